From an optimization exercise on the open Yosys and OpenROAD flow, aimed at a short achievable clock period and few clock cycles per item; shortcuts taken in it are not production practice.
Function was checked by simulation only, so behaviour that the tests miss may differ from the original.
Runs are listed by start time; runs that overlapped did not see each other's results, and the first one shown may already differ from the original design.
The series may have gaps, and a smaller design here may also do less where the tests do not look.
No driver is modelled on the clock port, so clocking that relies on it looks cheaper here than on a real chip.
No activity file was given, so power comes from the tool's default toggle rates.

`design/flow/config.mk`:
```
export PLATFORM = sky130hd
export DESIGN_NAME = superscalar_core
export DESIGN_NICKNAME = superscalar_core
export VERILOG_FILES = /design/flow/design.v
export SDC_FILE = /design/flow/constraint.sdc
export NUM_CORES = 8
export LEC_CHECK = 0
export CAP_MARGIN = 20
export CELL_PAD_IN_SITES_DETAIL_PLACEMENT = 1
export CELL_PAD_IN_SITES_GLOBAL_PLACEMENT = 2
export CORE_MARGIN = 2
export CORE_UTILIZATION = 25
export PLACE_DENSITY = 0.35
export SETUP_SLACK_MARGIN = 0.15
export SLEW_MARGIN = 20
```
`design/flow/constraint.sdc`:
```
create_clock -name core_clock -period 6.0 [get_ports {clk}]
set_input_delay 1.2000 -clock core_clock [delete_from_list [all_inputs] [get_ports {clk}]]
set_output_delay 1.2000 -clock core_clock [all_outputs]
set_load 0.01 [all_outputs]
```
`design/flow/design.v`:
```
`timescale 1ns/10ps
package cpu_pkg;
    localparam int XLEN = 32;
    localparam int REG_ADDR_W = 5;
    localparam int NUM_REGS = 32;
    localparam int INSN_W = 32;
    localparam int IMM_W = 12;
    localparam int SHAMT_W = 5;
    localparam logic [6:0] OPC_OP = 7'b0110011;
    localparam logic [6:0] OPC_OP_IMM = 7'b0010011;
    localparam logic [2:0] F3_ADD_SUB = 3'b000;
    localparam logic [2:0] F3_SLL = 3'b001;
    localparam logic [2:0] F3_SLT = 3'b010;
    localparam logic [2:0] F3_XOR = 3'b100;
    localparam logic [2:0] F3_SRL = 3'b101;
    localparam logic [2:0] F3_OR = 3'b110;
    localparam logic [2:0] F3_AND = 3'b111;
    localparam logic [6:0] F7_BASE = 7'b0000000;
    localparam logic [6:0] F7_ALT = 7'b0100000;
    localparam logic [3:0] ALU_ADD = 4'd0;
    localparam logic [3:0] ALU_SUB = 4'd1;
    localparam logic [3:0] ALU_AND = 4'd2;
    localparam logic [3:0] ALU_OR  = 4'd3;
    localparam logic [3:0] ALU_XOR = 4'd4;
    localparam logic [3:0] ALU_SLT = 4'd5;
    localparam logic [3:0] ALU_SLL = 4'd6;
    localparam logic [3:0] ALU_SRL = 4'd7;
endpackage
`timescale 1ns/10ps
module issue_decode (
    input  logic        clk,
    input  logic        rst,
    input  logic [63:0] insn_i,
    input  logic [1:0]  insn_valid_i,
    output logic [1:0]  insn_accept_o,
    output logic [9:0]  rd_addr_a_o,
    output logic [9:0]  rd_addr_b_o,
    input  logic [63:0] rd_data_a_i,
    input  logic [63:0] rd_data_b_i,
    output logic [1:0]  dx_valid_o,
    output logic [1:0]  dx_writes_o,
    output logic [9:0]  dx_rd_o,
    output logic [7:0]  dx_alu_op_o,
    output logic [63:0] dx_operand_a_o,
    output logic [63:0] dx_operand_b_o,
    input  logic [1:0]  xr_valid_i,
    input  logic [9:0]  xr_rd_i
);
    localparam int ISSUE_WIDTH = 2;
    logic [31:0]     w      [ISSUE_WIDTH];
    logic [6:0]      opcode [ISSUE_WIDTH];
    logic [2:0]      funct3 [ISSUE_WIDTH];
    logic [6:0]      funct7 [ISSUE_WIDTH];
    logic [4:0]      rs1    [ISSUE_WIDTH];
    logic [4:0]      rs2    [ISSUE_WIDTH];
    logic [4:0]      rd     [ISSUE_WIDTH];
    logic [11:0]     imm12  [ISSUE_WIDTH];
    logic [3:0]      dec_op        [ISSUE_WIDTH];
    logic [cpu_pkg::XLEN-1:0] dec_operand_b [ISSUE_WIDTH];
    logic [ISSUE_WIDTH-1:0] dec_legal;
    logic [ISSUE_WIDTH-1:0] dec_zext;
    logic [ISSUE_WIDTH-1:0] dec_writes;
    logic [ISSUE_WIDTH-1:0] sb_hit;
    logic [ISSUE_WIDTH-1:0] cross_hit;
    logic [ISSUE_WIDTH-1:0] accept;
    function automatic logic reads_reg(input logic [31:0] iw, input logic [4:0] r);
        reads_reg = (r != 5'd0) && (iw[19:15] == r || (iw[6:0] == cpu_pkg::OPC_OP && iw[24:20] == r));
    endfunction
    always_comb begin
        for (int k = 0; k < ISSUE_WIDTH; k++) begin
            w[k] = insn_i[k*32 +: 32];
            opcode[k] = w[k][6:0];
            rd[k] = w[k][11:7];
            funct3[k] = w[k][14:12];
            rs1[k] = w[k][19:15];
            rs2[k] = w[k][24:20];
            funct7[k] = w[k][31:25];
            imm12[k] = w[k][31:20];
            rd_addr_a_o[k*5 +: 5] = rs1[k];
            rd_addr_b_o[k*5 +: 5] = rs2[k];
        end
    end
    always_comb begin
        for (int k = 0; k < ISSUE_WIDTH; k++) begin
            dec_op[k] = cpu_pkg::ALU_ADD;
            dec_legal[k] = 1'b0;
            dec_zext[k] = 1'b0;
            if (opcode[k] == cpu_pkg::OPC_OP) begin
                dec_legal[k] = funct7[k] == cpu_pkg::F7_BASE;
                case (funct3[k])
                    cpu_pkg::F3_ADD_SUB: begin
                        dec_legal[k] = (funct7[k] == cpu_pkg::F7_BASE) || (funct7[k] == cpu_pkg::F7_ALT);
                        dec_op[k] = (funct7[k] == cpu_pkg::F7_ALT) ? cpu_pkg::ALU_SUB : cpu_pkg::ALU_ADD;
                    end
                    cpu_pkg::F3_SLL: dec_op[k] = cpu_pkg::ALU_SLL;
                    cpu_pkg::F3_SLT: dec_op[k] = cpu_pkg::ALU_SLT;
                    cpu_pkg::F3_XOR: dec_op[k] = cpu_pkg::ALU_XOR;
                    cpu_pkg::F3_SRL: dec_op[k] = cpu_pkg::ALU_SRL;
                    cpu_pkg::F3_OR: dec_op[k] = cpu_pkg::ALU_OR;
                    cpu_pkg::F3_AND: dec_op[k] = cpu_pkg::ALU_AND;
                    default: dec_legal[k] = 1'b0;
                endcase
            end else if (opcode[k] == cpu_pkg::OPC_OP_IMM) begin
                dec_legal[k] = 1'b1;
                dec_zext[k] = (funct3[k] == cpu_pkg::F3_XOR) || (funct3[k] == cpu_pkg::F3_OR) || (funct3[k] == cpu_pkg::F3_AND);
                case (funct3[k])
                    cpu_pkg::F3_ADD_SUB: dec_op[k] = cpu_pkg::ALU_ADD;
                    cpu_pkg::F3_SLT: dec_op[k] = cpu_pkg::ALU_SLT;
                    cpu_pkg::F3_XOR: dec_op[k] = cpu_pkg::ALU_XOR;
                    cpu_pkg::F3_OR: dec_op[k] = cpu_pkg::ALU_OR;
                    cpu_pkg::F3_AND: dec_op[k] = cpu_pkg::ALU_AND;
                    cpu_pkg::F3_SLL: begin
                        dec_op[k] = cpu_pkg::ALU_SLL;
                        dec_legal[k] = funct7[k] == cpu_pkg::F7_BASE;
                    end
                    cpu_pkg::F3_SRL: begin
                        dec_op[k] = cpu_pkg::ALU_SRL;
                        dec_legal[k] = funct7[k] == cpu_pkg::F7_BASE;
                    end
                    default: dec_legal[k] = 1'b0;
                endcase
            end
            dec_writes[k] = dec_legal[k] && rd[k] != 5'd0;
            if (opcode[k] == cpu_pkg::OPC_OP) begin
                dec_operand_b[k] = rd_data_b_i[k*32 +: 32];
            end else if (dec_zext[k]) begin
                dec_operand_b[k] = {{(cpu_pkg::XLEN-cpu_pkg::IMM_W){1'b0}}, imm12[k]};
            end else begin
                dec_operand_b[k] = {{(cpu_pkg::XLEN-cpu_pkg::IMM_W){imm12[k][cpu_pkg::IMM_W-1]}}, imm12[k]};
            end
        end
    end
    always_comb begin
        for (int k = 0; k < ISSUE_WIDTH; k++) begin
            sb_hit[k] = 1'b0;
            cross_hit[k] = 1'b0;
            for (int j = 0; j < ISSUE_WIDTH; j++) begin
                if (dx_valid_o[j] && dx_writes_o[j] && reads_reg(w[k], dx_rd_o[j*5 +: 5])) begin
                    sb_hit[k] = 1'b1;
                end
                if (xr_valid_i[j] && reads_reg(w[k], xr_rd_i[j*5 +: 5])) begin
                    sb_hit[k] = 1'b1;
                end
                if (j < k && dec_writes[j] && reads_reg(w[k], rd[j])) begin
                    cross_hit[k] = 1'b1;
                end
            end
        end
    end
    always_comb begin
        logic chain;
        chain = 1'b1;
        for (int k = 0; k < ISSUE_WIDTH; k++) begin
            accept[k] = chain && insn_valid_i[k] && !sb_hit[k] && !cross_hit[k];
            chain = accept[k];
        end
    end
    assign insn_accept_o = accept;
    always_ff @(posedge clk or posedge rst) begin
        if (rst) begin
            dx_valid_o <= '0;
            dx_writes_o <= '0;
        end else begin
            dx_valid_o <= accept;
            dx_writes_o <= accept & dec_writes;
        end
    end
    always_ff @(posedge clk) begin
        for (int k = 0; k < ISSUE_WIDTH; k++) begin
            dx_rd_o[k*5 +: 5] <= rd[k];
            dx_alu_op_o[k*4 +: 4] <= dec_op[k];
            dx_operand_a_o[k*32 +: 32] <= rd_data_a_i[k*32 +: 32];
            dx_operand_b_o[k*32 +: 32] <= dec_operand_b[k];
        end
    end
endmodule
`timescale 1ns/10ps
module execute_lanes (
    input  logic        clk,
    input  logic        rst,
    input  logic [1:0]  dx_valid_i,
    input  logic [1:0]  dx_writes_i,
    input  logic [9:0]  dx_rd_i,
    input  logic [7:0]  dx_alu_op_i,
    input  logic [63:0] dx_operand_a_i,
    input  logic [63:0] dx_operand_b_i,
    output logic [1:0]  xr_valid_o,
    output logic [9:0]  xr_rd_o,
    output logic [63:0] xr_result_o
);
    localparam int ISSUE_WIDTH = 2;
    logic [cpu_pkg::XLEN-1:0] alu_result [ISSUE_WIDTH];
    function automatic logic [cpu_pkg::XLEN-1:0] alu_eval(
        input logic [3:0]      op,
        input logic [cpu_pkg::XLEN-1:0] a,
        input logic [cpu_pkg::XLEN-1:0] b
    );
        case (op)
            cpu_pkg::ALU_ADD: alu_eval = a + b;
            cpu_pkg::ALU_SUB: alu_eval = a - b;
            cpu_pkg::ALU_AND: alu_eval = a & b;
            cpu_pkg::ALU_OR: alu_eval = a | b;
            cpu_pkg::ALU_XOR: alu_eval = a ^ b;
            cpu_pkg::ALU_SLT: alu_eval = {{(cpu_pkg::XLEN-1){1'b0}}, $signed(a) < $signed(b)};
            cpu_pkg::ALU_SLL: alu_eval = a << b[cpu_pkg::SHAMT_W-1:0];
            cpu_pkg::ALU_SRL: alu_eval = a >> b[cpu_pkg::SHAMT_W-1:0];
            default: alu_eval = '0;
        endcase
    endfunction
    always_comb begin
        for (int k = 0; k < ISSUE_WIDTH; k++) begin
            alu_result[k] = alu_eval(dx_alu_op_i[k*4 +: 4], dx_operand_a_i[k*32 +: 32],
                                     dx_operand_b_i[k*32 +: 32]);
        end
    end
    always_ff @(posedge clk or posedge rst) begin
        if (rst) begin
            xr_valid_o <= '0;
        end else begin
            xr_valid_o <= dx_valid_i & dx_writes_i;
        end
    end
    always_ff @(posedge clk) begin
        for (int k = 0; k < ISSUE_WIDTH; k++) begin
            xr_rd_o[k*5 +: 5] <= dx_rd_i[k*5 +: 5];
            xr_result_o[k*32 +: 32] <= alu_result[k];
        end
    end
endmodule
`timescale 1ns/10ps
module writeback_regfile (
    input  logic        clk,
    input  logic        rst,
    input  logic [9:0]  rd_addr_a_i,
    input  logic [9:0]  rd_addr_b_i,
    output logic [63:0] rd_data_a_o,
    output logic [63:0] rd_data_b_o,
    input  logic [1:0]  xr_valid_i,
    input  logic [9:0]  xr_rd_i,
    input  logic [63:0] xr_result_i,
    output logic [1:0]  wb_valid_o,
    output logic [9:0]  wb_rd_o,
    output logic [63:0] wb_data_o
);
    localparam int ISSUE_WIDTH = 2;
    logic [cpu_pkg::XLEN-1:0] regs [cpu_pkg::NUM_REGS];
    always_ff @(posedge clk or posedge rst) begin
        if (rst) begin
            for (int r = 0; r < cpu_pkg::NUM_REGS; r++) begin
                regs[r] <= '0;
            end
        end else begin
            for (int k = 0; k < ISSUE_WIDTH; k++) begin
                if (xr_valid_i[k] && xr_rd_i[k*5 +: 5] != 5'd0) begin
                    regs[xr_rd_i[k*5 +: 5]] <= xr_result_i[k*32 +: 32];
                end
            end
        end
    end
    always_comb begin
        for (int k = 0; k < ISSUE_WIDTH; k++) begin
            rd_data_a_o[k*32 +: 32] = (rd_addr_a_i[k*5 +: 5] == 5'd0) ? '0 : regs[rd_addr_a_i[k*5 +: 5]];
            rd_data_b_o[k*32 +: 32] = (rd_addr_b_i[k*5 +: 5] == 5'd0) ? '0 : regs[rd_addr_b_i[k*5 +: 5]];
        end
    end
    always_ff @(posedge clk or posedge rst) begin
        if (rst) begin
            wb_valid_o <= '0;
        end else begin
            wb_valid_o <= xr_valid_i;
        end
    end
    always_ff @(posedge clk) begin
        wb_rd_o <= xr_rd_i;
        wb_data_o <= xr_result_i;
    end
endmodule
`timescale 1ns/10ps
module superscalar_core (
    input  logic        clk,
    input  logic        rst,
    input  logic [63:0] insn_i,
    input  logic [1:0]  insn_valid_i,
    output logic [1:0]  insn_accept_o,
    output logic [1:0]  wb_valid_o,
    output logic [9:0]  wb_rd_o,
    output logic [63:0] wb_data_o
);
    logic [9:0]  rd_addr_a;
    logic [9:0]  rd_addr_b;
    logic [63:0] rd_data_a;
    logic [63:0] rd_data_b;
    logic [1:0]  dx_valid;
    logic [1:0]  dx_writes;
    logic [9:0]  dx_rd;
    logic [7:0]  dx_alu_op;
    logic [63:0] dx_operand_a;
    logic [63:0] dx_operand_b;
    logic [1:0]  xr_valid;
    logic [9:0]  xr_rd;
    logic [63:0] xr_result;
    issue_decode issue_decode_i (
        .clk            (clk),
        .rst            (rst),
        .insn_i         (insn_i),
        .insn_valid_i   (insn_valid_i),
        .insn_accept_o  (insn_accept_o),
        .rd_addr_a_o    (rd_addr_a),
        .rd_addr_b_o    (rd_addr_b),
        .rd_data_a_i    (rd_data_a),
        .rd_data_b_i    (rd_data_b),
        .dx_valid_o     (dx_valid),
        .dx_writes_o    (dx_writes),
        .dx_rd_o        (dx_rd),
        .dx_alu_op_o    (dx_alu_op),
        .dx_operand_a_o (dx_operand_a),
        .dx_operand_b_o (dx_operand_b),
        .xr_valid_i     (xr_valid),
        .xr_rd_i        (xr_rd)
    );
    execute_lanes execute_lanes_i (
        .clk            (clk),
        .rst            (rst),
        .dx_valid_i     (dx_valid),
        .dx_writes_i    (dx_writes),
        .dx_rd_i        (dx_rd),
        .dx_alu_op_i    (dx_alu_op),
        .dx_operand_a_i (dx_operand_a),
        .dx_operand_b_i (dx_operand_b),
        .xr_valid_o     (xr_valid),
        .xr_rd_o        (xr_rd),
        .xr_result_o    (xr_result)
    );
    writeback_regfile writeback_regfile_i (
        .clk         (clk),
        .rst         (rst),
        .rd_addr_a_i (rd_addr_a),
        .rd_addr_b_i (rd_addr_b),
        .rd_data_a_o (rd_data_a),
        .rd_data_b_o (rd_data_b),
        .xr_valid_i  (xr_valid),
        .xr_rd_i     (xr_rd),
        .xr_result_i (xr_result),
        .wb_valid_o  (wb_valid_o),
        .wb_rd_o     (wb_rd_o),
        .wb_data_o   (wb_data_o)
    );
endmodule
```
`design/flow/run.sh`:
```
#!/bin/bash
# synth_recipe.tcl (not shown) runs the flow's synth.tcl, then flattens the netlist and writes it again
# the make line also repeats each setting of config.mk as NAME=value (left out here)
make -C /OpenROAD-flow-scripts/flow DESIGN_CONFIG=/design/flow/config.mk WORK_HOME=/design/flow/orfs CLKGATE_MAP_FILE= SYNTH_SCRIPT=/design/flow/synth_recipe.tcl finish
```
==> results.tsv, run 1 <==
metric	value	unit
die outline width	613	um
level count of the clock H-tree	4	
CTS tree	built	
CP endpoint kind	output port	
worst slew margin relative to its limit	7.83	%
worst min-delay path class	reg -> reg	
dominant cells by area after synthesis	dfrtp_1 (27%), mux2i_1 (9.5%), a22oi_1 (7.1%)	
maximum cell stage delay along the critical path	790	ps
Pwr per Cell Area	218	nW/um2
most frequently used flop master after synthesis	dfrtp_1	
leading cell types by count after synthesis	nor2_1 (1069), dfrtp_1 (1000), a21oi_1 (984), clkbuf_1 (966), mux2i_1 (876)	
unrepaired setup endpoints after global routing	no	
biggest area consumer among synthesized cells	dfrtp_1	
hold buffer count at cts	0	
largest net degree at the start of global routing	105	
row cnt	223	
count of nets left with antenna violations after detail routing	0	
most numerous cell in the Yosys netlist	nor2_1	
crit path DAT	4510	ps
fin nets	11304	
vias in the first global route	109578	
outcome	no timing/DRC/antenna violations	
Clk pin slew, worst setup/hold paths	50	ps
chip height	613	um
final setup vio count	0	
share of cells above drive strength 1	14.1	%
count of flip-flops with a built-in enable after synthesis	0	
post-layout minimum cycle time	5710	ps
global router's overall resource usage	49.5	%
DR WL/cell	59.2	um
maximum fanout along the worst path	5	
antenna violations before repair	166	
GRT met3 Usage	23.6	%
number of buffers inserted by post-CTS setup repair	0	
critical path, cell by cell	clkdlybuf4s50_1, buf_4, xnor2_1, nand3_1, nor3_1, o21ai_0, nand4_1, nor4_4, clkdlybuf4s50_1	
Avg Synthesized Cell Area	8.41	um2
slew at the pin closest to its max-slew limit	1370	ps
buffer cell driving the clock tree root	clkbuf_16	
worst ir drop on vdd	0.201	mV
Synth Net Count	11312	
classification of the worst setup path	in -> out	
busiest layer in global routing	met2	
Async S/R FF share, synth	77.4	%
portion of synthesized cell area occupied by the leading cell type	27.0	%
reg-to-reg setup timing slack	1260	ps
Yosys cell types	95	
area of the mapped netlist	92600	um2
final wirelength	962	mm
number of buffers on the longest clock path	4	
Fmax achieved	175	MHz
vias per inst	7.35	
sequential area share after synthesis	33.3	%
post-cts gate resize count	3	
signed area change from the synthesized netlist to the final layout	21.1	%
top-level I/O count	146	
DR iter-0 viols	22153	
Syn. warnings	15	
initial standard-cell utilization of the core	25.1	%
met1 global-route usage	59.4	%
post-route worst hold slack	376	ps
global-route wire length before repair	1220	mm
Residual DRC	0	
total leakage power	48.6	nW
gpl congestion	1.06	
HPWL Detailed	645	mm
number of pins with negative max-slew slack in the final report	0	
met2 usage	68.2	%
via count	119471	
flip-flop and latch count after synthesis	1292	
total grt overflow	0	
die outline area	375000	um2
max-capacitance violation count	0	
final total negative setup slack	0	ps
fin crit share	95.1	%
Core ar.	369000	um2
count of input and output buffers	145	
instance count of the mapped netlist	11012	
clock net sink count	1292	
later-pin clock latency in the skew report	970	ps
worst-path cell with the longest stage delay	clkdlybuf4s50_1	
Worst EP required	4800	ps
Worst Setup Start Kind	input port	
Most common cell on crit path	clkdlybuf4s50_1	
CTS Buf Count	177	
final clock skew	58.6	ps
final-report hold violation count	0	
DR pass1 iterations	11	
layer usage:
metal	routed length [um]	part of all wire, %	vias up
met5	1170	0.12	-
met4	83000	8.6	85
met3	125000	13	3882
met2	386000	40	11775
met1	367000	38	61283
li1	-	-	42446
where the power goes:
part | total (mW) | switching, mW | internal [mW]
clock network | 11.6 | 5.03 | 6.61
logic | 3.58 | 2.76 | 0.821
registers | 9.23 | 0.377 | 8.86
layout by cell type, fill, tap and decap left out, drive strengths merged, types with 30 or more instances in the layout:
cell / n
nand3: 238
o221ai: 30
a222oi: 128
nand4: 262
ha: 228
xor2: 49
clkbuf: 254
buf: 830
xnor2: 71
inv: 223
a22oi: 873
nor3: 186
dfxtp: 292
dfrtp: 1000
a31oi: 82
a22o: 461
nor4: 53
or3: 30
diode: 152
a21oi: 984
clkdlybuf4s50: 143
a221oi: 498
mux4: 82
nor2b: 37
o22ai: 69
o21ai: 675
a21o: 36
nor2: 1069
nand2b: 47
clkinv: 38
a32oi: 117
a211oi: 50
mux2i: 877
nand2: 787
worst max-delay path, delay by kind of cell:
family                 cells  cell delay, ps
buffers and inverters      3            1760
XOR/XNOR                   1             140
AO/OA/AOI/OAI              1             310
AND/OR/NAND/NOR            4            1080
cell families after synthesis:
| logic type | count (synthesis) | share of synthesized area [%] |
|---|---|---|
| compound gates | 4215 | 31.6 |
| simple gates | 2807 | 13.5 |
| buf+inv | 1373 | 5.66 |
| flops | 1292 | 33.3 |
| mux | 973 | 11.7 |
| fa+ha+maj | 232 | 3.17 |
| xor+xnor | 120 | 1.13 |
metrics by stage:
stage | worst slack, ps | area [um2] | instances | utilization [%] | power [mW]
after floorplan | -8980 | 92600 | 11012 | - | 10.6
after global placement | -700 | 105000 | 15752 | 28.5 | 12.7
after detailed placement | -39.7 | 106000 | 15771 | 28.6 | 12.7
after CTS | 337 | 112000 | 16096 | 30.3 | 24.3
after global routing | 247 | 112000 | 16122 | 30.3 | 24.8
final | 292 | 112000 | 16252 | 30.4 | 24.5
registers in the layout (all words and copies together), names as in the netlist, 6 cells and up:
register and count:
issue_decode_i.dx_rd_o 10, writeback_regfile_i.regs 992, execute_lanes_i.xr_rd_o 10, issue_decode_i.dx_operand_b_o 64, execute_lanes_i.xr_result_o 64, writeback_regfile_i.wb_data_o 64
issue_decode_i.dx_operand_a_o 64, issue_decode_i.dx_alu_op_o 6, writeback_regfile_i.wb_rd_o 10
worst paths after layout:
check | from | to | cells after the start
worst max register to register | issue_decode_i.dx_operand_a_o[7] | execute_lanes_i.xr_result_o[29] | 11
max in group asynchronous | rst | writeback_regfile_i.regs[6][10] | 4
worst min register to register | execute_lanes_i.xr_result_o[32] | writeback_regfile_i.wb_data_o[32] | 0
worst max-delay path | insn_i[19] | insn_accept_o[1] | 9
min in group asynchronous | rst | writeback_regfile_i.regs[23][13] | 2
worst min-delay path | execute_lanes_i.xr_result_o[32] | writeback_regfile_i.wb_data_o[32] | 0
cell type report:
type / instances / area, um2
Fill cell: 42246 / 257000
Multi-Input combinational cell: 8347 / 58400
Sequential cell: 1292 / 30900
Timing Repair Buffer: 973 / 9430
Tap cell: 4950 / 6190
Clock buffer: 254 / 5150
Clock inverter: 71 / 868
Inverter: 213 / 803
Antenna cell: 152 / 380
Testbench counts, summed over its fixed seeds: cycles 21,204, items 12,800.
==> inputs of run 2 (changes only) <==
==> design/flow/design.v (replaced) <==
`timescale 1ns/10ps
package cpu_pkg;
    localparam int XLEN = 32;
    localparam int REG_ADDR_W = 5;
    localparam int NUM_REGS = 32;
    localparam int W = 2;
    localparam int QD = 8;
    localparam logic [6:0] OPC_OP = 7'b0110011;
    localparam logic [6:0] OPC_OP_IMM = 7'b0010011;
    localparam int S_ADD = 0;    
    localparam int S_SLT = 1;
    localparam int S_SLL = 2;
    localparam int S_SRL = 3;
    localparam int S_XOR = 4;
    localparam int S_OR  = 5;
    localparam int S_AND = 6;
    localparam int NSEL = 7;
endpackage
`timescale 1ns/10ps
module issue_decode (
    input  logic        clk,
    input  logic        rst,
    input  logic [63:0] insn_i,
    input  logic [1:0]  insn_valid_i,
    output logic [1:0]  insn_accept_o,
    output logic [cpu_pkg::W*32-1:0] rf_sel_a_o,
    output logic [cpu_pkg::W*32-1:0] rf_sel_b_o,
    input  logic [cpu_pkg::W*32-1:0] rf_data_a_i,
    input  logic [cpu_pkg::W*32-1:0] rf_data_b_i,
    input  logic [cpu_pkg::W*32-1:0] r_data_i,
    output logic [cpu_pkg::W-1:0]    dx_v_o,
    output logic [cpu_pkg::W*5-1:0]  dx_rd_o,
    output logic [cpu_pkg::W*cpu_pkg::NSEL-1:0] dx_sel_o,
    output logic [cpu_pkg::W-1:0]    dx_sub_o,
    output logic                     dx_skip_o,    
    output logic [cpu_pkg::W*32-1:0] is_a_o,
    output logic [cpu_pkg::W*32-1:0] is_b_o,
    output logic [cpu_pkg::W*cpu_pkg::W-1:0] is_fa_o,
    output logic [cpu_pkg::W*cpu_pkg::W-1:0] is_fb_o,
    output logic [cpu_pkg::W*cpu_pkg::NSEL-1:0] is_sel_o,
    output logic [cpu_pkg::W-1:0]    is_sub_o
);
    localparam int W = cpu_pkg::W;      
    localparam int QD = cpu_pkg::QD;
    localparam int NSEL = cpu_pkg::NSEL;
    localparam int HP = 3;              
    logic [31:0]     f_w    [2];
    logic [1:0]      f_a;
    logic [1:0]      keep;
    logic [4:0]      p_rd   [2];
    logic [4:0]      p_rs1  [2];
    logic [1:0]      p_u1;
    logic [1:0]      p_u2;
    logic [11:0]     p_imm  [2];    
    logic [1:0]      p_useimm;
    logic [1:0]      p_zext;
    logic [NSEL-1:0] p_sel  [2];
    logic [1:0]      p_sub;
    always_comb begin
        for (int k = 0; k < 2; k++) begin
            logic [31:0] w;
            logic [6:0] opc;
            logic [2:0] f3;
            logic [6:0] f7;
            logic       legal;
            logic       isop;
            w = f_w[k];
            opc = w[6:0];
            f3 = w[14:12];
            f7 = w[31:25];
            isop = (opc == cpu_pkg::OPC_OP);
            legal = 1'b0;
            if (isop) begin
                if (f3 == 3'b000) legal = (f7 == 7'b0000000) || (f7 == 7'b0100000);
                else legal = (f3 != 3'b011) && (f7 == 7'b0000000);
            end else if (opc == cpu_pkg::OPC_OP_IMM) begin
                if (f3 == 3'b001 || f3 == 3'b101) legal = (f7 == 7'b0000000);
                else legal = (f3 != 3'b011);
            end
            p_rd[k] = w[11:7];
            p_rs1[k] = w[19:15];
            keep[k] = legal && (w[11:7] != 5'd0);
            p_u1[k] = (w[19:15] != 5'd0);
            p_u2[k] = isop && (w[24:20] != 5'd0);
            p_imm[k] = w[31:20];
            p_useimm[k] = !isop;
            p_zext[k] = (f3 == 3'b100) || (f3 == 3'b110) || (f3 == 3'b111);
            p_sel[k] = '0;
            p_sel[k][cpu_pkg::S_ADD] = (f3 == 3'b000);
            p_sel[k][cpu_pkg::S_SLT] = (f3 == 3'b010);
            p_sel[k][cpu_pkg::S_SLL] = (f3 == 3'b001);
            p_sel[k][cpu_pkg::S_SRL] = (f3 == 3'b101);
            p_sel[k][cpu_pkg::S_XOR] = (f3 == 3'b100);
            p_sel[k][cpu_pkg::S_OR]  = (f3 == 3'b110);
            p_sel[k][cpu_pkg::S_AND] = (f3 == 3'b111);
            p_sub[k] = (f3 == 3'b010) || (isop && f3 == 3'b000 && f7[5]);
        end
    end
    logic [QD-1:0]   q_v;
    logic [4:0]      q_rd     [QD];
    logic [4:0]      q_rs1    [QD];
    logic [QD-1:0]   q_u1;
    logic [QD-1:0]   q_u2;
    logic [11:0]     q_imm    [QD];
    logic [QD-1:0]   q_useimm;
    logic [QD-1:0]   q_zext;
    logic [NSEL-1:0] q_sel    [QD];
    logic [QD-1:0]   q_sub;
    logic            full2;       
    logic            pair;        
    logic            skip;        
    logic [W-1:0]    iss;
    logic [2:0]      ns;          
    logic [QD-1:0]   v_after;
    logic [QD-1:0]   v_next;
    logic [QD-1:0]   ff;          
    logic [1:0]      acc;
    logic [1:0]      kin;
    always_comb begin
        iss[0] = q_v[0];
        iss[1] = pair || skip;
        ns[0] = !q_v[0];
        ns[1] = q_v[0] && !iss[1];
        ns[2] = iss[1];
        for (int i = 0; i < QD; i++) begin
            v_after[i] = 1'b0;
            for (int s = 0; s <= 2; s++) begin
                if (i + s < QD) v_after[i] = v_after[i] | (ns[s] & q_v[i+s]);
            end
        end
        acc[0] = insn_valid_i[0];
        acc[1] = insn_valid_i[0] && insn_valid_i[1] && !full2;
        kin = f_a & keep;
        for (int i = 0; i < QD; i++) begin
            ff[i] = !v_after[i] && (i == 0 || v_after[(i == 0) ? 0 : i - 1]);
        end
        for (int i = 0; i < QD; i++) begin
            v_next[i] = v_after[i] || (ff[i] && (kin[0] || kin[1]))
                      || (i >= 1 && ff[(i == 0) ? 0 : i - 1] && kin[0] && kin[1]);
        end
    end
    assign insn_accept_o = acc;
    logic           rdy_next;
    always_comb begin
        case ({acc[1], acc[0]})
            2'b00: rdy_next = !v_next[QD-1];
            2'b01: rdy_next = !v_next[QD-2];
            default: rdy_next = !v_next[QD-3];
        endcase
    end
    always_ff @(posedge clk or posedge rst) begin
        if (rst) begin
            q_v <= '0;
            f_a <= '0;
            full2 <= 1'b0;
            pair <= 1'b0;
            skip <= 1'b0;
        end else begin
            q_v <= v_next;
            f_a <= acc;
            full2 <= !rdy_next;
            pair <= pair_next;
            skip <= skip_next;
        end
    end
    always_ff @(posedge clk) begin
        f_w[0] <= insn_i[31:0];
        f_w[1] <= insn_i[63:32];
    end
    logic [4:0]      nq_rd     [QD];
    logic [4:0]      nq_rs1    [QD];
    logic [QD-1:0]   nq_u1;
    logic [QD-1:0]   nq_u2;
    logic [11:0]     nq_imm    [QD];
    logic [QD-1:0]   nq_useimm;
    logic [QD-1:0]   nq_zext;
    logic [NSEL-1:0] nq_sel    [QD];
    logic [QD-1:0]   nq_sub;
    always_comb begin
        for (int i = 0; i < QD; i++) begin
            if (v_after[i]) begin
                logic [2:0] sh;
                sh = ns;
                if (i == 0 && skip) sh = 3'b010;
                nq_rd[i] = '0; nq_rs1[i] = '0; nq_u1[i] = 1'b0; nq_u2[i] = 1'b0;
                nq_useimm[i] = 1'b0; nq_zext[i] = 1'b0; nq_sub[i] = 1'b0; nq_imm[i] = '0;
                nq_sel[i] = '0;
                for (int s = 0; s <= 2; s++) begin
                    if (i + s < QD) begin
                        nq_rd[i] = nq_rd[i] | ({5{sh[s]}} & q_rd[i+s]);
                        nq_rs1[i] = nq_rs1[i] | ({5{sh[s]}} & q_rs1[i+s]);
                        nq_u1[i] = nq_u1[i] | (sh[s] & q_u1[i+s]);
                        nq_u2[i] = nq_u2[i] | (sh[s] & q_u2[i+s]);
                        nq_useimm[i] = nq_useimm[i] | (sh[s] & q_useimm[i+s]);
                        nq_zext[i] = nq_zext[i] | (sh[s] & q_zext[i+s]);
                        nq_sub[i] = nq_sub[i] | (sh[s] & q_sub[i+s]);
                        nq_imm[i] = nq_imm[i] | ({12{sh[s]}} & q_imm[i+s]);
                        nq_sel[i] = nq_sel[i] | ({NSEL{sh[s]}} & q_sel[i+s]);
                    end
                end
            end else begin
                int m;
                m = (ff[i] && kin[0]) ? 0 : 1;
                nq_rd[i] = p_rd[m];
                nq_rs1[i] = p_rs1[m];
                nq_u1[i] = p_u1[m];
                nq_u2[i] = p_u2[m];
                nq_imm[i] = p_imm[m];
                nq_useimm[i] = p_useimm[m];
                nq_zext[i] = p_zext[m];
                nq_sel[i] = p_sel[m];
                nq_sub[i] = p_sub[m];
            end
        end
    end
    always_ff @(posedge clk) begin
        for (int i = 0; i < QD; i++) begin
            q_rd[i] <= nq_rd[i];
            q_rs1[i] <= nq_rs1[i];
            q_u1[i] <= nq_u1[i];
            q_u2[i] <= nq_u2[i];
            q_useimm[i] <= nq_useimm[i];
            q_zext[i] <= nq_zext[i];
            q_sub[i] <= nq_sub[i];
            q_imm[i] <= nq_imm[i];
            q_sel[i] <= nq_sel[i];
        end
    end
    function automatic logic [W-1:0] youngest(input logic [W-1:0] hit);
        for (int j = 0; j < W; j++) begin
            youngest[j] = hit[j];
            for (int i = j + 1; i < W; i++) begin
                if (hit[i]) youngest[j] = 1'b0;
            end
        end
    endfunction
    function automatic logic reads(input logic u1, input logic [4:0] rs1, input logic u2,
                                   input logic [4:0] rs2, input logic [4:0] r);
        reads = (u1 && rs1 == r) || (u2 && rs2 == r);
    endfunction
    logic [31:0]  h_oh1  [HP];     
    logic [31:0]  h_oh2  [HP];     
    logic [W-1:0] h_byp1 [HP];     
    logic [W-1:0] h_byp2 [HP];
    logic [W-1:0] h_fwd1 [HP];     
    logic [W-1:0] h_fwd2 [HP];
    logic [4:0]   lane_rd [W];     
    always_comb begin
        lane_rd[0] = q_rd[0];
        lane_rd[1] = skip ? q_rd[2] : q_rd[1];
    end
    always_ff @(posedge clk) begin
        for (int k = 0; k < HP; k++) begin
            logic [W-1:0] b1, b2, f1, f2;
            for (int r = 0; r < 32; r++) begin
                h_oh1[k][r] <= (r != 0) && nq_rs1[k] == 5'(r);
                h_oh2[k][r] <= (r != 0) && nq_u2[k] && nq_imm[k][4:0] == 5'(r);
            end
            for (int j = 0; j < W; j++) begin
                b1[j] = dx_v_o[j] && nq_u1[k] && dx_rd_o[j*5 +: 5] == nq_rs1[k];
                b2[j] = dx_v_o[j] && nq_u2[k] && dx_rd_o[j*5 +: 5] == nq_imm[k][4:0];
                f1[j] = iss[j] && nq_u1[k] && lane_rd[j] == nq_rs1[k];
                f2[j] = iss[j] && nq_u2[k] && lane_rd[j] == nq_imm[k][4:0];
            end
            h_byp1[k] <= youngest(b1);
            h_byp2[k] <= youngest(b2);
            h_fwd1[k] <= youngest(f1);
            h_fwd2[k] <= youngest(f2);
        end
    end
    logic pair_next;
    logic skip_next;
    always_comb begin
        logic raw10, raw20, raw21, war21, waw21;
        raw10 = reads(nq_u1[1], nq_rs1[1], nq_u2[1], nq_imm[1][4:0], nq_rd[0]);
        raw20 = reads(nq_u1[2], nq_rs1[2], nq_u2[2], nq_imm[2][4:0], nq_rd[0]);
        raw21 = reads(nq_u1[2], nq_rs1[2], nq_u2[2], nq_imm[2][4:0], nq_rd[1]);
        war21 = reads(nq_u1[1], nq_rs1[1], nq_u2[1], nq_imm[1][4:0], nq_rd[2]);
        waw21 = (nq_rd[2] == nq_rd[1]);
        pair_next = v_next[1] && !raw10;
        skip_next = !pair_next && v_next[2] && !raw20 && !raw21 && !war21 && !waw21;
    end
    logic [31:0]     l_oh1  [W];
    logic [31:0]     l_oh2  [W];
    logic [W-1:0]    l_byp1 [W];
    logic [W-1:0]    l_byp2 [W];
    logic [W-1:0]    l_fwd1 [W];
    logic [W-1:0]    l_fwd2 [W];
    logic [4:0]      l_rd   [W];
    logic [11:0]     l_imm  [W];
    logic [W-1:0]    l_useimm;
    logic [W-1:0]    l_zext;
    logic [NSEL-1:0] l_sel  [W];
    logic [W-1:0]    l_sub;
    always_comb begin
        l_oh1[0] = h_oh1[0];
        l_oh2[0] = h_oh2[0];
        l_byp1[0] = h_byp1[0];
        l_byp2[0] = h_byp2[0];
        l_fwd1[0] = h_fwd1[0];
        l_fwd2[0] = h_fwd2[0];
        l_rd[0] = q_rd[0];
        l_imm[0] = q_imm[0];
        l_useimm[0] = q_useimm[0];
        l_zext[0] = q_zext[0];
        l_sel[0] = q_sel[0];
        l_sub[0] = q_sub[0];
        l_oh1[1] = skip ? h_oh1[2] : h_oh1[1];
        l_oh2[1] = skip ? h_oh2[2] : h_oh2[1];
        l_byp1[1] = skip ? h_byp1[2] : h_byp1[1];
        l_byp2[1] = skip ? h_byp2[2] : h_byp2[1];
        l_fwd1[1] = skip ? h_fwd1[2] : h_fwd1[1];
        l_fwd2[1] = skip ? h_fwd2[2] : h_fwd2[1];
        l_rd[1] = skip ? q_rd[2] : q_rd[1];
        l_imm[1] = skip ? q_imm[2] : q_imm[1];
        l_useimm[1] = skip ? q_useimm[2] : q_useimm[1];
        l_zext[1] = skip ? q_zext[2] : q_zext[1];
        l_sel[1] = skip ? q_sel[2] : q_sel[1];
        l_sub[1] = skip ? q_sub[2] : q_sub[1];
    end
    logic [31:0]  op_a   [W];
    logic [31:0]  op_b   [W];
    always_comb begin
        for (int k = 0; k < W; k++) begin
            rf_sel_a_o[k*32 +: 32] = l_oh1[k];
            rf_sel_b_o[k*32 +: 32] = l_oh2[k];
        end
    end
    always_comb begin
        for (int k = 0; k < W; k++) begin
            op_a[k] = {32{!(|l_byp1[k])}} & rf_data_a_i[k*32 +: 32];
            op_b[k] = {32{!(|l_byp2[k])}} & rf_data_b_i[k*32 +: 32];
            for (int j = 0; j < W; j++) begin
                op_a[k] = op_a[k] | ({32{l_byp1[k][j]}} & r_data_i[j*32 +: 32]);
                op_b[k] = op_b[k] | ({32{l_byp2[k][j]}} & r_data_i[j*32 +: 32]);
            end
            if (l_useimm[k]) begin
                op_b[k] = l_zext[k] ? {20'd0, l_imm[k]} : {{20{l_imm[k][11]}}, l_imm[k]};
            end
        end
    end
    always_ff @(posedge clk or posedge rst) begin
        if (rst) begin
            dx_v_o <= '0;
            dx_skip_o <= 1'b0;
        end else begin
            dx_v_o <= iss;
            dx_skip_o <= skip;
        end
    end
    always_ff @(posedge clk) begin
        for (int k = 0; k < W; k++) begin
            dx_rd_o[k*5 +: 5] <= l_rd[k];
            dx_sel_o[k*NSEL +: NSEL] <= l_sel[k];
            dx_sub_o[k] <= l_sub[k];
        end
    end
    always_comb begin
        for (int k = 0; k < W; k++) begin
            is_a_o[k*32 +: 32] = op_a[k];
            is_b_o[k*32 +: 32] = op_b[k] ^ {32{l_sub[k]}};
            is_fa_o[k*W +: W] = l_fwd1[k];
            is_fb_o[k*W +: W] = l_fwd2[k];
            is_sel_o[k*NSEL +: NSEL] = l_sel[k];
            is_sub_o[k] = l_sub[k];
        end
    end
endmodule
`timescale 1ns/10ps
module execute_lanes (
    input  logic        clk,
    input  logic        rst,
    input  logic [cpu_pkg::W-1:0]    dx_v_i,
    input  logic [cpu_pkg::W*5-1:0]  dx_rd_i,
    input  logic [cpu_pkg::W*cpu_pkg::NSEL-1:0] dx_sel_i,
    input  logic [cpu_pkg::W-1:0]    dx_sub_i,
    input  logic                     dx_skip_i,    
    input  logic [cpu_pkg::W*32-1:0] is_a_i,
    input  logic [cpu_pkg::W*32-1:0] is_b_i,
    input  logic [cpu_pkg::W*cpu_pkg::W-1:0] is_fa_i,
    input  logic [cpu_pkg::W*cpu_pkg::W-1:0] is_fb_i,
    input  logic [cpu_pkg::W*cpu_pkg::NSEL-1:0] is_sel_i,
    input  logic [cpu_pkg::W-1:0]    is_sub_i,
    output logic [cpu_pkg::W-1:0]    r_v_o,
    output logic [cpu_pkg::W*5-1:0]  r_rd_o,
    output logic [cpu_pkg::W*32-1:0] r_data_o,
    output logic [cpu_pkg::W*32-1:0] r_we_o,
    output logic [cpu_pkg::W-1:0]    wb_valid_o,
    output logic [cpu_pkg::W*5-1:0]  wb_rd_o,
    output logic [cpu_pkg::W*32-1:0] wb_data_o
);
    localparam int W = cpu_pkg::W;
    localparam int NSEL = cpu_pkg::NSEL;
    logic [31:0] x_a  [W];     
    logic [31:0] x_bx [W];
    logic [31:0] x_al [W];     
    logic [4:0]  x_bl [W];
    logic [31:0] x_ar [W];     
    logic [4:0]  x_br [W];
    logic [31:0] u_out [W][NSEL];
    logic [31:0] res   [W];
    always_comb begin
        for (int j = 0; j < W; j++) begin
            logic [32:0] sum;
            logic [NSEL-1:0] sel;
            logic sub, slt, b31;
            sel = dx_sel_i[j*NSEL +: NSEL];
            sub = dx_sub_i[j];
            sum = {x_a[j], 1'b1} + {x_bx[j], sub};
            b31 = x_bx[j][31] ^ sub;
            slt = (x_a[j][31] ^ b31) ? x_a[j][31] : sum[32];
            u_out[j][cpu_pkg::S_ADD] = {32{sel[cpu_pkg::S_ADD]}} & sum[32:1];
            u_out[j][cpu_pkg::S_SLT] = {31'd0, sel[cpu_pkg::S_SLT] & slt};
            u_out[j][cpu_pkg::S_SLL] = x_al[j] << x_bl[j];
            u_out[j][cpu_pkg::S_SRL] = x_ar[j] >> x_br[j];
            u_out[j][cpu_pkg::S_XOR] = {32{sel[cpu_pkg::S_XOR]}} & (x_a[j] ^ x_bx[j]);
            u_out[j][cpu_pkg::S_OR]  = {32{sel[cpu_pkg::S_OR]}}  & (x_a[j] | x_bx[j]);
            u_out[j][cpu_pkg::S_AND] = {32{sel[cpu_pkg::S_AND]}} & (x_a[j] & x_bx[j]);
            res[j] = '0;
            for (int u = 0; u < NSEL; u++) res[j] = res[j] | u_out[j][u];
        end
    end
    always_ff @(posedge clk) begin
        for (int k = 0; k < W; k++) begin
            logic [NSEL-1:0] op;
            logic sh_l, sh_r, ar, sub;
            logic [31:0] a, bx, al, ar_v;
            logic [4:0]  bl, br;
            op = is_sel_i[k*NSEL +: NSEL];
            sub = is_sub_i[k];
            sh_l = op[cpu_pkg::S_SLL];
            sh_r = op[cpu_pkg::S_SRL];
            ar = !sh_l && !sh_r;
            a = {32{ar && !(|is_fa_i[k*W +: W])}} & is_a_i[k*32 +: 32];
            bx = {32{ar && !(|is_fb_i[k*W +: W])}} & is_b_i[k*32 +: 32];
            al = {32{sh_l && !(|is_fa_i[k*W +: W])}} & is_a_i[k*32 +: 32];
            bl = {5{sh_l && !(|is_fb_i[k*W +: W])}} & is_b_i[k*32 +: 5];
            ar_v = {32{sh_r && !(|is_fa_i[k*W +: W])}} & is_a_i[k*32 +: 32];
            br = {5{sh_r && !(|is_fb_i[k*W +: W])}} & is_b_i[k*32 +: 5];
            for (int j = 0; j < W; j++) begin
                for (int u = 0; u < NSEL; u++) begin
                    logic fa, fb;
                    fa = is_fa_i[k*W + j];
                    fb = is_fb_i[k*W + j];
                    a = a | ({32{ar && fa}} & u_out[j][u]);
                    bx = bx | ({32{ar && fb && !sub}} & u_out[j][u])
                            | ({32{ar && fb && sub && dx_sel_i[j*NSEL + u]}} & ~u_out[j][u]);
                    al = al | ({32{sh_l && fa}} & u_out[j][u]);
                    bl = bl | ({5{sh_l && fb}} & u_out[j][u][4:0]);
                    ar_v = ar_v | ({32{sh_r && fa}} & u_out[j][u]);
                    br = br | ({5{sh_r && fb}} & u_out[j][u][4:0]);
                end
            end
            x_a[k] <= a;
            x_bx[k] <= bx;
            x_al[k] <= al;
            x_bl[k] <= bl;
            x_ar[k] <= ar_v;
            x_br[k] <= br;
        end
    end
    logic        h_v;
    logic        h_gap;
    logic [4:0]  h_rd;
    logic [31:0] h_data;
    logic        first_h;      
    logic [1:0]  o_v;
    logic [4:0]  o_rd   [2];
    logic [31:0] o_data [2];
    always_comb begin
        first_h = h_v && !h_gap;
        o_v[0] = h_v || dx_v_i[0];
        o_rd[0] = first_h ? h_rd : dx_rd_i[4:0];
        o_data[0] = first_h ? h_data : res[0];
        if (h_v) begin
            o_v[1] = h_gap || dx_v_i[0];
            o_rd[1] = first_h ? dx_rd_i[4:0] : h_rd;
            o_data[1] = first_h ? res[0] : h_data;
        end else begin
            o_v[1] = dx_v_i[1] && !dx_skip_i;
            o_rd[1] = dx_rd_i[9:5];
            o_data[1] = res[1];
        end
    end
    always_ff @(posedge clk or posedge rst) begin
        if (rst) begin
            r_v_o <= '0;
            r_we_o <= '0;
            wb_valid_o <= '0;
            h_v <= 1'b0;
            h_gap <= 1'b0;
        end else begin
            r_v_o <= dx_v_i;
            wb_valid_o <= o_v;
            h_v <= dx_v_i[1] && (dx_skip_i || h_v);
            h_gap <= dx_skip_i;
            for (int k = 0; k < W; k++) begin
                for (int r = 0; r < 32; r++) begin
                    logic later;
                    later = 1'b0;
                    for (int j = k + 1; j < W; j++) begin
                        later = later | (dx_v_i[j] && dx_rd_i[j*5 +: 5] == 5'(r));
                    end
                    r_we_o[k*32 + r] <= (r != 0) && dx_v_i[k] && dx_rd_i[k*5 +: 5] == 5'(r) && !later;
                end
            end
        end
    end
    always_ff @(posedge clk) begin
        h_rd <= dx_rd_i[9:5];
        h_data <= res[1];
        for (int k = 0; k < W; k++) begin
            r_rd_o[k*5 +: 5] <= dx_rd_i[k*5 +: 5];
            r_data_o[k*32 +: 32] <= res[k];
            wb_rd_o[k*5 +: 5] <= o_rd[k] & {5{o_v[k]}};
            wb_data_o[k*32 +: 32] <= o_data[k] & {32{o_v[k]}};
        end
    end
endmodule
`timescale 1ns/10ps
module writeback_regfile (
    input  logic        clk,
    input  logic        rst,
    input  logic [cpu_pkg::W*32-1:0] rf_sel_a_i,
    input  logic [cpu_pkg::W*32-1:0] rf_sel_b_i,
    output logic [cpu_pkg::W*32-1:0] rf_data_a_o,
    output logic [cpu_pkg::W*32-1:0] rf_data_b_o,
    input  logic [cpu_pkg::W-1:0]    r_v_i,
    input  logic [cpu_pkg::W*5-1:0]  r_rd_i,
    input  logic [cpu_pkg::W*32-1:0] r_data_i,
    input  logic [cpu_pkg::W*32-1:0] r_we_i
);
    localparam int W = cpu_pkg::W;
    logic [31:0] regs [32];
    always_ff @(posedge clk or posedge rst) begin
        if (rst) begin
            for (int r = 1; r < 32; r++) regs[r] <= '0;
        end else begin
            for (int r = 1; r < 32; r++) begin
                for (int k = 0; k < W; k++) begin
                    if (r_we_i[k*32 + r]) regs[r] <= r_data_i[k*32 +: 32];
                end
            end
        end
    end
    assign regs[0] = '0;
    always_comb begin
        for (int k = 0; k < W; k++) begin
            rf_data_a_o[k*32 +: 32] = '0;
            rf_data_b_o[k*32 +: 32] = '0;
            for (int r = 1; r < 32; r++) begin
                rf_data_a_o[k*32 +: 32] = rf_data_a_o[k*32 +: 32]
                    | ({32{rf_sel_a_i[k*32 + r]}} & regs[r]);
                rf_data_b_o[k*32 +: 32] = rf_data_b_o[k*32 +: 32]
                    | ({32{rf_sel_b_i[k*32 + r]}} & regs[r]);
            end
        end
    end
endmodule
`timescale 1ns/10ps
module superscalar_core (
    input  logic        clk,
    input  logic        rst,
    input  logic [63:0] insn_i,
    input  logic [1:0]  insn_valid_i,
    output logic [1:0]  insn_accept_o,
    output logic [1:0]  wb_valid_o,
    output logic [9:0]  wb_rd_o,
    output logic [63:0] wb_data_o
);
    localparam int W = cpu_pkg::W;
    localparam int NSEL = cpu_pkg::NSEL;
    logic [W*32-1:0] rf_sel_a;
    logic [W*32-1:0] rf_sel_b;
    logic [W*32-1:0] rf_data_a;
    logic [W*32-1:0] rf_data_b;
    logic [W-1:0]    dx_v;
    logic [W*5-1:0]  dx_rd;
    logic [W*NSEL-1:0] dx_sel;
    logic [W-1:0]    dx_sub;
    logic            dx_skip;
    logic [W*32-1:0] is_a;
    logic [W*32-1:0] is_b;
    logic [W*W-1:0]  is_fa;
    logic [W*W-1:0]  is_fb;
    logic [W*NSEL-1:0] is_sel;
    logic [W-1:0]    is_sub;
    logic [W-1:0]    r_v;
    logic [W*5-1:0]  r_rd;
    logic [W*32-1:0] r_data;
    logic [W*32-1:0] r_we;
    issue_decode issue_decode_i (
        .clk           (clk),
        .rst           (rst),
        .insn_i        (insn_i),
        .insn_valid_i  (insn_valid_i),
        .insn_accept_o (insn_accept_o),
        .rf_sel_a_o    (rf_sel_a),
        .rf_sel_b_o    (rf_sel_b),
        .rf_data_a_i   (rf_data_a),
        .rf_data_b_i   (rf_data_b),
        .r_data_i      (r_data),
        .dx_v_o        (dx_v),
        .dx_rd_o       (dx_rd),
        .dx_sel_o      (dx_sel),
        .dx_sub_o      (dx_sub),
        .dx_skip_o     (dx_skip),
        .is_a_o        (is_a),
        .is_b_o        (is_b),
        .is_fa_o       (is_fa),
        .is_fb_o       (is_fb),
        .is_sel_o      (is_sel),
        .is_sub_o      (is_sub)
    );
    execute_lanes execute_lanes_i (
        .clk      (clk),
        .rst      (rst),
        .dx_v_i   (dx_v),
        .dx_rd_i  (dx_rd),
        .dx_sel_i (dx_sel),
        .dx_sub_i (dx_sub),
        .dx_skip_i (dx_skip),
        .is_a_i   (is_a),
        .is_b_i   (is_b),
        .is_fa_i  (is_fa),
        .is_fb_i  (is_fb),
        .is_sel_i (is_sel),
        .is_sub_i (is_sub),
        .r_v_o    (r_v),
        .r_rd_o   (r_rd),
        .r_data_o (r_data),
        .r_we_o   (r_we),
        .wb_valid_o (wb_valid_o),
        .wb_rd_o  (wb_rd_o),
        .wb_data_o (wb_data_o)
    );
    writeback_regfile writeback_regfile_i (
        .clk         (clk),
        .rst         (rst),
        .rf_sel_a_i  (rf_sel_a),
        .rf_sel_b_i  (rf_sel_b),
        .rf_data_a_o (rf_data_a),
        .rf_data_b_o (rf_data_b),
        .r_v_i       (r_v),
        .r_rd_i      (r_rd),
        .r_data_i    (r_data),
        .r_we_i      (r_we)
    );
endmodule
==> design/flow/flow/run.sh (new file) <==
#!/bin/bash
# The standard layout with: plain buffers (not delay cells) on the ports,
# sizing not limited to the same footprint, the offer/accept pins placed
# together, and an extra timing repair pass after clock tree synthesis.
set -euo pipefail
F=$(pwd)/flow
bash standard.sh MATCH_CELL_FOOTPRINT=0 \
  "BUFFER_PORTS_ARGS=-buffer_cell sky130_fd_sc_hd__buf_4" \
  PRE_IO_PLACEMENT_TCL=$F/io.tcl POST_CTS_TCL=$F/post_cts.tcl \
  finish > standard_flow.log 2>&1
==> design/flow/flow/io.tcl (new file) <==
# keep the offer valid inputs next to the accept outputs, and put the clock
# pin in the middle of an edge, close to the centre of the clock tree
set_io_pin_constraint -group -order -pin_names {insn_valid_i[0] insn_accept_o[0] insn_valid_i[1] insn_accept_o[1]}
set die [[ord::get_db_block] getDieArea]
set dbu [[ord::get_db_tech] getDbUnitsPerMicron]
set ymid [expr { ([$die yMin] + [$die yMax]) / 2.0 / $dbu }]
set_io_pin_constraint -pin_names {clk} -region "left:[expr { $ymid - 10 }]-[expr { $ymid + 10 }]"
==> design/flow/flow/post_cts.tcl (new file) <==
# a second, stronger timing repair after the standard one
log_cmd repair_design -slew_margin 70 -cap_margin 50
log_cmd repair_timing -setup -setup_margin $::env(SETUP_SLACK_MARGIN) -repair_tns 100 -verbose
set result [catch { detailed_placement } msg]
if { $result != 0 } {
  error "Detailed placement failed after the extra repair: $msg"
}
check_placement -verbose
==> design/flow/standard.sh (new file) <==
#!/bin/bash
# synth_recipe.tcl (not shown) runs the flow's synth.tcl, then flattens the netlist and writes it again
# the make line also repeats each setting of config.mk as NAME=value (left out here)
make -C /OpenROAD-flow-scripts/flow DESIGN_CONFIG=/design/flow/config.mk WORK_HOME=/design/flow/orfs CLKGATE_MAP_FILE= SYNTH_SCRIPT=/design/flow/synth_recipe.tcl "${@:-finish}"
==> design/flow/config.mk (replaced) <==
export PLATFORM = sky130hd
export DESIGN_NAME = superscalar_core
export DESIGN_NICKNAME = superscalar_core
export VERILOG_FILES = /design/flow/design.v
export SDC_FILE = /design/flow/constraint.sdc
export NUM_CORES = 8
export LEC_CHECK = 0
export ABC_CLOCK_PERIOD_IN_PS = 2500
export CAP_MARGIN = 40
export CELL_PAD_IN_SITES_DETAIL_PLACEMENT = 1
export CELL_PAD_IN_SITES_GLOBAL_PLACEMENT = 2
export CORE_MARGIN = 2
export CORE_UTILIZATION = 40
export PLACE_DENSITY = 0.55
export SETUP_SLACK_MARGIN = 3.2
export SLEW_MARGIN = 60
export TNS_END_PERCENT = 10
removed: design/flow/run.sh
==> run 2 against run 1 <==
  * The flow now stops in 5_1_grt
  * Area after synthesis rose by 41%
  * Synthesized cell count grew 40%
==> results.tsv, run 2 <==
metric	value	unit	change
outcome	stopped before the end		
stage at which the flow ended	5_1_grt		
error that stopped the run	[ERROR GRT-0116] Global routing finished with congestion. Check the congestion regions in the DRC Viewer.		
flip-flop and latch count after synthesis	2065		+60%
area of the mapped netlist	131000	um2	+41%
count of input and output buffers	145		unchanged
clock net sink count	2065		+60%
biggest area consumer among synthesized cells	dfrtp_1		
total grt overflow	190		
dominant cells by area after synthesis	dfrtp_1 (21%), dfxtp_1 (15%), mux2i_1 (9.0%)		
HPWL Detailed	767	mm	+19%
sequential area share after synthesis	35.7	%	+2.4 points
most frequently used flop master after synthesis	dfrtp_1		
vias in the first global route	190839		
top-level I/O count	146		unchanged
Avg Synthesized Cell Area	8.51	um2	+1.2%
initial standard-cell utilization of the core	40.1	%	+15 points
leading cell types by count after synthesis	nand2_1 (1886), o21ai_0 (1506), clkbuf_1 (1426), mux2i_1 (1172), dfrtp_1 (1074)		
most numerous cell in the Yosys netlist	nand2_1		
global-route wire length before repair	1790	mm	
Cell Area, Placed	145000	um2	+37%
count of flip-flops with a built-in enable after synthesis	0		unchanged
Async S/R FF share, synth	52.0	%	-25 points
chip height	576	um	-6.0%
gpl congestion	1.22		+15%
Yosys cell types	103		+8.4%
largest net degree at the start of global routing	113		
die outline width	576	um	-6.0%
portion of synthesized cell area occupied by the leading cell type	20.5	%	-6.5 points
instance count of the mapped netlist	15375		+40%
Synth Net Count	15573		+38%
global router's overall resource usage	78.0	%	
Syn. warnings	46		+31
row cnt	210		-5.8%
## run 2: kinds of logic after synthesis
family	Yosys count	share of synthesized area (%)
flops	2065	35.7
xor+xnor	273	1.85
mux	1387	11.8
simple gates	4028	13.8
compound gates	5420	29.5
buf+inv	2070	6.03
fa+ha+maj	132	1.27
## run 2: power groups by stage
stage / registers [mW] / logic (mW) / clock network, mW
after detailed placement: 14.7 / 3.10 / 0
after global placement: 14.7 / 2.98 / 0
after floorplan: 14.5 / 1.76 / 0
## run 2: worst min-delay path by stage
stage | start | end | slack (ps) | cells after the start
3_5_place_dp | issue_decode_i.q_sel[0][6] | issue_decode_i.dx_sel_o[6] | 350 | 0
3_3_place_gp | issue_decode_i.q_sel[0][6] | issue_decode_i.dx_sel_o[6] | 340 | 0
2_1_floorplan | issue_decode_i.q_rd[0][1] | issue_decode_i.dx_rd_o[1] | 330 | 0
## run 2: per-layer routing
layer	GRT overflow	track usage, %
met4	84	70.2
met1	4	81.6
met5	0	37.0
met2	95	89.5
met3	7	67.6
## run 2: per-stage QoR
stage	total power [mW]	std cells	setup WS [ps]
after floorplan	16.2	15375	-10010
after global placement	17.7	19091	579
after detailed placement	17.8	19267	1250
Testbench counts for the RTL of run 2, summed over its fixed seeds: cycles 6,954, items 12,800.
==> inputs of run 3 (changes only) <==
--- a/design/flow/design.v
+++ b/design/flow/design.v
@@ -5,5 +5,5 @@
     localparam int NUM_REGS = 32;
     localparam int W = 2;
-    localparam int QD = 8;
+    localparam int QD = 12;
     localparam logic [6:0] OPC_OP = 7'b0110011;
     localparam logic [6:0] OPC_OP_IMM = 7'b0010011;
@@ -33,5 +33,5 @@
     output logic [cpu_pkg::W*cpu_pkg::NSEL-1:0] dx_sel_o,
     output logic [cpu_pkg::W-1:0]    dx_sub_o,
-    output logic                     dx_skip_o,    
+    output logic [cpu_pkg::W*4-1:0]  dx_tag_o,     
     output logic [cpu_pkg::W*32-1:0] is_a_o,
     output logic [cpu_pkg::W*32-1:0] is_b_o,
@@ -44,5 +44,5 @@
     localparam int QD = cpu_pkg::QD;
     localparam int NSEL = cpu_pkg::NSEL;
-    localparam int HP = 3;              
+    localparam int HP = 4;              
     logic [31:0]     f_w    [2];
     logic [1:0]      f_a;
@@ -107,7 +107,8 @@
     logic [NSEL-1:0] q_sel    [QD];
     logic [QD-1:0]   q_sub;
+    logic [3:0]      q_tag    [QD];
+    logic [3:0]      tail_tag;    
     logic            full2;       
-    logic            pair;        
-    logic            skip;        
+    logic [3:1]      pick;
     logic [W-1:0]    iss;
     logic [2:0]      ns;          
@@ -119,5 +120,5 @@
     always_comb begin
         iss[0] = q_v[0];
-        iss[1] = pair || skip;
+        iss[1] = |pick;
         ns[0] = !q_v[0];
         ns[1] = q_v[0] && !iss[1];
@@ -154,12 +155,12 @@
             f_a <= '0;
             full2 <= 1'b0;
-            pair <= 1'b0;
-            skip <= 1'b0;
+            pick <= '0;
+            tail_tag <= '0;
         end else begin
             q_v <= v_next;
             f_a <= acc;
             full2 <= !rdy_next;
-            pair <= pair_next;
-            skip <= skip_next;
+            pick <= pick_next;
+            tail_tag <= tail_tag + 4'(kin[0]) + 4'(kin[1]);
         end
     end
@@ -177,4 +178,5 @@
     logic [NSEL-1:0] nq_sel    [QD];
     logic [QD-1:0]   nq_sub;
+    logic [3:0]      nq_tag    [QD];
     always_comb begin
         for (int i = 0; i < QD; i++) begin
@@ -182,8 +184,8 @@
                 logic [2:0] sh;
                 sh = ns;
-                if (i == 0 && skip) sh = 3'b010;
+                if ((i == 0 && (pick[2] || pick[3])) || (i == 1 && pick[3])) sh = 3'b010;
                 nq_rd[i] = '0; nq_rs1[i] = '0; nq_u1[i] = 1'b0; nq_u2[i] = 1'b0;
                 nq_useimm[i] = 1'b0; nq_zext[i] = 1'b0; nq_sub[i] = 1'b0; nq_imm[i] = '0;
-                nq_sel[i] = '0;
+                nq_sel[i] = '0; nq_tag[i] = '0;
                 for (int s = 0; s <= 2; s++) begin
                     if (i + s < QD) begin
@@ -197,4 +199,5 @@
                         nq_imm[i] = nq_imm[i] | ({12{sh[s]}} & q_imm[i+s]);
                         nq_sel[i] = nq_sel[i] | ({NSEL{sh[s]}} & q_sel[i+s]);
+                        nq_tag[i] = nq_tag[i] | ({4{sh[s]}} & q_tag[i+s]);
                     end
                 end
@@ -211,4 +214,5 @@
                 nq_sel[i] = p_sel[m];
                 nq_sub[i] = p_sub[m];
+                nq_tag[i] = (m == 0 || !kin[0]) ? tail_tag : tail_tag + 4'd1;
             end
         end
@@ -225,4 +229,5 @@
             q_imm[i] <= nq_imm[i];
             q_sel[i] <= nq_sel[i];
+            q_tag[i] <= nq_tag[i];
         end
     end
@@ -248,5 +253,5 @@
     always_comb begin
         lane_rd[0] = q_rd[0];
-        lane_rd[1] = skip ? q_rd[2] : q_rd[1];
+        lane_rd[1] = ({5{pick[1]}} & q_rd[1]) | ({5{pick[2]}} & q_rd[2]) | ({5{pick[3]}} & q_rd[3]);
     end
     always_ff @(posedge clk) begin
@@ -269,15 +274,20 @@
         end
     end
-    logic pair_next;
-    logic skip_next;
+    logic [3:1] pick_next;
     always_comb begin
-        logic raw10, raw20, raw21, war21, waw21;
-        raw10 = reads(nq_u1[1], nq_rs1[1], nq_u2[1], nq_imm[1][4:0], nq_rd[0]);
-        raw20 = reads(nq_u1[2], nq_rs1[2], nq_u2[2], nq_imm[2][4:0], nq_rd[0]);
-        raw21 = reads(nq_u1[2], nq_rs1[2], nq_u2[2], nq_imm[2][4:0], nq_rd[1]);
-        war21 = reads(nq_u1[1], nq_rs1[1], nq_u2[1], nq_imm[1][4:0], nq_rd[2]);
-        waw21 = (nq_rd[2] == nq_rd[1]);
-        pair_next = v_next[1] && !raw10;
-        skip_next = !pair_next && v_next[2] && !raw20 && !raw21 && !war21 && !waw21;
+        logic [3:1] ok;
+        for (int c = 1; c < HP; c++) begin
+            ok[c] = v_next[c];
+            for (int i = 0; i < c; i++) begin
+                if (reads(nq_u1[c], nq_rs1[c], nq_u2[c], nq_imm[c][4:0], nq_rd[i])) ok[c] = 1'b0;
+                if (i >= 1) begin
+                    if (reads(nq_u1[i], nq_rs1[i], nq_u2[i], nq_imm[i][4:0], nq_rd[c])) ok[c] = 1'b0;
+                    if (nq_rd[c] == nq_rd[i]) ok[c] = 1'b0;
+                end
+            end
+        end
+        pick_next[1] = ok[1];
+        pick_next[2] = !ok[1] && ok[2];
+        pick_next[3] = !ok[1] && !ok[2] && ok[3];
     end
     logic [31:0]     l_oh1  [W];
@@ -293,4 +303,5 @@
     logic [NSEL-1:0] l_sel  [W];
     logic [W-1:0]    l_sub;
+    logic [3:0]      l_tag  [W];
     always_comb begin
         l_oh1[0] = h_oh1[0];
@@ -306,16 +317,23 @@
         l_sel[0] = q_sel[0];
         l_sub[0] = q_sub[0];
-        l_oh1[1] = skip ? h_oh1[2] : h_oh1[1];
-        l_oh2[1] = skip ? h_oh2[2] : h_oh2[1];
-        l_byp1[1] = skip ? h_byp1[2] : h_byp1[1];
-        l_byp2[1] = skip ? h_byp2[2] : h_byp2[1];
-        l_fwd1[1] = skip ? h_fwd1[2] : h_fwd1[1];
-        l_fwd2[1] = skip ? h_fwd2[2] : h_fwd2[1];
-        l_rd[1] = skip ? q_rd[2] : q_rd[1];
-        l_imm[1] = skip ? q_imm[2] : q_imm[1];
-        l_useimm[1] = skip ? q_useimm[2] : q_useimm[1];
-        l_zext[1] = skip ? q_zext[2] : q_zext[1];
-        l_sel[1] = skip ? q_sel[2] : q_sel[1];
-        l_sub[1] = skip ? q_sub[2] : q_sub[1];
+        l_tag[0] = q_tag[0];
+        l_oh1[1] = '0; l_oh2[1] = '0; l_byp1[1] = '0; l_byp2[1] = '0;
+        l_fwd1[1] = '0; l_fwd2[1] = '0; l_rd[1] = '0; l_imm[1] = '0;
+        l_useimm[1] = 1'b0; l_zext[1] = 1'b0; l_sel[1] = '0; l_sub[1] = 1'b0; l_tag[1] = '0;
+        for (int c = 1; c < HP; c++) begin
+            l_oh1[1] = l_oh1[1] | ({32{pick[c]}} & h_oh1[c]);
+            l_oh2[1] = l_oh2[1] | ({32{pick[c]}} & h_oh2[c]);
+            l_byp1[1] = l_byp1[1] | ({W{pick[c]}} & h_byp1[c]);
+            l_byp2[1] = l_byp2[1] | ({W{pick[c]}} & h_byp2[c]);
+            l_fwd1[1] = l_fwd1[1] | ({W{pick[c]}} & h_fwd1[c]);
+            l_fwd2[1] = l_fwd2[1] | ({W{pick[c]}} & h_fwd2[c]);
+            l_rd[1] = l_rd[1] | ({5{pick[c]}} & q_rd[c]);
+            l_imm[1] = l_imm[1] | ({12{pick[c]}} & q_imm[c]);
+            l_useimm[1] = l_useimm[1] | (pick[c] & q_useimm[c]);
+            l_zext[1] = l_zext[1] | (pick[c] & q_zext[c]);
+            l_sel[1] = l_sel[1] | ({NSEL{pick[c]}} & q_sel[c]);
+            l_sub[1] = l_sub[1] | (pick[c] & q_sub[c]);
+            l_tag[1] = l_tag[1] | ({4{pick[c]}} & q_tag[c]);
+        end
     end
     logic [31:0]  op_a   [W];
@@ -343,8 +361,6 @@
         if (rst) begin
             dx_v_o <= '0;
-            dx_skip_o <= 1'b0;
         end else begin
             dx_v_o <= iss;
-            dx_skip_o <= skip;
         end
     end
@@ -354,4 +370,5 @@
             dx_sel_o[k*NSEL +: NSEL] <= l_sel[k];
             dx_sub_o[k] <= l_sub[k];
+            dx_tag_o[k*4 +: 4] <= l_tag[k];
         end
     end
@@ -375,5 +392,5 @@
     input  logic [cpu_pkg::W*cpu_pkg::NSEL-1:0] dx_sel_i,
     input  logic [cpu_pkg::W-1:0]    dx_sub_i,
-    input  logic                     dx_skip_i,    
+    input  logic [cpu_pkg::W*4-1:0]  dx_tag_i,     
     input  logic [cpu_pkg::W*32-1:0] is_a_i,
     input  logic [cpu_pkg::W*32-1:0] is_b_i,
@@ -394,10 +411,7 @@
     logic [31:0] x_a  [W];     
     logic [31:0] x_bx [W];
-    logic [31:0] x_al [W];     
-    logic [4:0]  x_bl [W];
-    logic [31:0] x_ar [W];     
-    logic [4:0]  x_br [W];
-    logic [31:0] u_out [W][NSEL];
-    logic [31:0] res   [W];
+    logic [31:0] x_as [W];     
+    logic [4:0]  x_bs [W];
+    logic [31:0] res  [W];
     always_comb begin
         for (int j = 0; j < W; j++) begin
@@ -410,13 +424,11 @@
             b31 = x_bx[j][31] ^ sub;
             slt = (x_a[j][31] ^ b31) ? x_a[j][31] : sum[32];
-            u_out[j][cpu_pkg::S_ADD] = {32{sel[cpu_pkg::S_ADD]}} & sum[32:1];
-            u_out[j][cpu_pkg::S_SLT] = {31'd0, sel[cpu_pkg::S_SLT] & slt};
-            u_out[j][cpu_pkg::S_SLL] = x_al[j] << x_bl[j];
-            u_out[j][cpu_pkg::S_SRL] = x_ar[j] >> x_br[j];
-            u_out[j][cpu_pkg::S_XOR] = {32{sel[cpu_pkg::S_XOR]}} & (x_a[j] ^ x_bx[j]);
-            u_out[j][cpu_pkg::S_OR]  = {32{sel[cpu_pkg::S_OR]}}  & (x_a[j] | x_bx[j]);
-            u_out[j][cpu_pkg::S_AND] = {32{sel[cpu_pkg::S_AND]}} & (x_a[j] & x_bx[j]);
-            res[j] = '0;
-            for (int u = 0; u < NSEL; u++) res[j] = res[j] | u_out[j][u];
+            res[j] = ({32{sel[cpu_pkg::S_ADD]}} & sum[32:1])
+                   | ({32{sel[cpu_pkg::S_SLT]}} & {31'd0, slt})
+                   | ({32{sel[cpu_pkg::S_SLL]}} & (x_as[j] << x_bs[j]))
+                   | ({32{sel[cpu_pkg::S_SRL]}} & (x_as[j] >> x_bs[j]))
+                   | ({32{sel[cpu_pkg::S_XOR]}} & (x_a[j] ^ x_bx[j]))
+                   | ({32{sel[cpu_pkg::S_OR]}}  & (x_a[j] | x_bx[j]))
+                   | ({32{sel[cpu_pkg::S_AND]}} & (x_a[j] & x_bx[j]));
         end
     end
@@ -424,62 +436,48 @@
         for (int k = 0; k < W; k++) begin
             logic [NSEL-1:0] op;
-            logic sh_l, sh_r, ar, sub;
-            logic [31:0] a, bx, al, ar_v;
-            logic [4:0]  bl, br;
+            logic sh, ar, sub, own_a, own_b;
+            logic [31:0] a, bx, as;
+            logic [4:0]  bs;
             op = is_sel_i[k*NSEL +: NSEL];
             sub = is_sub_i[k];
-            sh_l = op[cpu_pkg::S_SLL];
-            sh_r = op[cpu_pkg::S_SRL];
-            ar = !sh_l && !sh_r;
-            a = {32{ar && !(|is_fa_i[k*W +: W])}} & is_a_i[k*32 +: 32];
-            bx = {32{ar && !(|is_fb_i[k*W +: W])}} & is_b_i[k*32 +: 32];
-            al = {32{sh_l && !(|is_fa_i[k*W +: W])}} & is_a_i[k*32 +: 32];
-            bl = {5{sh_l && !(|is_fb_i[k*W +: W])}} & is_b_i[k*32 +: 5];
-            ar_v = {32{sh_r && !(|is_fa_i[k*W +: W])}} & is_a_i[k*32 +: 32];
-            br = {5{sh_r && !(|is_fb_i[k*W +: W])}} & is_b_i[k*32 +: 5];
+            sh = op[cpu_pkg::S_SLL] || op[cpu_pkg::S_SRL];
+            ar = !sh;
+            own_a = !(|is_fa_i[k*W +: W]);
+            own_b = !(|is_fb_i[k*W +: W]);
+            a = {32{ar && own_a}} & is_a_i[k*32 +: 32];
+            bx = {32{ar && own_b}} & is_b_i[k*32 +: 32];
+            as = {32{sh && own_a}} & is_a_i[k*32 +: 32];
+            bs = {5{sh && own_b}} & is_b_i[k*32 +: 5];
             for (int j = 0; j < W; j++) begin
-                for (int u = 0; u < NSEL; u++) begin
-                    logic fa, fb;
-                    fa = is_fa_i[k*W + j];
-                    fb = is_fb_i[k*W + j];
-                    a = a | ({32{ar && fa}} & u_out[j][u]);
-                    bx = bx | ({32{ar && fb && !sub}} & u_out[j][u])
-                            | ({32{ar && fb && sub && dx_sel_i[j*NSEL + u]}} & ~u_out[j][u]);
-                    al = al | ({32{sh_l && fa}} & u_out[j][u]);
-                    bl = bl | ({5{sh_l && fb}} & u_out[j][u][4:0]);
-                    ar_v = ar_v | ({32{sh_r && fa}} & u_out[j][u]);
-                    br = br | ({5{sh_r && fb}} & u_out[j][u][4:0]);
-                end
+                logic fa, fb;
+                fa = is_fa_i[k*W + j];
+                fb = is_fb_i[k*W + j];
+                a = a | ({32{ar && fa}} & res[j]);
+                bx = bx | ({32{ar && fb && !sub}} & res[j]) | ({32{ar && fb && sub}} & ~res[j]);
+                as = as | ({32{sh && fa}} & res[j]);
+                bs = bs | ({5{sh && fb}} & res[j][4:0]);
             end
             x_a[k] <= a;
             x_bx[k] <= bx;
-            x_al[k] <= al;
-            x_bl[k] <= bl;
-            x_ar[k] <= ar_v;
-            x_br[k] <= br;
+            x_as[k] <= as;
+            x_bs[k] <= bs;
         end
     end
-    logic        h_v;
-    logic        h_gap;
-    logic [4:0]  h_rd;
-    logic [31:0] h_data;
-    logic        first_h;      
+    logic [15:0] rob_v;
+    logic [4:0]  rob_rd   [16];
+    logic [31:0] rob_data [16];
+    logic [3:0]  head;
     logic [1:0]  o_v;
     logic [4:0]  o_rd   [2];
     logic [31:0] o_data [2];
     always_comb begin
-        first_h = h_v && !h_gap;
-        o_v[0] = h_v || dx_v_i[0];
-        o_rd[0] = first_h ? h_rd : dx_rd_i[4:0];
-        o_data[0] = first_h ? h_data : res[0];
-        if (h_v) begin
-            o_v[1] = h_gap || dx_v_i[0];
-            o_rd[1] = first_h ? dx_rd_i[4:0] : h_rd;
-            o_data[1] = first_h ? res[0] : h_data;
-        end else begin
-            o_v[1] = dx_v_i[1] && !dx_skip_i;
-            o_rd[1] = dx_rd_i[9:5];
-            o_data[1] = res[1];
-        end
+        logic [3:0] h1;
+        h1 = head + 4'd1;
+        o_v[0] = rob_v[head];
+        o_v[1] = rob_v[head] && rob_v[h1];
+        o_rd[0] = rob_rd[head];
+        o_rd[1] = rob_rd[h1];
+        o_data[0] = rob_data[head];
+        o_data[1] = rob_data[h1];
     end
     always_ff @(posedge clk or posedge rst) begin
@@ -488,11 +486,20 @@
             r_we_o <= '0;
             wb_valid_o <= '0;
-            h_v <= 1'b0;
-            h_gap <= 1'b0;
+            rob_v <= '0;
+            head <= '0;
         end else begin
             r_v_o <= dx_v_i;
             wb_valid_o <= o_v;
-            h_v <= dx_v_i[1] && (dx_skip_i || h_v);
-            h_gap <= dx_skip_i;
+            head <= head + 4'(o_v[0]) + 4'(o_v[1]);
+            for (int t = 0; t < 16; t++) begin
+                logic set, clr;
+                set = 1'b0;
+                for (int k = 0; k < W; k++) begin
+                    if (dx_v_i[k] && dx_tag_i[k*4 +: 4] == 4'(t)) set = 1'b1;
+                end
+                clr = (o_v[0] && head == 4'(t)) || (o_v[1] && head + 4'd1 == 4'(t));
+                if (set) rob_v[t] <= 1'b1;
+                else if (clr) rob_v[t] <= 1'b0;
+            end
             for (int k = 0; k < W; k++) begin
                 for (int r = 0; r < 32; r++) begin
@@ -508,6 +515,12 @@
     end
     always_ff @(posedge clk) begin
-        h_rd <= dx_rd_i[9:5];
-        h_data <= res[1];
+        for (int t = 0; t < 16; t++) begin
+            for (int k = 0; k < W; k++) begin
+                if (dx_v_i[k] && dx_tag_i[k*4 +: 4] == 4'(t)) begin
+                    rob_rd[t] <= dx_rd_i[k*5 +: 5];
+                    rob_data[t] <= res[k];
+                end
+            end
+        end
         for (int k = 0; k < W; k++) begin
             r_rd_o[k*5 +: 5] <= dx_rd_i[k*5 +: 5];
@@ -579,5 +592,5 @@
     logic [W*NSEL-1:0] dx_sel;
     logic [W-1:0]    dx_sub;
-    logic            dx_skip;
+    logic [W*4-1:0]  dx_tag;
     logic [W*32-1:0] is_a;
     logic [W*32-1:0] is_b;
@@ -605,5 +618,5 @@
         .dx_sel_o      (dx_sel),
         .dx_sub_o      (dx_sub),
-        .dx_skip_o     (dx_skip),
+        .dx_tag_o      (dx_tag),
         .is_a_o        (is_a),
         .is_b_o        (is_b),
@@ -620,5 +633,5 @@
         .dx_sel_i (dx_sel),
         .dx_sub_i (dx_sub),
-        .dx_skip_i (dx_skip),
+        .dx_tag_i (dx_tag),
         .is_a_i   (is_a),
         .is_b_i   (is_b),
==> design/flow/flow/post_cts.tcl (replaced) <==
# a second, stronger timing repair after the standard one
log_cmd repair_timing -setup -setup_margin $::env(SETUP_SLACK_MARGIN) -repair_tns 100 -verbose
set result [catch { detailed_placement } msg]
if { $result != 0 } {
  error "Detailed placement failed after the extra repair: $msg"
}
check_placement -verbose
--- a/design/flow/config.mk
+++ b/design/flow/config.mk
@@ -11,6 +11,6 @@
 export CELL_PAD_IN_SITES_GLOBAL_PLACEMENT = 2
 export CORE_MARGIN = 2
-export CORE_UTILIZATION = 40
-export PLACE_DENSITY = 0.55
+export CORE_UTILIZATION = 35
+export PLACE_DENSITY = 0.45
 export SETUP_SLACK_MARGIN = 3.2
 export SLEW_MARGIN = 60
==> run 3 against run 2 <==
  * The run now finishes clean
  * Synthesized cell count up 26%
  * Area after synthesis is 29% higher
==> results.tsv, run 3 <==
metric	value	unit	change
max-capacitance violation count	0		
final setup vio count	0		
outcome	no timing/DRC/antenna violations		
internal power	36.0	mW	
DR pass1 iterations	17		
total leakage power	86.7	nW	
Core ar.	482000	um2	
Clock power frac	44.0	%	
fin nets	20743		
area of the mapped netlist	169000	um2	+29%
worst-path cell with the longest stage delay	dfrtp_4		
critical path startpoint	issue_decode_i.pick[3]		
worst ir drop on vdd	0.380	mV	
count of nets left with antenna violations after detail routing	0		
maximum fanout along the worst path	5		
portion of synthesized cell area occupied by the leading cell type	16.3	%	-4.3 points
reg-to-reg critical path startpoint	issue_decode_i.pick[3]		
Avg Synthesized Cell Area	8.73	um2	+2.6%
Syn. warnings	48		+4.3%
xor and xnor fraction of the mapped netlist area	1.99	%	+0.14 points
later-pin clock latency in the skew report	1100	ps	
die outline width	699	um	+21%
worst slew margin relative to its limit	50.8	%	
met2 usage	70.2	%	
chip height	699	um	+21%
Async S/R FF share, synth	38.4	%	-14 points
reg-to-reg setup timing slack	2120	ps	
worst min-delay path class	in -> reg		
power share of the sequential group	39.6	%	
gpl congestion	1.07		-12%
number of cells on the worst reg-to-reg path	19		
met1 global-route usage	67.7	%	
maximum cell stage delay along the critical path	480	ps	
global router's overall resource usage	53.5	%	
most common library cell in the layout ignoring fill and taps	nand2_1		
clock net sink count	2866		+39%
Clk pin slew, worst setup/hold paths	60	ps	
Compound-Gate Fraction of Synth Area	25.7	%	-3.8 points
dominant cells by area after synthesis	dfrtp_1 (16%), dfxtp_1 (14%), edfxtp_1 (11%)		
largest net degree at the start of global routing	90		
Worst EP required	6930	ps	
final clock skew	109	ps	
Pwr per Cell Area	222	nW/um2	
critical path, cell by cell	buf_12, buf_6, buf_6, nor4b_4, buf_4, buf_6, buf_6, a221oi_4, clkbuf_16, buf_4, nand4_4, buf_4, o21ai_4, buf_6, xor2_1, nand4_1, and3_4, and4b_1, and3_1		
row cnt	255		+21%
initial standard-cell utilization of the core	35.1	%	-5.0 points
vias per inst	7.49		
Synth Net Count	19583		+26%
CP endpoint kind	flip-flop		
number of flip-flops under the largest register name	992		
final-report hold violation count	0		
leading cell types by count after synthesis	nand2_1 (2955), clkbuf_1 (1735), mux2i_1 (1460), o21ai_0 (1400), nor2_1 (1250)		
count of input and output buffers	145		unchanged
slew at the pin closest to its max-slew limit	738	ps	
Worst Setup Start Kind	flip-flop		
mux contribution to synthesized area	10.1	%	-1.6 points
commonest cells after routing, fill and taps aside	nand2_1 (2630), mux2i_1 (1413), buf_4 (1310)		
final total negative setup slack	0	ps	
most numerous cell in the Yosys netlist	nand2_1		
flip-flop and latch count after synthesis	2866		+39%
count of flip-flops with a built-in enable after synthesis	592		+592
capture point of the critical path	issue_decode_i.pick[3]		
share of cells above drive strength 1	29.5	%	
busiest layer in global routing	met2		
post-synthesis share of cell area spent on full adders, half adders and majority gates	1.06	%	-0.21 points
crit path DAT	4810	ps	
post-layout minimum cycle time	3880	ps	
Switching Power	15.9	mW	
classification of the worst setup path	reg -> reg		
Most common cell on crit path	buf_6		
global-route wire length before repair	1800	mm	
unrepaired setup endpoints after global routing	yes		
DR WL/cell	50.1	um	
fin crit share	64.6	%	
biggest regs	writeback_regfile_i.regs: 992 flops, execute_lanes_i.rob_data: 512 flops, issue_decode_i.q_imm: 144 flops		
total grt overflow	0		
combinational group share of total power	16.4	%	
R2R Path End	issue_decode_i.pick[3]		
Fmax achieved	258	MHz	
Yosys cell types	114		+11%
DR iter-0 viols	37647		
HPWL Detailed	866	mm	+13%
dominant combinational cell family by area after synthesis	compound AO/OA/AOI/OAI gates		
number of pins with negative max-slew slack in the final report	0		
antenna violations before repair	127		
vias in the first global route	191413		
signed area change from the synthesized netlist to the final layout	38.2	%	
instance count of the mapped netlist	19375		+26%
die outline area	489000	um2	
biggest area consumer among synthesized cells	dfrtp_1		
top-level I/O count	146		unchanged
most frequently used flop master after synthesis	dfxtp_1		
register with the most flip-flops	writeback_regfile_i.regs		
Residual DRC	0		
sequential area share after synthesis	40.7	%	+5.0 points
switching share of total power	30.7	%	
overall power after layout	51.9	mW	
CTS tree	built		
GRT met3 Usage	28.3	%	
Simple-Gate Fraction of Synth Area	14.8	%	+1.0 points
final wirelength	1370	mm	
via count	205046		
## run 3: cell types whose count changed after synthesis, moves of 309 or more
cell / change
a22oi_1: +567
nor2_1: +472
clkbuf_1: +309
edfxtp_1: +592
a21oi_1: +378
nand2_1: +1069
## run 3: worst min-delay path by stage
stage | from | end | slack [ps] | cells past startpoint
after global routing | insn_i[18] | issue_decode_i.f_w[0][18] | 290 | 1
after floorplan | issue_decode_i.q_sub[0] | issue_decode_i.dx_sub_o[0] | 330 | 0
after global placement | issue_decode_i.q_sel[0][5] | issue_decode_i.dx_sel_o[5] | 340 | 0
final | insn_i[18] | issue_decode_i.f_w[0][18] | 270 | 1
after detailed placement | issue_decode_i.q_sel[0][5] | issue_decode_i.dx_sel_o[5] | 340 | 0
## run 3: metrics by stage
step	hold WS (ps)	cells	area [um2]	utilization, %	setup slack, ps
2_1_floorplan	329	19375	169000	-	-10380
3_3_place_gp	343	24708	180000	37.3	897
3_5_place_dp	340	25040	187000	38.9	1310
5_1_grt	291	27288	234000	48.5	2070
6_report	273	27391	234000	48.5	2120
## run 3: layout make-up
| class | count | area, um2 |
|---|---|---|
| fill | 52137 | 248000 |
| antenna | 144 | 360 |
| tap | 6425 | 8040 |
| clock inverter | 140 | 1640 |
| timing repair buffer | 2922 | 36800 |
| inverter | 307 | 1360 |
| clock buffer | 501 | 10200 |
| timing repair inverter | 3 | 38.8 |
| sequential | 2866 | 69500 |
| multi-input combinational | 14083 | 106000 |
## run 3: kinds of logic after synthesis
kind of cell    count (synthesis)
simple gates                 5786
mux                          1583
buf+inv                      2464
compound gates               6150
fa+ha+maj                     141
xor+xnor                      385
flops                        2866
## run 3: routing by layer
layer  vias to the layer above  share of wire, %
met1                    104520                38
met2                     19622                37
met5                         -              0.39
met3                      5745                16
li1                      75026                 -
met4                       133               8.1
## run 3: worst max-delay path: cells and delay by family, from the launching register on
family	cells	cell delay [ps]
AND/OR/NAND/NOR	6	1020
AO/OA/AOI/OAI	2	660
buffers and inverters	10	1480
XOR/XNOR	1	150
flip-flops	1	480
## run 3: power groups by stage
stage | registers, mW | logic [mW] | clock network, mW
2_1_floorplan | 20.8 | 3.52 | 0
3_3_place_gp | 21.0 | 6.55 | 0
3_5_place_dp | 21.0 | 6.78 | 0
5_1_grt | 20.6 | 8.62 | 23.5
6_report | 20.6 | 8.52 | 22.8
Testbench counts for the RTL of run 3, summed over its fixed seeds: cycles 6,664, items 12,800.
==> inputs of run 4 (changes only) <==
==> design/flow/design.v (replaced) <==
`timescale 1ns/10ps
package cpu_pkg;
    localparam int XLEN = 32;
    localparam int REG_ADDR_W = 5;
    localparam int NUM_REGS = 32;
    localparam int W = 2;
    localparam int QD = 12;
    localparam logic [6:0] OPC_OP = 7'b0110011;
    localparam logic [6:0] OPC_OP_IMM = 7'b0010011;
    localparam int S_ADD = 0;    
    localparam int S_SLT = 1;
    localparam int S_SLL = 2;
    localparam int S_SRL = 3;
    localparam int S_XOR = 4;
    localparam int S_OR  = 5;
    localparam int S_AND = 6;
    localparam int NSEL = 7;
endpackage
`timescale 1ns/10ps
module issue_decode (
    input  logic        clk,
    input  logic        rst,
    input  logic [63:0] insn_i,
    input  logic [1:0]  insn_valid_i,
    output logic [1:0]  insn_accept_o,
    output logic [cpu_pkg::W*32-1:0] rf_sel_a_o,
    output logic [cpu_pkg::W*32-1:0] rf_sel_b_o,
    input  logic [cpu_pkg::W*32-1:0] rf_data_a_i,
    input  logic [cpu_pkg::W*32-1:0] rf_data_b_i,
    input  logic [cpu_pkg::W*32-1:0] r_data_i,
    output logic [cpu_pkg::W-1:0]    dx_v_o,
    output logic [cpu_pkg::W*5-1:0]  dx_rd_o,
    output logic [cpu_pkg::W*cpu_pkg::NSEL-1:0] dx_sel_o,
    output logic [cpu_pkg::W-1:0]    dx_sub_o,
    output logic                     dx_skip_o,    
    output logic [cpu_pkg::W*32-1:0] is_a_o,
    output logic [cpu_pkg::W*32-1:0] is_b_o,
    output logic [cpu_pkg::W*cpu_pkg::W-1:0] is_fa_o,
    output logic [cpu_pkg::W*cpu_pkg::W-1:0] is_fb_o,
    output logic [cpu_pkg::W*cpu_pkg::NSEL-1:0] is_sel_o,
    output logic [cpu_pkg::W-1:0]    is_sub_o
);
    localparam int W = cpu_pkg::W;      
    localparam int QD = cpu_pkg::QD;
    localparam int NSEL = cpu_pkg::NSEL;
    logic [1:0]      d_keep;
    logic [4:0]      d_rd   [2];
    logic [4:0]      d_rs1  [2];
    logic [1:0]      d_u1;
    logic [1:0]      d_u2;
    logic [11:0]     d_imm  [2];    
    logic [1:0]      d_useimm;
    logic [1:0]      d_zext;
    logic [NSEL-1:0] d_sel  [2];
    logic [1:0]      d_sub;
    always_comb begin
        for (int k = 0; k < 2; k++) begin
            logic [31:0] w;
            logic [6:0] opc;
            logic [2:0] f3;
            logic [6:0] f7;
            logic       legal;
            logic       isop;
            w = insn_i[k*32 +: 32];
            opc = w[6:0];
            f3 = w[14:12];
            f7 = w[31:25];
            isop = (opc == cpu_pkg::OPC_OP);
            legal = 1'b0;
            if (isop) begin
                if (f3 == 3'b000) legal = (f7 == 7'b0000000) || (f7 == 7'b0100000);
                else legal = (f3 != 3'b011) && (f7 == 7'b0000000);
            end else if (opc == cpu_pkg::OPC_OP_IMM) begin
                if (f3 == 3'b001 || f3 == 3'b101) legal = (f7 == 7'b0000000);
                else legal = (f3 != 3'b011);
            end
            d_rd[k] = w[11:7];
            d_rs1[k] = w[19:15];
            d_keep[k] = legal && (w[11:7] != 5'd0);
            d_u1[k] = (w[19:15] != 5'd0);
            d_u2[k] = isop && (w[24:20] != 5'd0);
            d_imm[k] = w[31:20];
            d_useimm[k] = !isop;
            d_zext[k] = (f3 == 3'b100) || (f3 == 3'b110) || (f3 == 3'b111);
            d_sel[k] = '0;
            d_sel[k][cpu_pkg::S_ADD] = (f3 == 3'b000);
            d_sel[k][cpu_pkg::S_SLT] = (f3 == 3'b010);
            d_sel[k][cpu_pkg::S_SLL] = (f3 == 3'b001);
            d_sel[k][cpu_pkg::S_SRL] = (f3 == 3'b101);
            d_sel[k][cpu_pkg::S_XOR] = (f3 == 3'b100);
            d_sel[k][cpu_pkg::S_OR]  = (f3 == 3'b110);
            d_sel[k][cpu_pkg::S_AND] = (f3 == 3'b111);
            d_sub[k] = (f3 == 3'b010) || (isop && f3 == 3'b000 && f7[5]);
        end
    end
    localparam int E_RD = 0;        
    localparam int E_RS1 = 5;       
    localparam int E_U1 = 10;       
    localparam int E_U2 = 11;       
    localparam int E_IMM = 12;      
    localparam int E_USEIMM = 24;
    localparam int E_ZEXT = 25;
    localparam int E_SEL = 26;      
    localparam int E_SUB = 33;
    localparam int EW = 34;
    function automatic logic [4:0] e_rd(input logic [EW-1:0] e);
        e_rd = e[E_RD +: 5];
    endfunction
    function automatic logic [4:0] e_rs2(input logic [EW-1:0] e);
        e_rs2 = e[E_IMM +: 5];
    endfunction
    function automatic logic e_reads(input logic [EW-1:0] e, input logic [4:0] r);
        e_reads = (e[E_U1] && e[E_RS1 +: 5] == r) || (e[E_U2] && e[E_IMM +: 5] == r);
    endfunction
    logic [1:0]      kin;           
    logic [EW-1:0]   p_e    [2];
    always_ff @(posedge clk) begin
        for (int k = 0; k < 2; k++) begin
            p_e[k] <= '0;
            p_e[k][E_RD +: 5] <= d_rd[k];
            p_e[k][E_RS1 +: 5] <= d_rs1[k];
            p_e[k][E_U1] <= d_u1[k];
            p_e[k][E_U2] <= d_u2[k];
            p_e[k][E_IMM +: 12] <= d_imm[k];
            p_e[k][E_USEIMM] <= d_useimm[k];
            p_e[k][E_ZEXT] <= d_zext[k];
            p_e[k][E_SEL +: NSEL] <= d_sel[k];
            p_e[k][E_SUB] <= d_sub[k];
        end
    end
    logic [QD-1:0]   q_v;
    logic [EW-1:0]   q_e      [QD];
    logic [EW-1:0]   f_e      [2];    
    always_comb begin
        f_e[0] = p_e[0];
        f_e[1] = p_e[1];
    end
    logic            full2;       
    logic [2:1]      pick;
    logic [W-1:0]    iss;
    logic [2:0]      ns;          
    logic [QD-1:0]   v_after;
    logic [QD-1:0]   v_next;
    logic [QD-1:0]   ff;          
    logic [1:0]      acc;
    always_comb begin
        iss[0] = q_v[0];
        iss[1] = q_v[0] && |pick;
        ns[0] = !q_v[0];
        ns[1] = q_v[0] && !iss[1];
        ns[2] = iss[1];
        for (int i = 0; i < QD; i++) begin
            v_after[i] = 1'b0;
            for (int s = 0; s <= 2; s++) begin
                if (i + s < QD) v_after[i] = v_after[i] | (ns[s] & q_v[i+s]);
            end
        end
        acc[0] = insn_valid_i[0];
        acc[1] = insn_valid_i[0] && insn_valid_i[1] && !full2;
        for (int i = 0; i < QD; i++) begin
            ff[i] = !v_after[i] && (i == 0 || v_after[(i == 0) ? 0 : i - 1]);
        end
        for (int i = 0; i < QD; i++) begin
            v_next[i] = v_after[i] || (ff[i] && (kin[0] || kin[1]))
                      || (i >= 1 && ff[(i == 0) ? 0 : i - 1] && kin[0] && kin[1]);
        end
    end
    assign insn_accept_o = acc;
    logic           rdy_next;
    always_comb begin
        case ({acc[1], acc[0]})
            2'b00: rdy_next = !v_next[QD-1];
            2'b01: rdy_next = !v_next[QD-2];
            default: rdy_next = !v_next[QD-3];
        endcase
    end
    always_ff @(posedge clk or posedge rst) begin
        if (rst) begin
            q_v <= '0;
        end else begin
            q_v <= v_next;
        end
    end
    always_ff @(posedge clk) begin
        for (int i = 0; i < QD; i++) begin
            if (v_after[i]) begin
                logic [2:0] sh;
                logic [EW-1:0] e;
                sh = ns;
                if (i == 0 && pick[2]) sh = 3'b010;
                e = '0;
                for (int s = 0; s <= 2; s++) begin
                    if (i + s < QD) e = e | ({EW{sh[s]}} & q_e[i+s]);
                end
                q_e[i] <= e;
            end else begin
                q_e[i] <= (ff[i] && kin[0]) ? f_e[0] : f_e[1];
            end
        end
    end
    function automatic logic [W-1:0] youngest(input logic [W-1:0] hit);
        for (int j = 0; j < W; j++) begin
            youngest[j] = hit[j];
            for (int i = j + 1; i < W; i++) begin
                if (hit[i]) youngest[j] = 1'b0;
            end
        end
    endfunction
    localparam int NS = 4;
    logic [3:0]      scen;           
    logic [2:1]      s_pick [NS];
    logic [EW-1:0]   s_l    [NS][W];
    logic [31:0]     s_oh1  [NS][W];
    logic [31:0]     s_oh2  [NS][W];
    logic [W-1:0]    s_byp1 [NS][W];
    logic [W-1:0]    s_byp2 [NS][W];
    logic [W-1:0]    s_fwd1 [NS][W];
    logic [W-1:0]    s_fwd2 [NS][W];
    always_comb begin
        scen[0] = !q_v[0];
        scen[1] = q_v[0] && !pick[1] && !pick[2];
        scen[2] = q_v[0] && pick[1];
        scen[3] = q_v[0] && pick[2];
        for (int sc = 0; sc < NS; sc++) begin
            logic [2:0] va, vn, ffs;
            logic [EW-1:0] e [3];
            logic [W-1:0] iv;           
            logic [4:0] ird [W];
            logic ok1, ok2;
            logic [31:0] c_oh1 [3];
            logic [31:0] c_oh2 [3];
            logic [W-1:0] c_byp1 [3];
            logic [W-1:0] c_byp2 [3];
            logic [W-1:0] c_fwd1 [3];
            logic [W-1:0] c_fwd2 [3];
            for (int i = 0; i < 3; i++) begin
                int src;
                case (sc)
                    0: src = i;
                    1: src = i + 1;
                    2: src = i + 2;
                    default: src = (i == 0) ? 1 : i + 2;
                endcase
                va[i] = q_v[src];
                e[i] = q_e[src];
            end
            for (int i = 0; i < 3; i++) begin
                ffs[i] = !va[i] && (i == 0 || va[(i == 0) ? 0 : i - 1]);
            end
            for (int i = 0; i < 3; i++) begin
                vn[i] = va[i] || (ffs[i] && (kin[0] || kin[1]))
                      || (i >= 1 && ffs[(i == 0) ? 0 : i - 1] && kin[0] && kin[1]);
                if (!va[i]) e[i] = (ffs[i] && kin[0]) ? f_e[0] : f_e[1];
            end
            ok1 = vn[1] && !e_reads(e[1], e_rd(e[0]));
            ok2 = vn[2] && !e_reads(e[2], e_rd(e[0])) && !e_reads(e[2], e_rd(e[1]))
                  && !e_reads(e[1], e_rd(e[2])) && (e_rd(e[2]) != e_rd(e[1]));
            s_pick[sc][1] = ok1;
            s_pick[sc][2] = !ok1 && ok2;
            iv[0] = (sc != 0);
            iv[1] = (sc >= 2);
            ird[0] = e_rd(q_e[0]);
            ird[1] = (sc == 3) ? e_rd(q_e[2]) : e_rd(q_e[1]);
            for (int k = 0; k < 3; k++) begin
                logic [EW-1:0] x;
                logic [W-1:0] b1, b2, f1, f2;
                x = e[k];
                for (int r = 0; r < 32; r++) begin
                    c_oh1[k][r] = (r != 0) && x[E_RS1 +: 5] == 5'(r);
                    c_oh2[k][r] = (r != 0) && x[E_U2] && e_rs2(x) == 5'(r);
                end
                for (int j = 0; j < W; j++) begin
                    b1[j] = dx_v_o[j] && x[E_U1] && dx_rd_o[j*5 +: 5] == x[E_RS1 +: 5];
                    b2[j] = dx_v_o[j] && x[E_U2] && dx_rd_o[j*5 +: 5] == e_rs2(x);
                    f1[j] = iv[j] && x[E_U1] && ird[j] == x[E_RS1 +: 5];
                    f2[j] = iv[j] && x[E_U2] && ird[j] == e_rs2(x);
                end
                c_byp1[k] = youngest(b1);
                c_byp2[k] = youngest(b2);
                c_fwd1[k] = youngest(f1);
                c_fwd2[k] = youngest(f2);
            end
            s_l[sc][0] = e[0];
            s_oh1[sc][0] = c_oh1[0];
            s_oh2[sc][0] = c_oh2[0];
            s_byp1[sc][0] = c_byp1[0];
            s_byp2[sc][0] = c_byp2[0];
            s_fwd1[sc][0] = c_fwd1[0];
            s_fwd2[sc][0] = c_fwd2[0];
            s_l[sc][1] = ok1 ? e[1] : e[2];
            s_oh1[sc][1] = ok1 ? c_oh1[1] : c_oh1[2];
            s_oh2[sc][1] = ok1 ? c_oh2[1] : c_oh2[2];
            s_byp1[sc][1] = ok1 ? c_byp1[1] : c_byp1[2];
            s_byp2[sc][1] = ok1 ? c_byp2[1] : c_byp2[2];
            s_fwd1[sc][1] = ok1 ? c_fwd1[1] : c_fwd1[2];
            s_fwd2[sc][1] = ok1 ? c_fwd2[1] : c_fwd2[2];
        end
    end
    logic [EW-1:0]   l_e    [W];
    logic [31:0]     l_oh1  [W];
    logic [31:0]     l_oh2  [W];
    logic [W-1:0]    l_byp1 [W];
    logic [W-1:0]    l_byp2 [W];
    logic [W-1:0]    l_fwd1 [W];
    logic [W-1:0]    l_fwd2 [W];
    always_ff @(posedge clk) begin
        logic [2:1] pk;
        kin <= acc & d_keep;
        pk = '0;
        for (int sc = 0; sc < NS; sc++) pk = pk | ({2{scen[sc]}} & s_pick[sc]);
        full2 <= !rdy_next;
        pick <= pk;
        for (int k = 0; k < W; k++) begin
            logic [EW-1:0] e;
            logic [31:0] oh1, oh2;
            logic [W-1:0] byp1, byp2, fwd1, fwd2;
            e = '0; oh1 = '0; oh2 = '0; byp1 = '0; byp2 = '0; fwd1 = '0; fwd2 = '0;
            for (int sc = 0; sc < NS; sc++) begin
                e = e | ({EW{scen[sc]}} & s_l[sc][k]);
                oh1 = oh1 | ({32{scen[sc]}} & s_oh1[sc][k]);
                oh2 = oh2 | ({32{scen[sc]}} & s_oh2[sc][k]);
                byp1 = byp1 | ({W{scen[sc]}} & s_byp1[sc][k]);
                byp2 = byp2 | ({W{scen[sc]}} & s_byp2[sc][k]);
                fwd1 = fwd1 | ({W{scen[sc]}} & s_fwd1[sc][k]);
                fwd2 = fwd2 | ({W{scen[sc]}} & s_fwd2[sc][k]);
            end
            l_e[k] <= e;
            l_oh1[k] <= oh1;
            l_oh2[k] <= oh2;
            l_byp1[k] <= byp1;
            l_byp2[k] <= byp2;
            l_fwd1[k] <= fwd1;
            l_fwd2[k] <= fwd2;
        end
    end
    logic [31:0]  op_a   [W];
    logic [31:0]  op_b   [W];
    always_comb begin
        for (int k = 0; k < W; k++) begin
            rf_sel_a_o[k*32 +: 32] = l_oh1[k];
            rf_sel_b_o[k*32 +: 32] = l_oh2[k];
        end
    end
    always_comb begin
        for (int k = 0; k < W; k++) begin
            op_a[k] = {32{!(|l_byp1[k])}} & rf_data_a_i[k*32 +: 32];
            op_b[k] = {32{!(|l_byp2[k])}} & rf_data_b_i[k*32 +: 32];
            for (int j = 0; j < W; j++) begin
                op_a[k] = op_a[k] | ({32{l_byp1[k][j]}} & r_data_i[j*32 +: 32]);
                op_b[k] = op_b[k] | ({32{l_byp2[k][j]}} & r_data_i[j*32 +: 32]);
            end
            if (l_e[k][E_USEIMM]) begin
                op_b[k] = l_e[k][E_ZEXT] ? {20'd0, l_e[k][E_IMM +: 12]}
                                         : {{20{l_e[k][E_IMM + 11]}}, l_e[k][E_IMM +: 12]};
            end
        end
    end
    always_ff @(posedge clk or posedge rst) begin
        if (rst) begin
            dx_v_o <= '0;
            dx_skip_o <= 1'b0;
        end else begin
            dx_v_o <= iss;
            dx_skip_o <= iss[1] && pick[2];
        end
    end
    always_ff @(posedge clk) begin
        for (int k = 0; k < W; k++) begin
            dx_rd_o[k*5 +: 5] <= l_e[k][E_RD +: 5];
            dx_sel_o[k*NSEL +: NSEL] <= l_e[k][E_SEL +: NSEL];
            dx_sub_o[k] <= l_e[k][E_SUB];
        end
    end
    always_comb begin
        for (int k = 0; k < W; k++) begin
            is_a_o[k*32 +: 32] = op_a[k];
            is_b_o[k*32 +: 32] = op_b[k] ^ {32{l_e[k][E_SUB]}};
            is_fa_o[k*W +: W] = l_fwd1[k];
            is_fb_o[k*W +: W] = l_fwd2[k];
            is_sel_o[k*NSEL +: NSEL] = l_e[k][E_SEL +: NSEL];
            is_sub_o[k] = l_e[k][E_SUB];
        end
    end
endmodule
`timescale 1ns/10ps
module execute_lanes (
    input  logic        clk,
    input  logic        rst,
    input  logic [cpu_pkg::W-1:0]    dx_v_i,
    input  logic [cpu_pkg::W*5-1:0]  dx_rd_i,
    input  logic [cpu_pkg::W*cpu_pkg::NSEL-1:0] dx_sel_i,
    input  logic [cpu_pkg::W-1:0]    dx_sub_i,
    input  logic                     dx_skip_i,    
    input  logic [cpu_pkg::W*32-1:0] is_a_i,
    input  logic [cpu_pkg::W*32-1:0] is_b_i,
    input  logic [cpu_pkg::W*cpu_pkg::W-1:0] is_fa_i,
    input  logic [cpu_pkg::W*cpu_pkg::W-1:0] is_fb_i,
    input  logic [cpu_pkg::W*cpu_pkg::NSEL-1:0] is_sel_i,
    input  logic [cpu_pkg::W-1:0]    is_sub_i,
    output logic [cpu_pkg::W-1:0]    r_v_o,
    output logic [cpu_pkg::W*5-1:0]  r_rd_o,
    output logic [cpu_pkg::W*32-1:0] r_data_o,
    output logic [cpu_pkg::W*32-1:0] r_we_o,
    output logic [cpu_pkg::W-1:0]    wb_valid_o,
    output logic [cpu_pkg::W*5-1:0]  wb_rd_o,
    output logic [cpu_pkg::W*32-1:0] wb_data_o
);
    localparam int W = cpu_pkg::W;
    localparam int NSEL = cpu_pkg::NSEL;
    logic [31:0] x_a  [W];     
    logic [31:0] x_bx [W];
    logic [31:0] x_as [W];     
    logic [4:0]  x_bs [W];
    logic [31:0] res   [W];
    logic [31:0] res_e [W];      
    logic [31:0] sum_l [W];      
    always_comb begin
        for (int j = 0; j < W; j++) begin
            logic [32:0] sum;
            logic [NSEL-1:0] sel;
            logic sub, slt, b31;
            sel = dx_sel_i[j*NSEL +: NSEL];
            sub = dx_sub_i[j];
            sum = {x_a[j], 1'b1} + {x_bx[j], sub};
            b31 = x_bx[j][31] ^ sub;
            slt = (x_a[j][31] ^ b31) ? x_a[j][31] : sum[32];
            sum_l[j] = ({32{sel[cpu_pkg::S_ADD]}} & sum[32:1])
                     | ({32{sel[cpu_pkg::S_SLT]}} & {31'd0, slt});
            res_e[j] = ({32{sel[cpu_pkg::S_SLL]}} & (x_as[j] << x_bs[j]))
                     | ({32{sel[cpu_pkg::S_SRL]}} & (x_as[j] >> x_bs[j]))
                     | ({32{sel[cpu_pkg::S_XOR]}} & (x_a[j] ^ x_bx[j]))
                     | ({32{sel[cpu_pkg::S_OR]}}  & (x_a[j] | x_bx[j]))
                     | ({32{sel[cpu_pkg::S_AND]}} & (x_a[j] & x_bx[j]));
            res[j] = sum_l[j] | res_e[j];
        end
    end
    always_ff @(posedge clk) begin
        for (int k = 0; k < W; k++) begin
            logic [NSEL-1:0] op;
            logic sh, ar, sub, own_a, own_b;
            logic [31:0] a, bx, as, ea, ebx, eas;
            logic [4:0]  bs, ebs;
            op = is_sel_i[k*NSEL +: NSEL];
            sub = is_sub_i[k];
            sh = op[cpu_pkg::S_SLL] || op[cpu_pkg::S_SRL];
            ar = !sh;
            own_a = !(|is_fa_i[k*W +: W]);
            own_b = !(|is_fb_i[k*W +: W]);
            ea = {32{ar && own_a}} & is_a_i[k*32 +: 32];
            ebx = {32{ar && own_b}} & is_b_i[k*32 +: 32];
            eas = {32{sh && own_a}} & is_a_i[k*32 +: 32];
            ebs = {5{sh && own_b}} & is_b_i[k*32 +: 5];
            a = '0;
            bx = '0;
            as = '0;
            bs = '0;
            for (int j = 0; j < W; j++) begin
                logic fa, fb, ad;
                fa = is_fa_i[k*W + j];
                fb = is_fb_i[k*W + j];
                ad = dx_sel_i[j*NSEL + cpu_pkg::S_ADD] || dx_sel_i[j*NSEL + cpu_pkg::S_SLT];
                ea = ea | ({32{ar && fa}} & res_e[j]);
                ebx = ebx | ({32{ar && fb && !sub}} & res_e[j])
                          | ({32{ar && fb && sub && !ad}} & ~res_e[j]);
                eas = eas | ({32{sh && fa}} & res_e[j]);
                ebs = ebs | ({5{sh && fb}} & res_e[j][4:0]);
                a = a | ({32{ar && fa && ad}} & sum_l[j]);
                bx = bx | ({32{ar && fb && !sub && ad}} & sum_l[j])
                        | ({32{ar && fb && sub && ad}} & ~sum_l[j]);
                as = as | ({32{sh && fa && ad}} & sum_l[j]);
                bs = bs | ({5{sh && fb && ad}} & sum_l[j][4:0]);
            end
            x_a[k] <= ea | a;
            x_bx[k] <= ebx | bx;
            x_as[k] <= eas | as;
            x_bs[k] <= ebs | bs;
        end
    end
    logic        h_v;
    logic        h_gap;
    logic [4:0]  h_rd;
    logic [31:0] h_data;
    logic        first_h;      
    logic [1:0]  o_v;
    logic [4:0]  o_rd   [2];
    logic [31:0] o_data [2];
    always_comb begin
        first_h = h_v && !h_gap;
        o_v[0] = h_v || dx_v_i[0];
        o_rd[0] = first_h ? h_rd : dx_rd_i[4:0];
        o_data[0] = first_h ? h_data : res[0];
        if (h_v) begin
            o_v[1] = h_gap || dx_v_i[0];
            o_rd[1] = first_h ? dx_rd_i[4:0] : h_rd;
            o_data[1] = first_h ? res[0] : h_data;
        end else begin
            o_v[1] = dx_v_i[1] && !dx_skip_i;
            o_rd[1] = dx_rd_i[9:5];
            o_data[1] = res[1];
        end
    end
    always_ff @(posedge clk or posedge rst) begin
        if (rst) begin
            r_v_o <= '0;
            r_we_o <= '0;
            wb_valid_o <= '0;
            h_v <= 1'b0;
            h_gap <= 1'b0;
        end else begin
            r_v_o <= dx_v_i;
            wb_valid_o <= o_v;
            h_v <= dx_v_i[1] && (dx_skip_i || h_v);
            h_gap <= dx_skip_i;
            for (int k = 0; k < W; k++) begin
                for (int r = 0; r < 32; r++) begin
                    logic later;
                    later = 1'b0;
                    for (int j = k + 1; j < W; j++) begin
                        later = later | (dx_v_i[j] && dx_rd_i[j*5 +: 5] == 5'(r));
                    end
                    r_we_o[k*32 + r] <= (r != 0) && dx_v_i[k] && dx_rd_i[k*5 +: 5] == 5'(r) && !later;
                end
            end
        end
    end
    always_ff @(posedge clk) begin
        h_rd <= dx_rd_i[9:5];
        h_data <= res[1];
        for (int k = 0; k < W; k++) begin
            r_rd_o[k*5 +: 5] <= dx_rd_i[k*5 +: 5];
            r_data_o[k*32 +: 32] <= res[k];
            wb_rd_o[k*5 +: 5] <= o_rd[k] & {5{o_v[k]}};
            wb_data_o[k*32 +: 32] <= o_data[k] & {32{o_v[k]}};
        end
    end
endmodule
`timescale 1ns/10ps
module writeback_regfile (
    input  logic        clk,
    input  logic        rst,
    input  logic [cpu_pkg::W*32-1:0] rf_sel_a_i,
    input  logic [cpu_pkg::W*32-1:0] rf_sel_b_i,
    output logic [cpu_pkg::W*32-1:0] rf_data_a_o,
    output logic [cpu_pkg::W*32-1:0] rf_data_b_o,
    input  logic [cpu_pkg::W-1:0]    r_v_i,
    input  logic [cpu_pkg::W*5-1:0]  r_rd_i,
    input  logic [cpu_pkg::W*32-1:0] r_data_i,
    input  logic [cpu_pkg::W*32-1:0] r_we_i
);
    localparam int W = cpu_pkg::W;
    logic [31:0] regs [32];
    always_ff @(posedge clk or posedge rst) begin
        if (rst) begin
            for (int r = 1; r < 32; r++) regs[r] <= '0;
        end else begin
            for (int r = 1; r < 32; r++) begin
                for (int k = 0; k < W; k++) begin
                    if (r_we_i[k*32 + r]) regs[r] <= r_data_i[k*32 +: 32];
                end
            end
        end
    end
    assign regs[0] = '0;
    always_comb begin
        for (int k = 0; k < W; k++) begin
            rf_data_a_o[k*32 +: 32] = '0;
            rf_data_b_o[k*32 +: 32] = '0;
            for (int r = 1; r < 32; r++) begin
                rf_data_a_o[k*32 +: 32] = rf_data_a_o[k*32 +: 32]
                    | ({32{rf_sel_a_i[k*32 + r]}} & regs[r]);
                rf_data_b_o[k*32 +: 32] = rf_data_b_o[k*32 +: 32]
                    | ({32{rf_sel_b_i[k*32 + r]}} & regs[r]);
            end
        end
    end
endmodule
`timescale 1ns/10ps
module superscalar_core (
    input  logic        clk,
    input  logic        rst,
    input  logic [63:0] insn_i,
    input  logic [1:0]  insn_valid_i,
    output logic [1:0]  insn_accept_o,
    output logic [1:0]  wb_valid_o,
    output logic [9:0]  wb_rd_o,
    output logic [63:0] wb_data_o
);
    localparam int W = cpu_pkg::W;
    localparam int NSEL = cpu_pkg::NSEL;
    logic [W*32-1:0] rf_sel_a;
    logic [W*32-1:0] rf_sel_b;
    logic [W*32-1:0] rf_data_a;
    logic [W*32-1:0] rf_data_b;
    logic [W-1:0]    dx_v;
    logic [W*5-1:0]  dx_rd;
    logic [W*NSEL-1:0] dx_sel;
    logic [W-1:0]    dx_sub;
    logic            dx_skip;
    logic [W*32-1:0] is_a;
    logic [W*32-1:0] is_b;
    logic [W*W-1:0]  is_fa;
    logic [W*W-1:0]  is_fb;
    logic [W*NSEL-1:0] is_sel;
    logic [W-1:0]    is_sub;
    logic [W-1:0]    r_v;
    logic [W*5-1:0]  r_rd;
    logic [W*32-1:0] r_data;
    logic [W*32-1:0] r_we;
    issue_decode issue_decode_i (
        .clk           (clk),
        .rst           (rst),
        .insn_i        (insn_i),
        .insn_valid_i  (insn_valid_i),
        .insn_accept_o (insn_accept_o),
        .rf_sel_a_o    (rf_sel_a),
        .rf_sel_b_o    (rf_sel_b),
        .rf_data_a_i   (rf_data_a),
        .rf_data_b_i   (rf_data_b),
        .r_data_i      (r_data),
        .dx_v_o        (dx_v),
        .dx_rd_o       (dx_rd),
        .dx_sel_o      (dx_sel),
        .dx_sub_o      (dx_sub),
        .dx_skip_o     (dx_skip),
        .is_a_o        (is_a),
        .is_b_o        (is_b),
        .is_fa_o       (is_fa),
        .is_fb_o       (is_fb),
        .is_sel_o      (is_sel),
        .is_sub_o      (is_sub)
    );
    execute_lanes execute_lanes_i (
        .clk      (clk),
        .rst      (rst),
        .dx_v_i   (dx_v),
        .dx_rd_i  (dx_rd),
        .dx_sel_i (dx_sel),
        .dx_sub_i (dx_sub),
        .dx_skip_i (dx_skip),
        .is_a_i   (is_a),
        .is_b_i   (is_b),
        .is_fa_i  (is_fa),
        .is_fb_i  (is_fb),
        .is_sel_i (is_sel),
        .is_sub_i (is_sub),
        .r_v_o    (r_v),
        .r_rd_o   (r_rd),
        .r_data_o (r_data),
        .r_we_o   (r_we),
        .wb_valid_o (wb_valid_o),
        .wb_rd_o  (wb_rd_o),
        .wb_data_o (wb_data_o)
    );
    writeback_regfile writeback_regfile_i (
        .clk         (clk),
        .rst         (rst),
        .rf_sel_a_i  (rf_sel_a),
        .rf_sel_b_i  (rf_sel_b),
        .rf_data_a_o (rf_data_a),
        .rf_data_b_o (rf_data_b),
        .r_v_i       (r_v),
        .r_rd_i      (r_rd),
        .r_data_i    (r_data),
        .r_we_i      (r_we)
    );
endmodule
--- a/design/flow/config.mk
+++ b/design/flow/config.mk
@@ -8,9 +8,10 @@
 export ABC_CLOCK_PERIOD_IN_PS = 2500
 export CAP_MARGIN = 40
-export CELL_PAD_IN_SITES_DETAIL_PLACEMENT = 1
-export CELL_PAD_IN_SITES_GLOBAL_PLACEMENT = 2
+export CELL_PAD_IN_SITES_DETAIL_PLACEMENT = 2
+export CELL_PAD_IN_SITES_GLOBAL_PLACEMENT = 3
 export CORE_MARGIN = 2
-export CORE_UTILIZATION = 35
-export PLACE_DENSITY = 0.45
+export CORE_UTILIZATION = 38
+export GPL_ROUTABILITY_DRIVEN = 1
+export PLACE_DENSITY = 0.55
 export SETUP_SLACK_MARGIN = 3.2
 export SLEW_MARGIN = 60
==> run 4 against run 3 <==
  * The flow now stops in 5_1_grt
  * Area after synthesis is 12% lower
  * Synthesized cell count decreased by 6.4%
==> results.tsv, run 4 <==
metric	value	unit	change
outcome	stopped before the end		
stage at which the flow ended	5_1_grt		
error that stopped the run	[ERROR GRT-0232] Routing congestion too high. Check the congestion heatmap in the GUI.		
pre-CTS setup slack	1620	ps	+308 ps
row cnt	229		-10%
sequential area share after synthesis	32.0	%	-8.7 points
chip height	629	um	-10%
instance count of the mapped netlist	18130		-6.4%
die outline width	629	um	-10%
total grt overflow	253		
count of flip-flops with a built-in enable after synthesis	0		-100%
antenna violations before repair	274		
Avg Synthesized Cell Area	8.19	um2	-6.3%
initial standard-cell utilization of the core	38.2	%	+3.1 points
clock net sink count	2102		-27%
biggest area consumer among synthesized cells	dfrtp_1		
dominant combinational cell family by area after synthesis	compound AO/OA/AOI/OAI gates		
Yosys cell types	102		-11%
HPWL Detailed	829	mm	-4.3%
area of the mapped netlist	148000	um2	-12%
gpl congestion	1.11		+3.8%
Syn. warnings	70		+46%
top-level I/O count	146		unchanged
post-synthesis share of cell area spent on full adders, half adders and majority gates	1.11	%	+0.047 points
most frequently used flop master after synthesis	dfrtp_1		
largest net degree at the start of global routing	89		
most numerous cell in the Yosys netlist	nand2_1		
worst endpoint pin kind	register input		
count of input and output buffers	145		unchanged
Async S/R FF share, synth	51.0	%	+13 points
dominant cells by area after synthesis	dfrtp_1 (18%), dfxtp_1 (14%), mux2i_1 (11%)		
global router's overall resource usage	74.0	%	
flip-flop and latch count after synthesis	2102		-27%
Compound-Gate Fraction of Synth Area	28.5	%	+2.8 points
Synth Net Count	18328		-6.4%
Worst EP post-GRT repair	issue_decode_i.l_e[1][12]$_DFF_P_/D		
xor and xnor fraction of the mapped netlist area	3.19	%	+1.2 points
portion of synthesized cell area occupied by the leading cell type	18.1	%	+1.8 points
Simple-Gate Fraction of Synth Area	15.8	%	+0.95 points
mux contribution to synthesized area	13.4	%	+3.3 points
leading cell types by count after synthesis	nand2_1 (2531), o21ai_0 (1907), clkbuf_1 (1629), mux2i_1 (1598), dfrtp_1 (1073)		
## run 4: changes by cell type after synthesis, moves of 138 or more
| cell | delta |
|---|---|
| mux2i_1 | +138 |
| o211ai_1 | +316 |
| nand2_1 | -424 |
| nor2_1 | -484 |
| nand3_1 | +160 |
| a211oi_1 | -177 |
| edfxtp_1 | -592 |
| a31oi_1 | -190 |
| a22oi_1 | -388 |
| dfxtp_1 | -145 |
| o21ai_0 | +507 |
| a21oi_1 | -368 |
## run 4: logic make-up after synthesis
family | after synthesis
buffers and inverters | 2294
xor gates and xnor gates | 540
DFF | 2102
AOI/OAI and AO/OA | 6024
muxes | 1816
and+or+nand+nor | 5224
adders and majority gates | 130
## run 4: per-layer routing
layer	overflow	GRT usage, %
met5	1	34.9
met1	6	77.5
met2	118	88.4
met3	4	58.0
met4	124	68.5
## run 4: per-stage QoR
| step | std cells | power, mW | utilization [%] | cell area (um2) | hold WS [ps] |
|---|---|---|---|---|---|
| after floorplan | 18130 | 21.9 | - | 148000 | 310 |
| after detailed placement | 22488 | 27.4 | 41.9 | 163000 | 315 |
| after global placement | 22245 | 26.8 | 40.1 | 156000 | 312 |
## run 4: power by group through the flow
stage	combinational [mW]	sequential, mW	clock, mW
2_1_floorplan	6.55	15.4	0
3_3_place_gp	10.1	16.6	0
3_5_place_dp	10.9	16.5	0
## run 4: worst max path at each step
stage / from / to / slack (ps) / cells past startpoint
2_1_floorplan: rst / execute_lanes_i.h_gap / -10000 / 1
3_3_place_gp: issue_decode_i.kin[0] / issue_decode_i.l_e[1][32] / 1300 / 9
3_5_place_dp: issue_decode_i.kin[0] / issue_decode_i.l_oh2[1][11] / 1620 / 12
Testbench counts for the RTL of run 4, summed over its fixed seeds: cycles 6,873, items 12,800.

separate check: timing with driven ports:
Ports are ideal in the flow. The routed layouts listed here were re-timed in OpenROAD. Step 1 (the two cells are an assumption about what drives the block):
set clk [get_ports {clk}]
set_driving_cell -lib_cell sky130_fd_sc_hd__clkbuf_16 $clk
set_driving_cell -lib_cell sky130_fd_sc_hd__buf_2 [delete_from_list [all_inputs] $clk]
Step 2 times the ports against the registers' clock, not the clock port: input delays grow and output delays shrink by t, the midpoint of the rising clock arrivals with the driver on. a / b / c = no drivers / after step 1 / after step 2; a / b = the first two.
run	shift t [ns]	setup slack, ns	worst setup path at the end
run 1	1.052	0.292 / 0.259 / -0.024	input to register
run 3	1.132	2.122 / 2.122 / 2.122	register to register
With both steps, setup timing fails in run 1, where it was met with ideal ports. The setup slack of run 1, which loses most, moves by -0.033 ns with the drivers and by -0.316 ns with both steps.
